This design comes from an exercise in tuning for small area and few clock cycles on the open sky130 flow, not from production work.
In this exercise RTL edits were held to simulation tests only and were not proved equivalent to the original.
Order is by start time. A run may have started before the one above it ended, and the first run may already hold edits.
The series may have gaps, and a smaller design here may also do less where the tests do not look.
Power and IR drop assume default switching activity.

File: flow/design.v
`default_nettype none
package wbps_pkg;
    localparam int PATTERN_MAX_DEF = 128;
    localparam int ADDR_W          = 48;
    localparam int COUNT_W         = 16;
    localparam int LEN_W           = 8;
    localparam int IDX_W           = 7;
    localparam int BYTE_W          = 8;
    localparam int CFG_IDX_W       = 1;
    localparam int GROUP           = 16;     
    localparam logic [1:0] ACT_LOAD    = 2'd0;
    localparam logic [1:0] ACT_RESTART = 2'd1;
    localparam logic [1:0] ACT_DATA    = 2'd2;
    localparam logic [CFG_IDX_W-1:0] CFG_PATTERN_LENGTH = 1'b0;
    localparam logic [CFG_IDX_W-1:0] CFG_SCAN_END       = 1'b1;
    localparam logic [LEN_W-1:0]   LEN_RESET = 8'd1;
    localparam logic [ADDR_W-1:0]  END_RESET = {ADDR_W{1'b1}};
    localparam logic [COUNT_W-1:0] COUNT_MAX = {COUNT_W{1'b1}};
    typedef struct packed {
        logic [1:0]        action;
        logic [IDX_W-1:0]  entry_index;
        logic [BYTE_W-1:0] entry_value;
        logic              entry_wildcard;
        logic [ADDR_W-1:0] region_start;
        logic [BYTE_W-1:0] data_byte;
    } scan_item_t;
    typedef struct packed {
        logic               match_found;
        logic [ADDR_W-1:0]  match_address;
        logic [COUNT_W-1:0] match_total;
        logic               single_match;
    } scan_result_t;
    typedef struct packed {
        logic              wild;
        logic [BYTE_W-1:0] value;
    } pat_entry_t;
    typedef struct packed {
        logic       shift;       
        logic       rotate;      
        pat_entry_t entry;       
    } cell_ctl_t;
    typedef struct packed {
        logic              cand;     
        logic [ADDR_W-1:0] addr;     
    } side_t;
endpackage
`default_nettype wire
`default_nettype none
module wbps_cell (
    input  wire logic                        clk,
    input  wire wbps_pkg::cell_ctl_t         ctl,
    input  wire logic                        load_en,
    input  wire logic                        active,
    input  wire logic [wbps_pkg::BYTE_W-1:0] win_in,
    input  wire wbps_pkg::pat_entry_t        pat_in,
    output logic      [wbps_pkg::BYTE_W-1:0] win_out,
    output wbps_pkg::pat_entry_t             pat_out,
    output logic                             hit
);
    logic [wbps_pkg::BYTE_W-1:0] win_reg;
    wbps_pkg::pat_entry_t        pat_reg;
    logic                        hit_reg;
    logic                        hit_next;
    assign hit_next = !active || pat_reg.wild || (win_in == pat_reg.value);
    always_ff @(posedge clk)
    begin
        if (ctl.shift)
        begin
            win_reg <= win_in;
            hit_reg <= hit_next;
        end
        if (load_en)
        begin
            pat_reg <= ctl.entry;
        end
        else if (ctl.rotate)
        begin
            pat_reg <= pat_in;
        end
    end
    assign win_out = win_reg;
    assign pat_out = pat_reg;
    assign hit     = hit_reg;
endmodule
`default_nettype wire
`default_nettype none
module wbps_reduce #(
    parameter int N = wbps_pkg::PATTERN_MAX_DEF
) (
    input  wire logic                  clk,
    input  wire logic                  en,
    input  wire logic [N-1:0]          hits,
    output logic [(N + wbps_pkg::GROUP - 1) / wbps_pkg::GROUP - 1:0] groups
);
    localparam int NG = (N + wbps_pkg::GROUP - 1) / wbps_pkg::GROUP;
    logic [NG-1:0] grp_reg;
    logic [NG-1:0] grp_next;
    for (genvar g = 0; g < NG; g++)
    begin : g_grp
        localparam int LO = g * wbps_pkg::GROUP;
        localparam int HI = ((LO + wbps_pkg::GROUP) < N) ? (LO + wbps_pkg::GROUP - 1) : (N - 1);
        assign grp_next[g] = &hits[HI:LO];
    end
    always_ff @(posedge clk)
    begin
        if (en)
        begin
            grp_reg <= grp_next;
        end
    end
    assign groups = grp_reg;
endmodule
`default_nettype wire
`default_nettype none
module wildcard_byte_pattern_scanner #(
    parameter int PATTERN_MAX = wbps_pkg::PATTERN_MAX_DEF
) (
    input  wire logic                           clk,
    input  wire logic                           rst_n,
    input  wire logic                           item_valid,
    output logic                                item_stall,
    input  wire wbps_pkg::scan_item_t           item,
    output logic                                result_valid,
    input  wire logic                           result_stall,
    output wbps_pkg::scan_result_t              result,
    input  wire logic                           cfg_valid,
    output logic                                cfg_ready,
    input  wire logic [wbps_pkg::CFG_IDX_W-1:0] cfg_index,
    input  wire logic [wbps_pkg::ADDR_W-1:0]    cfg_data
);
    localparam int PW = (PATTERN_MAX > 1) ? $clog2(PATTERN_MAX) : 1;
    localparam int BW = $clog2(PATTERN_MAX + 1);
    localparam int DW = ((PW > wbps_pkg::IDX_W) ? PW : wbps_pkg::IDX_W) + 1;
    localparam int NG = (PATTERN_MAX + wbps_pkg::GROUP - 1) / wbps_pkg::GROUP;
    localparam logic [8:0]    N_LEN   = 9'(PATTERN_MAX);
    localparam logic [PW-1:0] OFF_MAX = PW'(PATTERN_MAX - 1);
    localparam logic [BW-1:0] BIR_MAX = BW'(PATTERN_MAX);
    localparam logic [DW-1:0] N_D     = DW'(PATTERN_MAX);
    logic [wbps_pkg::LEN_W-1:0]   plen_reg;
    logic [wbps_pkg::ADDR_W-1:0]  end_reg;
    logic [PW-1:0]                rot_reg, rot_next;
    logic [wbps_pkg::ADDR_W-1:0]  addr_reg, addr_next;
    logic [BW-1:0]                bir_reg, bir_next;
    logic [wbps_pkg::COUNT_W-1:0] cnt_reg, cnt_next;
    logic                  s1_vld_reg, s2_vld_reg, out_vld_reg;
    wbps_pkg::side_t       side1_reg, side1_next, side2_reg;
    wbps_pkg::scan_result_t result_reg, result_next;
    logic [NG-1:0]         groups;
    logic       adv, rot_busy, item_acc, cfg_acc;
    logic [8:0] eff_len;
    logic [PW-1:0] off_tgt;
    logic       pass, shift, full, load_go, fin_found;
    logic [BW-1:0] bir_inc;
    logic [DW-1:0] pos_d;
    logic [PW-1:0] wr_pos;
    wbps_pkg::cell_ctl_t ctl;
    always_comb
    begin
        if (plen_reg == '0)
            eff_len = 9'd1;
        else if ({1'b0, plen_reg} > N_LEN)
            eff_len = N_LEN;
        else
            eff_len = {1'b0, plen_reg};
        off_tgt = PW'(eff_len - 9'd1);
    end
    assign rot_busy   = (rot_reg != off_tgt);
    assign adv        = !out_vld_reg || !result_stall;
    assign item_stall = rot_busy || !adv;
    assign item_acc   = item_valid && !item_stall;
    assign cfg_ready  = !rot_busy;
    assign cfg_acc    = cfg_valid && cfg_ready;
    assign pass    = (addr_reg < end_reg);
    assign shift   = item_acc && (item.action == wbps_pkg::ACT_DATA) && pass;
    assign bir_inc = (bir_reg == BIR_MAX) ? bir_reg : bir_reg + 1'b1;
    assign full    = (bir_inc > BW'(rot_reg));
    always_comb
    begin
        pos_d = DW'(rot_reg) - DW'(item.entry_index);
        if (pos_d[DW-1])
            pos_d = pos_d + N_D;
        wr_pos = pos_d[PW-1:0];
    end
    assign load_go = item_acc && (item.action == wbps_pkg::ACT_LOAD)
                     && (DW'(item.entry_index) < N_D);
    assign ctl.shift        = shift;
    assign ctl.rotate       = rot_busy;
    assign ctl.entry.wild   = item.entry_wildcard;
    assign ctl.entry.value  = item.entry_value;
    assign rot_next = (rot_reg == OFF_MAX) ? '0 : rot_reg + 1'b1;
    logic [wbps_pkg::BYTE_W-1:0] win   [PATTERN_MAX];
    logic [wbps_pkg::BYTE_W:0]   pat   [PATTERN_MAX];
    logic [PATTERN_MAX-1:0]      hits;
    for (genvar k = 0; k < PATTERN_MAX; k++)
    begin : g_cell
        logic [wbps_pkg::BYTE_W-1:0] w_in;
        wbps_pkg::pat_entry_t        p_in;
        if (k == 0)
        begin : g_head
            assign w_in = item.data_byte;
            assign p_in = pat[PATTERN_MAX-1];
        end
        else
        begin : g_body
            assign w_in = win[k-1];
            assign p_in = pat[k-1];
        end
        wbps_cell u_cell (
            .clk     (clk),
            .ctl     (ctl),
            .load_en (load_go && (wr_pos == PW'(k))),
            .active  (PW'(k) <= rot_reg),
            .win_in  (w_in),
            .pat_in  (p_in),
            .win_out (win[k]),
            .pat_out (pat[k]),
            .hit     (hits[k])
        );
    end
    wbps_reduce #(
        .N (PATTERN_MAX)
    ) u_reduce (
        .clk    (clk),
        .en     (adv),
        .hits   (hits),
        .groups (groups)
    );
    always_comb
    begin
        addr_next = addr_reg;
        bir_next  = bir_reg;
        if (item_acc)
        begin
            unique case (item.action)
                wbps_pkg::ACT_RESTART:
                begin
                    addr_next = item.region_start;
                    bir_next  = '0;
                end
                wbps_pkg::ACT_DATA:
                begin
                    if (pass)
                    begin
                        addr_next = addr_reg + 1'b1;
                        bir_next  = bir_inc;
                    end
                end
                default:
                begin
                    addr_next = addr_reg;
                end
            endcase
        end
    end
    always_comb
    begin
        side1_next.cand = shift && full;
        side1_next.addr = (shift && full)
                          ? addr_reg - wbps_pkg::ADDR_W'(rot_reg) : '0;
    end
    assign fin_found = side2_reg.cand && (&groups);
    always_comb
    begin
        cnt_next = cnt_reg;
        if (adv && s2_vld_reg && fin_found && (cnt_reg != wbps_pkg::COUNT_MAX))
            cnt_next = cnt_reg + 1'b1;
        result_next.match_found   = fin_found;
        result_next.match_address = fin_found ? side2_reg.addr : '0;
        result_next.match_total   = cnt_next;
        result_next.single_match  = (cnt_next == wbps_pkg::COUNT_W'(1));
    end
    always_ff @(posedge clk or negedge rst_n)
    begin
        if (!rst_n)
        begin
            plen_reg    <= wbps_pkg::LEN_RESET;
            end_reg     <= wbps_pkg::END_RESET;
            rot_reg     <= '0;
            addr_reg    <= '0;
            bir_reg     <= '0;
            cnt_reg     <= '0;
            s1_vld_reg  <= 1'b0;
            s2_vld_reg  <= 1'b0;
            out_vld_reg <= 1'b0;
        end
        else
        begin
            if (cfg_acc)
            begin
                unique case (cfg_index)
                    wbps_pkg::CFG_PATTERN_LENGTH: plen_reg <= cfg_data[wbps_pkg::LEN_W-1:0];
                    wbps_pkg::CFG_SCAN_END:       end_reg  <= cfg_data;
                    default:                      end_reg  <= end_reg;
                endcase
            end
            if (rot_busy)
            begin
                rot_reg <= rot_next;
            end
            addr_reg <= addr_next;
            bir_reg  <= bir_next;
            cnt_reg  <= cnt_next;
            if (adv)
            begin
                s1_vld_reg  <= item_acc;
                s2_vld_reg  <= s1_vld_reg;
                out_vld_reg <= s2_vld_reg;
            end
        end
    end
    always_ff @(posedge clk)
    begin
        if (adv)
        begin
            side1_reg  <= side1_next;
            side2_reg  <= side1_reg;
            result_reg <= result_next;
        end
    end
    assign result_valid = out_vld_reg;
    assign result       = result_reg;
endmodule
`default_nettype wire
File: flow/run.sh
#!/bin/bash
# synth_recipe.tcl (not shown) runs the flow's synth.tcl, then flattens the netlist and writes it again
# the make line also repeats each setting of config.mk as NAME=value (left out here)
make -C /OpenROAD-flow-scripts/flow DESIGN_CONFIG=/design/flow/config.mk WORK_HOME=/design/flow/orfs CLKGATE_MAP_FILE= SYNTH_SCRIPT=/design/flow/synth_recipe.tcl finish
File: flow/config.mk
export PLATFORM = sky130hd
export DESIGN_NAME = wildcard_byte_pattern_scanner
export DESIGN_NICKNAME = wildcard_byte_pattern_scanner
export VERILOG_FILES = /design/flow/design.v
export SDC_FILE = /design/flow/constraint.sdc
export NUM_CORES = 4
export LEC_CHECK = 0
export CAP_MARGIN = 20
export CORE_MARGIN = 2
export CORE_UTILIZATION = 40
export SLEW_MARGIN = 20
File: flow/constraint.sdc
create_clock -name core_clock -period 7.0 [get_ports {clk}]
set_input_delay 1.4000 -clock core_clock [delete_from_list [all_inputs] [get_ports {clk}]]
set_output_delay 1.4000 -clock core_clock [all_outputs]
set_load 0.01 [all_outputs]
==> metrics.yaml, run 1 <==
outcome:
  status: "no timing/DRC/antenna violations"
hold_path:
  hold_path_class: "reg2reg"
  whs_path_depth: 0
die:
  fp.dieW_um: 545
  io_pins: 197
  die_area_mm2: 0.298
  die_h_um: 545
  fp-row-count: 198
  core_area_mm2: 0.291
  initial_core_util_pct: 40.3
yosys:
  synth_compound_area_share_pct: 2.80
  synth_comb_area_leader: "multiplexers"
  yosys_warnings: 5
  synth_edf_count: 2468
  ys_types: 80
  synth-simple-area-share_pct: 6.97
  syn_inst: 7118
  synthesis.nets: 7324
  syn_area_per_cell_um2: 16.5
  postSynth.asyncResetShare_pct: 5.30
  muxShareOfSynthArea_pct: 13.6
  ys_ff_latch: 2606
  synthAdderAreaFrac_pct: 0.845
  synthFlopType: "edfxtp_1"
  ys_seq_area_share_pct: 66.2
  syn-cell-area_mm2: 0.117
  synthXorXnorAreaFrac_pct: 8.21
drt:
  via_per_inst: 5.48
  dr_wl_met3_um: 20600
  dr_wl_met2_um: 144000
  drtPass1Iterations: 5
  wl_met1_um: 137000
  routedWlPerCell_um: 26.8
  routed_wl_um: 312000
  highest-signal-layer: "met5"
  drt-initial-drc-count: 6075
  num_vias: 63865
  drcViolationCount: 0
  ant_nets: 0
power_and_ir_drop:
  power_frac_comb_pct: 17.2
  cellPowerDensity_mw_per_mm2: 303
  seqPwrFrac_pct: 46.5
  p_sw_share_pct: 29.7
  p_int_uw: 28500
  p_leak_uw: 0.0405
  power_switching_uw: 12000
  ir_worst_vdd_uv: 279
  clkPwrFrac_pct: 36.2
placement:
  hpwl_um: 207000
  place_congestion: 0.853
  port_buffers: 196
  placedInstanceArea_mm2: 0.125
cts:
  path_clk_slew_ps: 60
  ctsHoldBuffers: 0
  cts_buffers: 287
  clockBufferDepth: 4
  post-cts-setup-buffers: 0
  insertion_delay_ps: 870
  cts_sinks: 2606
  root_buffer: "clkbuf_16"
  ctsHtreeMaxLevel: 5
  cts_tree: "built"
  cts_resized: 0
sta:
  tns_ps: 0
  post-route-period-util_pct: 93.3
  skew_ps: 84.2
  finalHoldViolCount: 0
  grt_setup_unrepaired: "false"
  slew_violations: 0
  finalSetupViolCount: 0
  timing.slew.headroom_pct: 22.5
  worstMarginPinSlew_ps: 1160
  fin_crit_ps: 6530
  max_freq_mhz: 153
worst_setup_path:
  crit_required_ps: 5600
  crit_type: "reg2out"
  arrival_ps: 5130
  reg2reg_depth: 13
  critPathLaunchType: "register"
  worst_setup_path_end_kind: "output pin"
  crit_path_max_fanout: 36
layout:
  drive_above_1_share_pct: 27.0
  largest_reg_flops: 1152
  stdcell_area_mm2: 0.134
  num-nets-final: 7729
  fillCellCount: 24944
  syn2layout_area_growth_pct: 14.3
flow_run:
  drv_cap: 0
grt:
  grtUsageTotal_pct: 20.5
  first_global_vias: 65485
  grt_pass1_wl_um: 455000
  grt_max_degree: 119
  antenna_found_initial: 15
  overflow: 0
[layout make-up]
cell class / count / area, um2 / share of cell area (%)
sequential: 2606 / 77600 / 57.9
multi-input combinational: 4117 / 38200 / 28.5
clock buffer: 345 / 7550 / 5.63
tap: 3900 / 4880 / 3.64
timing repair buffer: 429 / 4010 / 2.99
clock inverter: 163 / 1440 / 1.07
inverter: 82 / 319 / 0.238
antenna: 4 / 10.0 / 0.00747
[placed cells by master (no fill, tap or decap), types with 76 or more instances in the layout]
| cell type | instances |
|---|---|
| dfrtp_1 | 86 |
| nor4_1 | 87 |
| inv_1 | 77 |
| clkdlybuf4s50_1 | 185 |
| nor2_1 | 134 |
| xnor2_1 | 861 |
| o21ai_0 | 155 |
| nor3_1 | 90 |
| buf_4 | 210 |
| xor2_1 | 236 |
| nand2_1 | 139 |
| edfxtp_1 | 2468 |
| clkbuf_16 | 292 |
| a21oi_1 | 113 |
| mux2_4 | 603 |
| ha_1 | 76 |
| nand2b_1 | 106 |
| nand4_1 | 271 |
| mux2_2 | 611 |
[power by group through the flow]
stage	combinational [uW]	sequential, uW	clock, uW
2_1_floorplan	4050	18900	0
3_3_place_gp	6820	19200	0
3_5_place_dp	6930	19200	0
4_1_cts	6960	18900	15000
5_1_grt	7360	18900	15600
6_report	6990	18900	14700
[routing by layer]
layer	GRT usage (%)	vias to the layer above
met2	32.7	2243
met3	3.38	543
met1	28.4	33040
met4	6.59	6
met5	0	-
li1	-	28033
[per-stage QoR]
step	worst slack, ps	std cells	hold WS (ps)	power [uW]	utilization (%)
floorplan	-13250	7118	400	22900	-
global route	210	11644	421	41900	46.0
detailed placement	661	11134	405	26100	42.9
global placement	773	11134	401	26000	42.9
finish	469	11646	412	40600	46.0
CTS	364	11642	416	40800	46.0
[cells in the mapped netlist, drive strengths merged, types with 106 or more instances]
master	number	area, um2
a21oi	114	571
clkbuf	253	950
edfxtp	2468	74100
mux2	1214	15900
nand2	143	537
nand2b	106	663
nand4	271	1700
nor2	139	524
nor3	150	1170
nor4	157	1990
o21ai	158	791
xnor2	861	7540
xor2	237	2080
[cells by family after synthesis]
| group | after synthesis |
|---|---|
| AND/OR/NAND/NOR | 1215 |
| AO/OA/AOI/OAI | 507 |
| adder cells (fa/ha/maj) | 78 |
| XOR/XNOR | 1098 |
| multiplexers | 1219 |
| buffers and inverters | 395 |
| flip-flops | 2606 |
[critical path: stages, from the launching register on]
cell and delay, ps:
dfrtp_1 460, or4_1 600, a2bb2oi_1 200, ha_1 260
nand4bb_1 120, a21oi_1 90, o21a_1 180, nor3_1 330
nand3_4 590, inv_8 560, nand2_1 290, clkdlybuf4s50_1 560
[worst paths after layout]
check                             start            to  slack (ps)
min                        side1_reg[9]  side2_reg[9]         410
max                         plen_reg[4]    item_stall         470
max reg2reg                 plen_reg[4]   end_reg[41]        1200
min reg2reg                side1_reg[9]  side2_reg[9]         410
max in group asynchronous         rst_n   cnt_reg[10]        4890
min in group asynchronous         rst_n  addr_reg[19]         600
Testbench counts, summed over its fixed seeds: cycles 51,030.
==> run 2, diff against run 1 <==
==> flow/design.v (replaced) <==
`default_nettype none
package wbps_pkg;
    localparam int PATTERN_MAX_DEF = 128;
    localparam int ADDR_W          = 48;
    localparam int COUNT_W         = 16;
    localparam int LEN_W           = 8;
    localparam int IDX_W           = 7;
    localparam int BYTE_W          = 8;
    localparam int CFG_IDX_W       = 1;
    localparam int GROUP           = 16;     
    localparam logic [1:0] ACT_LOAD    = 2'd0;
    localparam logic [1:0] ACT_RESTART = 2'd1;
    localparam logic [1:0] ACT_DATA    = 2'd2;
    localparam logic [CFG_IDX_W-1:0] CFG_PATTERN_LENGTH = 1'b0;
    localparam logic [CFG_IDX_W-1:0] CFG_SCAN_END       = 1'b1;
    localparam logic [LEN_W-1:0]   LEN_RESET = 8'd1;
    localparam logic [ADDR_W-1:0]  END_RESET = {ADDR_W{1'b1}};
    localparam logic [COUNT_W-1:0] COUNT_MAX = {COUNT_W{1'b1}};
    typedef struct packed {
        logic [1:0]        action;
        logic [IDX_W-1:0]  entry_index;
        logic [BYTE_W-1:0] entry_value;
        logic              entry_wildcard;
        logic [ADDR_W-1:0] region_start;
        logic [BYTE_W-1:0] data_byte;
    } scan_item_t;
    typedef struct packed {
        logic               match_found;
        logic [ADDR_W-1:0]  match_address;
        logic [COUNT_W-1:0] match_total;
        logic               single_match;
    } scan_result_t;
    typedef struct packed {
        logic              wild;
        logic [BYTE_W-1:0] value;
    } pat_entry_t;
    typedef struct packed {
        logic       shift;       
        logic       rotate;      
        pat_entry_t entry;       
    } cell_ctl_t;
    typedef struct packed {
        logic              cand;     
        logic [ADDR_W-1:0] addr;     
    } side_t;
endpackage
`default_nettype wire
`default_nettype none
module wildcard_byte_pattern_scanner (
    input  wire logic                           clk,
    input  wire logic                           rst_n,
    input  wire logic                           item_valid,
    output logic                                item_stall,
    input  wire wbps_pkg::scan_item_t           item,
    output logic                                result_valid,
    input  wire logic                           result_stall,
    output wbps_pkg::scan_result_t              result,
    input  wire logic                           cfg_valid,
    output logic                                cfg_ready,
    input  wire logic [wbps_pkg::CFG_IDX_W-1:0] cfg_index,
    input  wire logic [wbps_pkg::ADDR_W-1:0]    cfg_data
);
    localparam int N  = 128;
    localparam int AW = wbps_pkg::ADDR_W;
    localparam int CW = wbps_pkg::COUNT_W;
    logic [6:0]    off_reg;      
    logic [6:0]    hoff_reg;     
    logic [7:0]    fill_reg;     
    logic [AW-1:0] end_reg;
    logic [AW-1:0] addr_reg;
    logic [CW-1:0] cnt_reg;      
    logic          vld_reg;
    logic          full_reg;     
    logic          dat_reg;      
    logic [7:0] pval [N];
    logic       pwld [N];
    logic [7:0] hist [N];
    logic adv, item_acc, cfg_acc, is_data, is_load, is_rst, pass, shift;
    logic rot_busy, rot_step, hjump;
    logic [7:0] cfg_len;
    logic [6:0] cfg_off;
    assign adv       = !(vld_reg && result_stall);
    assign is_data   = (item.action == wbps_pkg::ACT_DATA);
    assign is_load   = (item.action == wbps_pkg::ACT_LOAD);
    assign is_rst    = (item.action == wbps_pkg::ACT_RESTART);
    assign rot_busy  = (hoff_reg != off_reg);
    assign item_stall = !adv || (is_data && rot_busy);
    assign item_acc   = item_valid && !item_stall;
    assign cfg_ready  = adv && !item_valid;
    assign cfg_acc    = cfg_valid && cfg_ready;
    logic load_go, rst_go;
    assign load_go = item_valid && adv && is_load;
    assign rst_go  = item_valid && adv && is_rst;
    assign pass  = (addr_reg < end_reg);
    assign shift = item_valid && adv && is_data && !rot_busy && pass;
    assign hjump    = rot_busy && (fill_reg == 8'd0);
    assign rot_step = rot_busy && (fill_reg != 8'd0) && adv;
    assign cfg_len = cfg_data[7:0];
    assign cfg_off = (cfg_len == 8'd0) ? 7'd0
                   : (cfg_len[7] ? 7'd127 : 7'(cfg_len - 8'd1));
    for (genvar i = 0; i < N; i++)
    begin : g_pat
        always_ff @(posedge clk)
        begin
            if (load_go && (item.entry_index == 7'(i)))
            begin
                pval[i] <= item.entry_value;
                pwld[i] <= item.entry_wildcard;
            end
        end
    end
    logic hen, hold;
    assign hen  = shift || rot_step;
    assign hold = !hen;
    for (genvar j = 0; j < N; j++)
    begin : g_hist
        logic at, s_ins, s_nxt;
        assign at    = (hoff_reg == 7'(j));
        assign s_ins = shift && at;
        assign s_nxt = hen && !(shift && at);
        always_ff @(posedge clk)
        begin
            hist[j] <= ~(~({8{s_ins}} & item.data_byte)
                       & ~(({8{s_nxt}} & hist[(j + 1) % N]) | ({8{hold}} & hist[j])));
        end
    end
    logic [N-1:0] hit;
    for (genvar i = 0; i < N; i++)
    begin : g_cmp
        assign hit[i] = (7'(i) > off_reg) || pwld[i] || (pval[i] == hist[i]);
    end
    logic          found;
    logic [CW-1:0] cnt_inc;
    logic [CW-1:0] total;
    logic [AW-1:0] start_addr;
    assign cnt_inc    = (cnt_reg == wbps_pkg::COUNT_MAX) ? cnt_reg : cnt_reg + 1'b1;
    assign start_addr = addr_reg - AW'(off_reg) - 1'b1;
    assign found      = vld_reg && dat_reg && full_reg && (&hit);
    assign total      = found ? cnt_inc : cnt_reg;
    assign result_valid         = vld_reg;
    assign result.match_found   = found;
    assign result.match_address = found ? start_addr : '0;
    assign result.match_total   = total;
    assign result.single_match  = found ? (cnt_reg == '0) : (cnt_reg == CW'(1));
    logic [7:0] fill_next;
    logic [6:0] off_next;
    always_comb
    begin
        fill_next = fill_reg;
        if (rst_go)
            fill_next = '0;
        else if (shift && !fill_reg[7])
            fill_next = fill_reg + 1'b1;
        off_next = off_reg;
        if (cfg_acc && (cfg_index == wbps_pkg::CFG_PATTERN_LENGTH))
            off_next = cfg_off;
    end
    always_ff @(posedge clk or negedge rst_n)
    begin
        if (!rst_n)
        begin
            off_reg  <= '0;
            hoff_reg <= '0;
            fill_reg <= '0;
            end_reg  <= wbps_pkg::END_RESET;
            addr_reg <= '0;
            cnt_reg  <= '0;
            vld_reg  <= 1'b0;
            dat_reg  <= 1'b0;
            full_reg <= 1'b0;
        end
        else
        begin
            off_reg  <= off_next;
            fill_reg <= fill_next;
            full_reg <= (fill_next > {1'b0, off_next});
            if (cfg_acc && (cfg_index == wbps_pkg::CFG_SCAN_END))
                end_reg <= cfg_data;
            if (rst_go)
            begin
                addr_reg <= item.region_start;
                hoff_reg <= off_reg;
            end
            else
            begin
                if (shift)
                begin
                    addr_reg <= addr_reg + 1'b1;
                end
                if (hjump)
                    hoff_reg <= off_reg;
                else if (rot_step)
                    hoff_reg <= hoff_reg - 1'b1;
            end
            if (vld_reg && !result_stall)
                cnt_reg <= total;
            if (adv)
            begin
                vld_reg <= item_acc;
                dat_reg <= shift;
            end
        end
    end
endmodule
`default_nettype wire
==> run 2 against run 1 <==
  * Hold slack gained 72 ps
  * Largest cell class unchanged
  * Critical endpoint is now result[9]
  * Combinational power shrank 33%
  * Critical path depth grew 1
==> metrics.yaml, run 2 <==
cts:
  clockBufferDepth: 3  # was 4
  cts_sinks: 2313  # was 2,606
  ctsHtreeMaxLevel: 4  # was 5
  path_clk_slew_ps: 60  # about the same
  insertion_delay_ps: 920  # was 870 ps
  root_buffer: "clkbuf_16"  # unchanged
  cts_tree: "built"  # unchanged
  cts_buffers: 233  # was 287
sta:
  timing.slew.headroom_pct: 12.3  # was 22.5%
  finalHoldViolCount: 0  # unchanged
  skew_ps: 51.1  # was 84.2 ps
  hold_ws_ps: 483  # was 412 ps
  max_freq_mhz: 144  # was 153 MHz
  post-route-period-util_pct: 98.9  # was 93.3%
  finalSetupViolCount: 0  # unchanged
  slew_violations: 0  # unchanged
  fin_crit_ps: 6920  # was 6530 ps
  worstMarginPinSlew_ps: 1280  # was 1160 ps
layout:
  syn2layout_area_growth_pct: 15.3  # was 14.3%
  drive_above_1_share_pct: 9.42  # was 27.0%
  fillCellCount: 21917  # was 24,944
  final_cell_mix: "edfxtp_1, dfxtp_1, xor2_1"  # was edfxtp_1, xnor2_1, mux2_2
  mostFrequentLayoutCell: "edfxtp_1"  # unchanged
  stdcell_area_mm2: 0.113  # was 0.134 mm2
  num-nets-final: 8807  # was 7,729
hold_path:
  min_from: "end_reg[7]"  # was side1_reg[9]
  whs_path_depth: 2  # was 0
  hold_path_class: "reg2reg"  # unchanged
grt:
  antenna_found_initial: 40  # was 15
  first_global_vias: 69673  # was 65,485
  overflow: 0  # unchanged
  grt_max_degree: 157  # was 119
  grt_pass1_wl_um: 528000  # was 455,000 um
  grtUsageTotal_pct: 29.4  # was 20.5%
yosys:
  synthesis.nets: 8555  # was 7,324
  synth_top_area_share_pct: 35.3  # was 63.2%
  postSynth.asyncResetShare_pct: 5.92  # was 5.30%
  syn_inst: 8352  # was 7,118
  syn-cell-area_mm2: 0.0979  # was 0.117 mm2
  synthFlopType: "edfxtp_1"  # unchanged
  ys_ff_latch: 2313  # was 2,606
  yosysMostFrequentCell: "edfxtp_1"  # unchanged
  synthTopCellsByArea: "edfxtp_1, dfxtp_1, xor2_1, o221ai_1, a22o_1"  # was edfxtp_1, mux2_4, xnor2_1, mux2_2, dfrtp_1
  syn_area_per_cell_um2: 11.7  # was 16.5 um2
  ys_seq_area_share_pct: 59.8  # was 66.2%
  synth.largest_area_cell: "edfxtp_1"  # unchanged
  ys_top_cells_by_count: "edfxtp_1, dfxtp_1, xor2_1"  # was edfxtp_1, xnor2_1, mux2_2
  yosys_warnings: 4  # was 5
  synth_edf_count: 1152  # was 2,468
  ys_types: 81  # was 80
power_and_ir_drop:
  cellPowerDensity_mw_per_mm2: 297  # was 303 mW/mm2
  p_leak_uw: 0.0444  # was 0.0405 uW
  power_frac_comb_pct: 14.0  # was 17.2%
  p_int_uw: 23900  # was 28,500 uW
  ir_worst_vdd_uv: 217  # was 279 uV
  seqPwrFrac_pct: 47.4  # was 46.5%
  power_switching_uw: 9650  # was 12,000 uW
  p_sw_share_pct: 28.8  # was 29.7%
  clkPwrFrac_pct: 38.6  # was 36.2%
drt:
  num_vias: 73193  # was 63,865
  routedWlPerCell_um: 31.3  # was 26.8 um
  routed_wl_um: 377000  # was 312,000 um
  drt-initial-drc-count: 10391  # was 6,075
  ant_nets: 0  # unchanged
  drtPass1Iterations: 6  # was 5
  via_per_inst: 6.08  # was 5.48
  drcViolationCount: 0  # unchanged
worst_setup_path:
  startpoint: "pval[19][0]"  # was plen_reg[4]
  critPathLaunchType: "register"  # unchanged
  crit_type: "reg2out"  # unchanged
  reg2reg_depth: 10  # was 13
  worstReg2RegStart: "off_reg[5]"  # was plen_reg[4]
  crit_path_max_fanout: 25  # was 36
  crit_required_ps: 5600  # about the same
  arrival_ps: 5520  # was 5130 ps
  worst_setup_path_end_kind: "output pin"  # unchanged
die:
  fp.dieW_um: 499  # was 545 um
  io_pins: 197  # unchanged
  initial_core_util_pct: 40.3  # about the same
  die_h_um: 499  # was 545 um
  die_area_mm2: 0.249  # was 0.298 mm2
  fp-row-count: 181  # was 198
  core_area_mm2: 0.243  # was 0.291 mm2
placement:
  port_buffers: 196  # unchanged
  hpwl_um: 255000  # was 207,000 um
  place_congestion: 1.00  # was 0.853
  placedInstanceArea_mm2: 0.105  # was 0.125 mm2
flow_run:
  drv_cap: 0  # unchanged
outcome:
  status: "no timing/DRC/antenna violations"  # unchanged
[run 2: routing by layer]
layer / routed length [um] / part of all wire [%] / GRT usage [%] / vias up
li1: - / - / - / 31234
met1: 150000 / 40 / 39.3 / 36721
met2: 163000 / 43 / 44.0 / 4330
met3: 41400 / 11 / 7.20 / 890
met4: 22500 / 6.0 / 15.9 / 18
met5: 143 / 0.038 / 0 / -
[run 2: what timing repair did]
| action | 4_1_cts | 5_1_grt |
|---|---|---|
| gates resized for setup | 23 | 13 |
| endpoints found under the setup margin | 66 | 28 |
| setup buffers | 2 | 0 |
| hold buffers | 0 | 0 |
| pin swaps | 1 | 1 |
[run 2: final cells by class]
type                    count  area (um2)  area share, %
well taps                3202        4010           3.55
clock inverters            89         892          0.790
clock buffers             359        7050           6.25
flip-flops and latches   2313       58600           51.9
inverters                 600        2250           2.00
multi-input cells        5040       36100           32.0
repair buffers            416        3930           3.48
diodes                     17        42.5         0.0377
[run 2: through the flow]
stage,setup TNS (ps),power (uW),setup slack [ps],util (%),instances
3_5_place_dp,0,20600,478,43.0,11568
4_1_cts,0,33400,38.1,46.3,12018
2_1_floorplan,0,18400,2140,-,8352
3_3_place_gp,0,20600,119,43.0,11562
5_1_grt,-0.0435,34400,-0.0435,46.4,12023
6_report,0,33500,76.7,46.4,12036
[run 2: final timing paths]
check	endpoint	slack (ps)
worst max-delay path	result[9]	80
worst min-delay path	end_reg[7]	480
worst max register to register	hist[123][4]	1640
worst min register to register	end_reg[7]	480
max in group asynchronous	addr_reg[33]	5060
min in group asynchronous	cnt_reg[9]	550
[run 2: power by group through the flow]
stage | logic, uW | registers, uW | clock network (uW)
final | 4710 | 15900 | 12900
after floorplan | 2630 | 15800 | 0
after detailed placement | 4500 | 16100 | 0
after global placement | 4450 | 16100 | 0
after CTS | 4550 | 15900 | 13000
after global routing | 4960 | 16000 | 13500
[run 2: kinds of logic after synthesis]
kind of cell	after synthesis	synth area share, %
AND/OR/NAND/NOR	1779	8.52
multiplexers	55	0.627
flip-flops	2313	59.8
AO/OA/AOI/OAI	2009	16.2
buffers and inverters	999	3.86
XOR/XNOR	1122	10.0
adder cells (fa/ha/maj)	75	0.966
[run 2: worst max-delay path: stages (launching register included)]
cell and delay (ps):
edfxtp_1 400, xor2_1 160, nor4_1 660, a211oi_1 290, or4b_1 570, or4_1 600, nor4_4 380, nand4_4 290
nor2b_2 230, buf_12 180, nand4_1 120, xnor2_1 170, clkdlybuf4s50_1 550
Testbench counts for the RTL of run 2, summed over its fixed seeds: cycles 45,564.
==> run 3, diff against run 2 <==
--- a/flow/design.v
+++ b/flow/design.v
@@ -46,2 +46,36 @@
 endpackage
+`default_nettype wire
+`default_nettype none
+module wbps_cell (
+    input  wire logic       clk,
+    input  wire logic       ld,          
+    input  wire logic [7:0] ld_val,
+    input  wire logic       ld_wild,
+    input  wire logic       s_ins,       
+    input  wire logic       s_nxt,       
+    input  wire logic       hold,        
+    input  wire logic [7:0] nb,
+    input  wire logic [7:0] w_up,
+    input  wire logic       off_len,     
+    output logic      [7:0] w,
+    output logic            hit          
+);
+    logic [7:0] pval;
+    logic       pwld;
+    always_ff @(posedge clk)
+    begin
+        if (ld)
+        begin
+            pval <= ld_val;
+            pwld <= ld_wild;
+        end
+    end
+    logic [7:0] w_next;
+    assign w_next = ~(~({8{s_ins}} & nb) & ~(({8{s_nxt}} & w_up) | ({8{hold}} & w)));
+    always_ff @(posedge clk)
+    begin
+        w <= w_next;
+    end
+    assign hit = off_len || pwld || (pval == w_next);
+endmodule
 `default_nettype wire
@@ -72,6 +106,4 @@
     logic          vld_reg;
-    logic          full_reg;     
-    logic          dat_reg;      
-    logic [7:0] pval [N];
-    logic       pwld [N];
+    logic          fnd_reg;      
+    logic          pass_reg;     
     logic [7:0] hist [N];
@@ -93,3 +125,3 @@
     assign rst_go  = item_valid && adv && is_rst;
-    assign pass  = (addr_reg < end_reg);
+    assign pass  = pass_reg;
     assign shift = item_valid && adv && is_data && !rot_busy && pass;
@@ -100,32 +132,30 @@
                    : (cfg_len[7] ? 7'd127 : 7'(cfg_len - 8'd1));
-    for (genvar i = 0; i < N; i++)
-    begin : g_pat
-        always_ff @(posedge clk)
-        begin
-            if (load_go && (item.entry_index == 7'(i)))
-            begin
-                pval[i] <= item.entry_value;
-                pwld[i] <= item.entry_wildcard;
-            end
-        end
-    end
     logic hen, hold;
+    logic [N-1:0] hit;
     assign hen  = shift || rot_step;
     assign hold = !hen;
+    logic [N:0] beyond;
     for (genvar j = 0; j < N; j++)
-    begin : g_hist
-        logic at, s_ins, s_nxt;
-        assign at    = (hoff_reg == 7'(j));
-        assign s_ins = shift && at;
-        assign s_nxt = hen && !(shift && at);
-        always_ff @(posedge clk)
-        begin
-            hist[j] <= ~(~({8{s_ins}} & item.data_byte)
-                       & ~(({8{s_nxt}} & hist[(j + 1) % N]) | ({8{hold}} & hist[j])));
-        end
-    end
-    logic [N-1:0] hit;
-    for (genvar i = 0; i < N; i++)
-    begin : g_cmp
-        assign hit[i] = (7'(i) > off_reg) || pwld[i] || (pval[i] == hist[i]);
+    begin : g_beyond
+        assign beyond[j] = (7'(j) > off_reg);
+    end
+    assign beyond[N] = 1'b1;
+    for (genvar j = 0; j < N; j++)
+    begin : g_slot
+        logic at;
+        assign at = beyond[j + 1] && !beyond[j];
+        wbps_cell u_cell (
+            .clk     (clk),
+            .ld      (load_go && (item.entry_index == 7'(j))),
+            .ld_val  (item.entry_value),
+            .ld_wild (item.entry_wildcard),
+            .s_ins   (shift && at),
+            .s_nxt   (hen && !(shift && at)),
+            .hold    (hold),
+            .nb      (item.data_byte),
+            .w_up    (hist[(j + 1) % N]),
+            .off_len (beyond[j]),
+            .w       (hist[j]),
+            .hit     (hit[j])
+        );
     end
@@ -137,3 +167,3 @@
     assign start_addr = addr_reg - AW'(off_reg) - 1'b1;
-    assign found      = vld_reg && dat_reg && full_reg && (&hit);
+    assign found      = vld_reg && fnd_reg;
     assign total      = found ? cnt_inc : cnt_reg;
@@ -144,6 +174,15 @@
     assign result.single_match  = found ? (cnt_reg == '0) : (cnt_reg == CW'(1));
-    logic [7:0] fill_next;
-    logic [6:0] off_next;
+    logic [7:0]    fill_next;
+    logic [6:0]    off_next;
+    logic [AW-1:0] addr_next, end_next;
     always_comb
     begin
+        addr_next = addr_reg;
+        if (rst_go)
+            addr_next = item.region_start;
+        else if (shift)
+            addr_next = addr_reg + 1'b1;
+        end_next = end_reg;
+        if (cfg_acc && (cfg_index == wbps_pkg::CFG_SCAN_END))
+            end_next = cfg_data;
         fill_next = fill_reg;
@@ -168,4 +207,4 @@
             vld_reg  <= 1'b0;
-            dat_reg  <= 1'b0;
-            full_reg <= 1'b0;
+            fnd_reg  <= 1'b0;
+            pass_reg <= 1'b1;
         end
@@ -175,8 +214,7 @@
             fill_reg <= fill_next;
-            full_reg <= (fill_next > {1'b0, off_next});
-            if (cfg_acc && (cfg_index == wbps_pkg::CFG_SCAN_END))
-                end_reg <= cfg_data;
+            end_reg  <= end_next;
+            addr_reg <= addr_next;
+            pass_reg <= (addr_next < end_next);
             if (rst_go)
             begin
-                addr_reg <= item.region_start;
                 hoff_reg <= off_reg;
@@ -185,6 +223,2 @@
             begin
-                if (shift)
-                begin
-                    addr_reg <= addr_reg + 1'b1;
-                end
                 if (hjump)
@@ -199,3 +233,3 @@
                 vld_reg <= item_acc;
-                dat_reg <= shift;
+                fnd_reg <= shift && (fill_next > {1'b0, off_reg}) && (&hit);
             end
==> flow/flow/run.sh (new file) <==
#!/bin/bash
# The standard layout (standard.sh, standard synthesis included) with
# two changes: the port buffers are buf_1 cells, and the clock tree is built
# with larger sink clusters and without dummy loads. Make's full output goes
# to flow.log here; ORFS keeps each step's log under orfs/logs.
set -euo pipefail
bash standard.sh \
  "BUFFER_PORTS_ARGS=-buffer_cell sky130_fd_sc_hd__buf_1" \
  "CTS_ARGS=-sink_clustering_enable -repair_clock_nets -sink_clustering_size 22 -sink_clustering_max_diameter 80 -dont_use_dummy_load" \
  finish > flow.log 2>&1
==> flow/standard.sh (new file) <==
#!/bin/bash
# synth_recipe.tcl (not shown) runs the flow's synth.tcl, then flattens the netlist and writes it again
# the make line also repeats each setting of config.mk as NAME=value (left out here)
make -C /OpenROAD-flow-scripts/flow DESIGN_CONFIG=/design/flow/config.mk WORK_HOME=/design/flow/orfs CLKGATE_MAP_FILE= SYNTH_SCRIPT=/design/flow/synth_recipe.tcl "${@:-finish}"
--- a/flow/config.mk
+++ b/flow/config.mk
@@ -11 +11,2 @@
 export SLEW_MARGIN = 20
+export SYNTH_HIERARCHICAL = 1
removed: flow/run.sh
==> run 3 against run 2 <==
  * Still clean
  * Non-clock buffer count is 41 higher
  * Sequential power down 8%
  * Via count decreased by 5.8%
  * Synthesized cell count down 3.2%
  * Global-route usage down 3.9 points
  * Wire length shrank 14%
  * Largest cell class unchanged
  * Largest power group unchanged
  * Highest routed layer unchanged
==> metrics.yaml, run 3 <==
outcome:
  status: "no timing/DRC/antenna violations"  # unchanged
yosys:
  syn_area_per_cell_um2: 11.9  # was 11.7 um2
  ys_top_cells_by_count: "edfxtp_1, inv_1, xor2_1"  # was edfxtp_1, dfxtp_1, xor2_1
  synthTopCellsByArea: "edfxtp_1, dfxtp_1, a222oi_1, xor2_1, inv_1"  # was edfxtp_1, dfxtp_1, xor2_1, o221ai_1, a22o_1
  ys_ff_latch: 2313  # unchanged
  yosysMostFrequentCell: "edfxtp_1"  # unchanged
  postSynth.asyncResetShare_pct: 5.92  # unchanged
  synth_top_area_share_pct: 35.9  # was 35.3%
  syn-cell-area_mm2: 0.0964  # was 0.0979 mm2
  syn_inst: 8087  # was 8,352
  synthesis.nets: 8285  # was 8,555
  ys_seq_area_share_pct: 60.8  # was 59.8%
  synth.largest_area_cell: "edfxtp_1"  # unchanged
  synth_edf_count: 1152  # unchanged
  synthFlopType: "edfxtp_1"  # unchanged
  yosys_warnings: 9  # was 4
  ys_types: 72  # was 81
worst_setup_path:
  crit_path_max_fanout: 17  # was 25
  crit_type: "in2reg"  # was reg2out
  worst_setup_path_end_kind: "register"  # was output pin
  arrival_ps: 7430  # was 5520 ps
  critPathLaunchType: "primary input"  # was register
  crit_required_ps: 7760  # was 5600 ps
sta:
  fin_crit_ps: 6680  # was 6920 ps
  finalSetupViolCount: 0  # unchanged
  finalHoldViolCount: 0  # unchanged
  slew_violations: 0  # unchanged
  worstMarginPinSlew_ps: 1190  # was 1280 ps
  max_freq_mhz: 150  # was 144 MHz
  post-route-period-util_pct: 95.4  # was 98.9%
  fin_ws_ps: 325  # was 76.7 ps
  timing.slew.headroom_pct: 20.6  # was 12.3%
  grt_setup_unrepaired: "false"
  skew_ps: 68.7  # was 51.1 ps
cts:
  path_clk_slew_ps: 90  # was 60 ps
  cts_tree: "built"  # unchanged
  ctsHtreeMaxLevel: 3  # was 4
  cts_buffers: 121  # was 233
  ctsHoldBuffers: 0  # unchanged
  insertion_delay_ps: 830  # was 920 ps
  post-cts-setup-buffers: 0  # was 2
  root_buffer: "clkbuf_16"  # unchanged
  cts_sinks: 2313  # unchanged
  cts_resized: 0  # was 23
  clockBufferDepth: 3  # unchanged
placement:
  dp_cells: 11216  # was 11,568
  port_buffers: 196  # unchanged
  pre_cts_ws_ps: -268  # was 478 ps
  hpwl_um: 217000  # was 255,000 um
  placedInstanceArea_mm2: 0.101  # was 0.105 mm2
  place_congestion: 0.930  # was 1.00
drt:
  drtPass1Iterations: 14  # was 6
  via_per_inst: 6.07  # was 6.08
  ant_nets: 0  # unchanged
  drcViolationCount: 0  # unchanged
  drt-initial-drc-count: 13694  # was 10,391
  routedWlPerCell_um: 28.5  # was 31.3 um
  num_vias: 68918  # was 73,193
  routed_wl_um: 324000  # was 377,000 um
die:
  fp-row-count: 180  # was 181
  io_pins: 197  # unchanged
  die_area_mm2: 0.245  # was 0.249 mm2
  die_h_um: 495  # was 499 um
  fp.dieW_um: 495  # was 499 um
  initial_core_util_pct: 40.2  # was 40.3%
  core_area_mm2: 0.240  # was 0.243 mm2
layout:
  stdcell_count: 11347  # was 12,036
  final_cell_mix: "edfxtp_1, inv_1, xor2_1"  # was edfxtp_1, dfxtp_1, xor2_1
  mostFrequentLayoutCell: "edfxtp_1"  # unchanged
  syn2layout_area_growth_pct: 7.69  # was 15.3%
  stdcell_area_mm2: 0.104  # was 0.113 mm2
  fin_util_pct: 43.3  # was 46.4%
  fillCellCount: 22174  # was 21,917
  drive_above_1_share_pct: 6.15  # was 9.42%
  num-nets-final: 8352  # was 8,807
grt:
  grtUsageTotal_pct: 25.5  # was 29.4%
  grt_busiest_layer: "met2"  # unchanged
  grt_max_degree: 199  # was 157
  antenna_found_initial: 32  # was 40
  grt_pass1_wl_um: 460000  # was 528,000 um
  overflow: 0  # unchanged
  met2_usage_pct: 40.4  # was 44.0%
  use_met3_pct: 4.59  # was 7.20%
  first_global_vias: 66262  # was 69,673
  globalRouteMet1Util_pct: 33.3  # was 39.3%
flow_run:
  drv_cap: 0  # unchanged
power_and_ir_drop:
  finalPower_uw: 24800  # was 33,500 uW
  ir_worst_vdd_uv: 199  # was 217 uV
  cellPowerDensity_mw_per_mm2: 239  # was 297 mW/mm2
  p_leak_uw: 0.0426  # was 0.0444 uW
hold_path:
  hold_path_class: "reg2reg"  # unchanged
-- run 3: changes by cell type in the layout (fill, tap and decap cells not counted), moves of 214 or more --
cell,before,now
a222oi_1,0,1024
inv_1,598,1124
o221ai_1,514,0
nand2_1,679,191
a21o_1,471,10
a22o_1,448,0
nand4_1,103,317
-- run 3: path summary, 6_finish.rpt --
| kind | start | endpoint | slack (ps) | cells past startpoint |
|---|---|---|---|---|
| worst min register to register | g_slot[16].u_cell.w[1] | g_slot[15].u_cell.w[1] | 510 | 2 |
| worst min-delay path | g_slot[16].u_cell.w[1] | g_slot[15].u_cell.w[1] | 510 | 2 |
| worst max register to register | off_reg[6] | fnd_reg | 450 | 20 |
| max in group asynchronous | rst_n | off_reg[6] | 5110 | 2 |
| worst max-delay path | item_valid | fnd_reg | 320 | 20 |
| min in group asynchronous | rst_n | addr_reg[33] | 560 | 1 |
-- run 3: per-layer routing --
| layer | share of wire [%] | wire [um] | vias to the layer above |
|---|---|---|---|
| met3 | 11 | 34500 | 787 |
| met4 | 5.8 | 18900 | 30 |
| met5 | 0.060 | 194 | - |
| li1 | - | - | 30041 |
| met2 | 45 | 145000 | 4148 |
| met1 | 39 | 125000 | 33912 |
-- run 3: cell families after synthesis --
family | share of synthesized area [%]
flops | 60.8
buf+inv | 7.25
compound gates | 13.1
simple gates | 7.12
xor+xnor | 10.2
fa+ha+maj | 0.916
mux | 0.625
other cells | 0.00389
-- run 3: layout make-up --
class / instances / area [um2] / share of cell area (%)
clock buffers: 121 / 3030 / 2.92
well taps: 3185 / 3990 / 3.84
flip-flops and latches: 2313 / 58600 / 56.4
diodes: 10 / 25.0 / 0.0241
inverters: 1129 / 4240 / 4.08
repair buffers: 457 / 3050 / 2.94
multi-input cells: 4132 / 30900 / 29.8
-- run 3: worst max-delay path: stages --
cell and delay, ps:
buf_1 200, and4b_1 400, nand4_1 200, nor3_2 280, buf_12 230, nand2_1 600
nor2_1 770, nor2_1 320, a222oi_1 520, xor2_1 220, nand4_1 150, o21ai_1 250
nand4_1 130, buf_4 180, nor4_1 470, buf_4 210, nand2_1 100, nor4_1 420
nand4_1 180, o21ai_0 170
-- run 3: power breakdown --
group	leakage [uW]	total (uW)	switching [uW]	internal [uW]
clock network	0.00149	7280	4220	3050
registers	0.0202	14700	228	14400
logic	0.0209	2870	2190	681
-- run 3: stage by stage --
step | hold WS, ps | TNS, ps
2_1_floorplan | 465 | 0
3_3_place_gp | 488 | -193
3_5_place_dp | 492 | -268
4_1_cts | 495 | 0
5_1_grt | 538 | 0
6_report | 507 | 0
-- run 3: modules after synthesis (local to each module, per instance) --
module / area (um2) / flops+latches / cells
wildcard_byte_pattern_scanner: 13300 / 137 / 1943
wbps_cell: 649 / 17 / 48
Testbench counts for the RTL of run 3, summed over its fixed seeds: cycles 45,564.
==> run 4, diff against run 3 <==
==> flow/flow/run.sh (replaced) <==
#!/bin/bash
# The standard layout (standard.sh, standard synthesis included) with
# two changes: the port buffers are buf_1 cells, and the clock tree is built
# with clkbuf_8 sink buffers and without dummy loads. Make's full output goes
# to flow.log here; ORFS keeps each step's log under orfs/logs.
set -euo pipefail
bash standard.sh \
  "BUFFER_PORTS_ARGS=-buffer_cell sky130_fd_sc_hd__buf_1" \
  "CTS_ARGS=-sink_clustering_enable -repair_clock_nets -sink_clustering_size 16 -sink_clustering_max_diameter 60 -dont_use_dummy_load -sink_clustering_buffer sky130_fd_sc_hd__clkbuf_8" \
  finish > flow.log 2>&1
==> run 4 against run 3 <==
  * Still clean on timing, DRC and antenna
  * Non-clock buffer count unchanged
  * Utilization down 0.16 points
  * Final cell count is 0.55% higher
  * Register-to-register slack hardly changed
  * Sequential power is essentially flat
  * Hold slack got worse by 5.3 ps
  * Critical path depth did not move
  * Total power fell by 2.1%
  * Clock-buffer cell count up 57
  * Critical path type unchanged
  * Largest cell class unchanged
==> metrics.yaml, run 4 <==
worst_setup_path:
  crit_type: "in2reg"  # unchanged
  crit_required_ps: 7750  # was 7760 ps
  worst_setup_path_end_kind: "register"  # unchanged
  path_cells: "buf_1, and4b_1, nand4_1, nor3_2, buf_12, nand2_1, nor2_1, nor2_1, a222oi_1, xor2_1, nand4_1, o21ai_1, nand4_1, buf_4, nor4_1, buf_4, nand2_1, nor4_1, nand4_1, o21ai_0"  # unchanged
  critPathLaunchType: "primary input"  # unchanged
  slowest_stage: "nor2_1"  # unchanged
  crit_path_max_fanout: 17  # unchanged
  path_buf_inv: 4  # unchanged
  r2r_slack_ps: 450  # about the same
  crit_family: "simple AND/OR/NAND/NOR gates"  # unchanged
  cp_common_cell: "nand4_1"  # unchanged
  slowest_delay_ps: 760  # was 770 ps
  arrival_ps: 7390  # was 7430 ps
power_and_ir_drop:
  power_switching_uw: 6670  # was 6640 uW
  ir_worst_vdd_uv: 247  # was 199 uV
  p_leak_uw: 0.0425  # was 0.0426 uW
  seqPwrFrac_pct: 60.4  # was 59.1%
  clkPwrFrac_pct: 27.8  # was 29.3%
  cellPowerDensity_mw_per_mm2: 235  # was 239 mW/mm2
  p_sw_share_pct: 27.5  # was 26.8%
  power_frac_comb_pct: 11.9  # was 11.6%
  p_int_uw: 17600  # was 18,200 uW
sta:
  hold_ws_ps: 502  # was 507 ps
  finalSetupViolCount: 0  # unchanged
  slew_violations: 0  # unchanged
  skew_ps: 89.7  # was 68.7 ps
  finalHoldViolCount: 0  # unchanged
  post-route-period-util_pct: 94.8  # was 95.4%
  max_freq_mhz: 151  # was 150 MHz
  worstMarginPinSlew_ps: 1200  # was 1190 ps
  fin_crit_ps: 6640  # was 6680 ps
  grt_setup_unrepaired: "false"  # unchanged
  timing.slew.headroom_pct: 20.1  # was 20.6%
yosys:
  ys_seq_area_share_pct: 60.8  # unchanged
  syn_inst: 8087  # unchanged
  ys_top_cells_by_count: "edfxtp_1, inv_1, xor2_1"  # unchanged
  synth_top_area_share_pct: 35.9  # unchanged
  postSynth.asyncResetShare_pct: 5.92  # unchanged
  synthesis.nets: 8285  # unchanged
  ys_types: 72  # unchanged
  synth_edf_count: 1152  # unchanged
  syn-cell-area_mm2: 0.0964  # unchanged
  yosys_warnings: 9  # unchanged
  ys_ff_latch: 2313  # unchanged
  synthFlopType: "edfxtp_1"  # unchanged
  synth.largest_area_cell: "edfxtp_1"  # unchanged
  syn_area_per_cell_um2: 11.9  # unchanged
  synthTopCellsByArea: "edfxtp_1, dfxtp_1, a222oi_1, xor2_1, inv_1"  # unchanged
  yosysMostFrequentCell: "edfxtp_1"  # unchanged
die:
  die_h_um: 495  # unchanged
  die_area_mm2: 0.245  # unchanged
  initial_core_util_pct: 40.2  # unchanged
  fp.dieW_um: 495  # unchanged
  core_area_mm2: 0.240  # unchanged
  io_pins: 197  # unchanged
  fp-row-count: 180  # unchanged
placement:
  port_buffers: 196  # unchanged
  place_congestion: 0.930  # unchanged
  dp_cells: 11216  # unchanged
  hpwl_um: 217000  # unchanged
grt:
  grt_pass1_wl_um: 462000  # was 460,000 um
  antenna_found_initial: 36  # was 32
  grt_max_degree: 199  # unchanged
  first_global_vias: 66808  # was 66,262
  overflow: 0  # unchanged
  grtUsageTotal_pct: 25.7  # was 25.5%
cts:
  clockBufferDepth: 3  # unchanged
  ctsHoldBuffers: 0  # unchanged
  insertion_delay_ps: 830  # about the same
  path_clk_slew_ps: 100  # was 90 ps
  ctsHtreeMaxLevel: 4  # was 3
  cts_sinks: 2313  # unchanged
  cts_tree: "built"  # unchanged
  cts_resized: 0  # unchanged
  root_buffer: "clkbuf_16"  # unchanged
  post-cts-setup-buffers: 0  # unchanged
  cts_buffers: 178  # was 121
drt:
  routed_wl_um: 325000  # was 324,000 um
  routedWlPerCell_um: 28.5  # about the same
  drt-initial-drc-count: 13538  # was 13,694
  ant_nets: 0  # unchanged
  drtPass1Iterations: 14  # unchanged
  num_vias: 69189  # was 68,918
  drcViolationCount: 0  # unchanged
  via_per_inst: 6.06  # was 6.07
layout:
  num-nets-final: 8409  # was 8,352
  fillCellCount: 22255  # was 22,174
  drive_above_1_share_pct: 6.80  # was 6.15%
  stdcell_count: 11409  # was 11,347
  final_cell_mix: "edfxtp_1, inv_1, xor2_1"  # unchanged
  syn2layout_area_growth_pct: 7.30  # was 7.69%
  mostFrequentLayoutCell: "edfxtp_1"  # unchanged
hold_path:
  hold_path_class: "reg2reg"  # unchanged
flow_run:
  drv_cap: 0  # unchanged
outcome:
  status: "no timing/DRC/antenna violations"  # unchanged
run 4: cell count changes in the layout (fill, tap and decap cells not counted):
cell / delta
clkbuf_8: +161
clkbuf_16: -104
diode_2: +5
run 4: final cells by class:
cell class / count / area [um2] / area share (%)
inverters: 1129 / 4240 / 4.10
diodes: 15 / 37.5 / 0.0363
flip-flops and latches: 2313 / 58600 / 56.6
repair buffers: 457 / 3050 / 2.95
multi-input cells: 4132 / 30900 / 29.9
well taps: 3185 / 3990 / 3.85
clock buffers: 178 / 2640 / 2.55
run 4: worst paths after layout:
path	start	end	depth (start not counted)
worst min register to register	g_slot[46].u_cell.w[6]	g_slot[45].u_cell.w[6]	2
max in group asynchronous	rst_n	off_reg[6]	2
min in group asynchronous	rst_n	addr_reg[20]	1
worst max register to register	off_reg[6]	fnd_reg	20
worst max-delay path	item_valid	fnd_reg	20
worst min-delay path	g_slot[46].u_cell.w[6]	g_slot[45].u_cell.w[6]	2
run 4: cells by family (layout without fill, tap and decap cells):
logic type               count (synthesis)  in the layout  synth area share, %
AND/OR/NAND/NOR                       1419           1419                 7.12
other                                    1             16              0.00389
adder cells (fa/ha/maj)                 70             70                0.916
XOR/XNOR                              1122           1122                 10.2
AO/OA/AOI/OAI                         1461           1461                 13.1
multiplexers                            59             59                0.625
buffers and inverters                 1642           1764                 7.25
flip-flops                            2313           2313                 60.8
run 4: worst reg2reg max path, delay by kind of cell, from the launching register on:
family	cells	cell delay, ps
AND/OR/NAND/NOR	11	3820
XOR/XNOR	2	380
flip-flops	1	370
AO/OA/AOI/OAI	3	940
buffers and inverters	4	950
run 4: per-module statistics from Yosys (local to each module, per instance):
module / cell area [um2] / copies in the design / cells inside
wildcard_byte_pattern_scanner: 13300 / 1 / 1943
wbps_cell: 649 / 128 / 48
run 4: per-stage QoR:
stage	util, %	instance area (um2)	setup TNS (ps)	setup WS [ps]	total power (uW)
after global routing	43.1	103000	0	305	25000
after floorplan	-	96400	0	25.7	16200
after global placement	42.0	101000	-193	-193	17700
after CTS	43.1	103000	0	576	24300
final	43.1	103000	0	362	24300
after detailed placement	42.0	101000	-268	-268	17700
run 4: layer usage:
layer	wire (um)	global-route usage, %	up-vias
met4	18700	13.8	30
met3	34300	5.11	845
li1	-	-	30127
met1	126000	33.4	34028
met5	208	0	-
met2	146000	40.4	4159
run 4: power by group through the flow:
| stage | clock network, uW | registers [uW] | logic, uW |
|---|---|---|---|
| 6_report | 6750 | 14700 | 2880 |
| 5_1_grt | 7350 | 14700 | 3000 |
| 4_1_cts | 6880 | 14600 | 2800 |
| 3_5_place_dp | 0 | 15000 | 2790 |
| 3_3_place_gp | 0 | 14900 | 2760 |
| 2_1_floorplan | 0 | 14800 | 1340 |
==> run 5, diff against run 4 <==
--- a/flow/design.v
+++ b/flow/design.v
@@ -107,5 +107,5 @@
     logic          fnd_reg;      
-    logic          pass_reg;     
+    logic          ok_reg;       
     logic [7:0] hist [N];
-    logic adv, item_acc, cfg_acc, is_data, is_load, is_rst, pass, shift;
+    logic adv, item_acc, cfg_acc, is_data, is_load, is_rst, shift;
     logic rot_busy, rot_step, hjump;
@@ -125,4 +125,3 @@
     assign rst_go  = item_valid && adv && is_rst;
-    assign pass  = pass_reg;
-    assign shift = item_valid && adv && is_data && !rot_busy && pass;
+    assign shift = item_valid && adv && is_data && ok_reg;
     assign hjump    = rot_busy && (fill_reg == 8'd0);
@@ -175,3 +174,3 @@
     logic [7:0]    fill_next;
-    logic [6:0]    off_next;
+    logic [6:0]    off_next, hoff_next;
     logic [AW-1:0] addr_next, end_next;
@@ -195,2 +194,7 @@
             off_next = cfg_off;
+        hoff_next = hoff_reg;
+        if (rst_go || hjump)
+            hoff_next = off_reg;
+        else if (rot_step)
+            hoff_next = hoff_reg - 1'b1;
     end
@@ -208,3 +212,3 @@
             fnd_reg  <= 1'b0;
-            pass_reg <= 1'b1;
+            ok_reg   <= 1'b1;
         end
@@ -216,14 +220,4 @@
             addr_reg <= addr_next;
-            pass_reg <= (addr_next < end_next);
-            if (rst_go)
-            begin
-                hoff_reg <= off_reg;
-            end
-            else
-            begin
-                if (hjump)
-                    hoff_reg <= off_reg;
-                else if (rot_step)
-                    hoff_reg <= hoff_reg - 1'b1;
-            end
+            hoff_reg <= hoff_next;
+            ok_reg   <= (hoff_next == off_next) && (addr_next < end_next);
             if (vld_reg && !result_stall)
@@ -233,3 +227,3 @@
                 vld_reg <= item_acc;
-                fnd_reg <= shift && (fill_next > {1'b0, off_reg}) && (&hit);
+                fnd_reg <= shift && (fill_reg >= {1'b0, off_reg}) && (&hit);
             end
==> run 5 against run 4 <==
  * Still clean on timing, DRC and antenna
  * Clock-buffer cell count down 1
  * Critical endpoint unchanged
  * Cell area about the same
  * Critical path depth shrank 2
==> metrics.yaml, run 5 <==
layout:
  drive_above_1_share_pct: 6.73  # was 6.80%
  fillCellCount: 22271  # was 22,255
  stdcell_count: 11335  # was 11,409
  num-nets-final: 8340  # was 8,409
  mostFrequentLayoutCell: "edfxtp_1"  # unchanged
  syn2layout_area_growth_pct: 7.30  # about the same
  final_cell_mix: "edfxtp_1, inv_1, xor2_1"  # unchanged
yosys:
  yosysMostFrequentCell: "edfxtp_1"  # unchanged
  synthFlopType: "edfxtp_1"  # unchanged
  postSynth.asyncResetShare_pct: 5.92  # unchanged
  syn_inst: 8037  # was 8,087
  ys_ff_latch: 2313  # unchanged
  ys_top_cells_by_count: "edfxtp_1, inv_1, xor2_1"  # unchanged
  ys_types: 78  # was 72
  ys_seq_area_share_pct: 60.8  # about the same
  synthesis.nets: 8236  # was 8,285
  synth_top_area_share_pct: 35.9  # about the same
  synthTopCellsByArea: "edfxtp_1, dfxtp_1, a222oi_1, xor2_1, inv_1"  # unchanged
  synth_edf_count: 1152  # unchanged
  syn_area_per_cell_um2: 12.0  # was 11.9 um2
  synth.largest_area_cell: "edfxtp_1"  # unchanged
  yosys_warnings: 9  # unchanged
  syn-cell-area_mm2: 0.0963  # was 0.0964 mm2
die:
  fp-row-count: 180  # unchanged
  fp.dieW_um: 495  # about the same
  initial_core_util_pct: 40.1  # was 40.2%
  core_area_mm2: 0.240  # unchanged
  io_pins: 197  # unchanged
  die_area_mm2: 0.245  # about the same
  die_h_um: 495  # about the same
hold_path:
  min_from: "g_slot[90].u_cell.w[1]"  # was g_slot[46].u_cell.w[6]
  whs_path_depth: 2  # unchanged
  hold_path_class: "reg2reg"  # unchanged
  hold_path_end: "g_slot[89].u_cell.w[1]"  # was g_slot[45].u_cell.w[6]
drt:
  num_vias: 68440  # was 69,189
  via_per_inst: 6.04  # was 6.06
  drtPass1Iterations: 14  # unchanged
  routed_wl_um: 310000  # was 325,000 um
  ant_nets: 0  # unchanged
  drt-initial-drc-count: 13303  # was 13,538
  drcViolationCount: 0  # unchanged
  routedWlPerCell_um: 27.4  # was 28.5 um
worst_setup_path:
  crit_required_ps: 7730  # was 7750 ps
  r2r-end: "fnd_reg"  # unchanged
  worstReg2RegStart: "off_reg[4]"  # was off_reg[6]
  arrival_ps: 7580  # was 7390 ps
  slowest_stage: "nor2_1"  # unchanged
  reg2reg_depth: 18  # was 20
  crit_path_max_fanout: 9  # was 17
  crit_family: "simple AND/OR/NAND/NOR gates"  # unchanged
  path_cells: "clkinv_1, nor2_1, nand3_1, o21ai_0, nor3b_1, buf_4, nor2_1, a222oi_1, xor2_1, nand4_1, o21ai_1, nand4_1, nor4_2, buf_4, buf_4, and4_1, nand4_1, o21ai_0"  # was buf_1, and4b_1, nand4_1, nor3_2, buf_12, nand2_1, nor2_1, nor2_1, a222oi_1, xor2_1, nand4_1, o21ai_1, nand4_1, buf_4, nor4_1, buf_4, nand2_1, nor4_1, nand4_1, o21ai_0
  path_buf_inv: 4  # unchanged
  slowest_delay_ps: 940  # was 760 ps
  crit_type: "reg2reg"  # was in2reg
  worst_setup_path_end_kind: "register"  # unchanged
  critPathLaunchType: "register"  # was primary input
  r2r_slack_ps: 150  # was 450 ps
sta:
  worstMarginPinSlew_ps: 1180  # was 1200 ps
  finalSetupViolCount: 0  # unchanged
  fin_ws_ps: 154  # was 362 ps
  tns_ps: 0  # unchanged
  timing.slew.headroom_pct: 21.0  # was 20.1%
  slew_violations: 0  # unchanged
  fin_crit_ps: 6850  # was 6640 ps
  grt_setup_unrepaired: "false"  # unchanged
  finalHoldViolCount: 0  # unchanged
  post-route-period-util_pct: 97.8  # was 94.8%
  max_freq_mhz: 146  # was 151 MHz
  hold_ws_ps: 490  # was 502 ps
  skew_ps: 96.3  # was 89.7 ps
cts:
  root_buffer: "clkbuf_16"  # unchanged
  ctsHoldBuffers: 0  # unchanged
  path_clk_slew_ps: 90  # was 100 ps
  cts_tree: "built"  # unchanged
  cts_sinks: 2313  # unchanged
  cts_resized: 0  # unchanged
  insertion_delay_ps: 860  # was 830 ps
  cts_buffers: 177  # was 178
  clockBufferDepth: 3  # unchanged
  post-cts-setup-buffers: 0  # unchanged
  ctsHtreeMaxLevel: 4  # unchanged
placement:
  dp_cells: 11147  # was 11,216
  hpwl_um: 203000  # was 217,000 um
  pre_cts_ws_ps: 136  # was -268 ps
  place_congestion: 0.929  # was 0.930
  port_buffers: 196  # unchanged
power_and_ir_drop:
  p_leak_uw: 0.0425  # about the same
  cellPowerDensity_mw_per_mm2: 246  # was 235 mW/mm2
  finalPower_uw: 25400  # was 24,300 uW
  ir_worst_vdd_uv: 239  # was 247 uV
outcome:
  status: "no timing/DRC/antenna violations"  # unchanged
grt:
  grt_pass1_wl_um: 447000  # was 462,000 um
  first_global_vias: 66119  # was 66,808
  grt_max_degree: 143  # was 199
  grtUsageTotal_pct: 24.4  # was 25.7%
  overflow: 0  # unchanged
  antenna_found_initial: 19  # was 36
flow_run:
  drv_cap: 0  # unchanged
==> run 5: worst reg2reg max path: cells and delay by family (launching register included) <==
family / cells / cell delay, ps
AOI/OAI and AO/OA: 4 / 1650
DFF: 1 / 680
xor gates and xnor gates: 1 / 190
buffers and inverters: 4 / 960
and+or+nand+nor: 9 / 3270
==> run 5: worst max-delay path by stage <==
stage	from	to	slack, ps	depth (start not counted)
finish	off_reg[4]	fnd_reg	150	18
global route	off_reg[5]	fnd_reg	20	17
CTS	off_reg[4]	fnd_reg	320	18
detailed placement	item_valid	fnd_reg	140	18
global placement	off_reg[4]	fnd_reg	-480	17
floorplan	result_stall	fnd_reg	8	18
==> run 5: layer usage <==
| metal | wire, um | GRT usage (%) |
|---|---|---|
| met2 | 140000 | 38.6 |
| met1 | 124000 | 32.7 |
| met5 | 103 | 0 |
| met4 | 14100 | 11.0 |
| met3 | 32500 | 4.31 |
==> run 5: final cells by class <==
class	count	area, um2	share of cell area [%]
tap	3185	3990	3.85
antenna	11	27.5	0.0266
multi-input combinational	4084	31000	30.0
timing repair buffer	438	2930	2.84
clock buffer	177	2630	2.54
sequential	2313	58600	56.7
inverter	1127	4230	4.09
==> run 5: cells by family after synthesis <==
kind of cell,after synthesis,share of synthesized area [%]
compound gates,1425,13.0
flops,2313,60.8
other cells,1,0.00389
simple gates,1384,7.05
fa+ha+maj,71,0.930
buf+inv,1640,7.24
mux,52,0.549
xor+xnor,1151,10.5
==> run 5: metrics by stage <==
| step | util, % | area (um2) |
|---|---|---|
| floorplan | - | 96300 |
| global placement | 41.9 | 101000 |
| detailed placement | 41.9 | 101000 |
| CTS | 43.0 | 103000 |
| global route | 43.1 | 103000 |
| finish | 43.1 | 103000 |
==> run 5: report_power, final <==
group | internal [uW] | total, uW | switching [uW]
sequential | 14700 | 15100 | 390
combinational | 946 | 3630 | 2680
clock | 2490 | 6720 | 4230
==> run 5: Yosys stat by module, one instance, submodules excluded <==
module                         cells inside  flip-flops and latches  times used
wildcard_byte_pattern_scanner          1893                     137           1
wbps_cell                                48                      17         128
Testbench counts for the RTL of run 5, summed over its fixed seeds: cycles 45,564.
==> run 6, diff against run 5 <==
--- a/flow/design.v
+++ b/flow/design.v
@@ -100,2 +100,3 @@
     logic [6:0]    off_reg;      
+    logic [6:0]    off_res;      
     logic [6:0]    hoff_reg;     
@@ -120,3 +121,3 @@
     assign item_acc   = item_valid && !item_stall;
-    assign cfg_ready  = adv && !item_valid;
+    assign cfg_ready  = adv;
     assign cfg_acc    = cfg_valid && cfg_ready;
@@ -165,3 +166,3 @@
     assign cnt_inc    = (cnt_reg == wbps_pkg::COUNT_MAX) ? cnt_reg : cnt_reg + 1'b1;
-    assign start_addr = addr_reg - AW'(off_reg) - 1'b1;
+    assign start_addr = addr_reg - AW'(off_res) - 1'b1;
     assign found      = vld_reg && fnd_reg;
@@ -195,3 +196,5 @@
         hoff_next = hoff_reg;
-        if (rst_go || hjump)
+        if (rst_go)
+            hoff_next = off_next;
+        else if (hjump)
             hoff_next = off_reg;
@@ -199,2 +202,7 @@
             hoff_next = hoff_reg - 1'b1;
+    end
+    always_ff @(posedge clk)
+    begin
+        if (item_acc)
+            off_res <= off_reg;
     end
==> run 6 against run 5 <==
  * Highest routed layer unchanged
  * Wire length shrank 0.34%
  * Sequential cell count grew 7
  * Worst setup slack gained 390 ps
  * Register-to-register slack gained 390 ps
  * Sequential power is essentially flat
  * First-iteration DRC count shrank 11%
  * Critical path depth shrank 1
  * Synthesized area grew 0.39%
  * Die area grew 0.38%
==> metrics.yaml, run 6 <==
outcome:
  status: "no timing/DRC/antenna violations"  # unchanged
yosys:
  synthAdderAreaFrac_pct: 0.926  # was 0.930%
  postSynth.asyncResetShare_pct: 5.91  # was 5.92%
  synth_comb_area_leader: "compound AO/OA/AOI/OAI gates"  # unchanged
  synthXorXnorAreaFrac_pct: 10.4  # was 10.5%
  synth_edf_count: 1159  # was 1,152
  syn_area_per_cell_um2: 12.0  # about the same
  synth_top_area_share_pct: 36.0  # was 35.9%
  synthTopCellsByArea: "edfxtp_1, dfxtp_1, a222oi_1, xor2_1, inv_1"  # unchanged
  muxShareOfSynthArea_pct: 0.523  # was 0.549%
  ys_ff_latch: 2320  # was 2,313
  synth.largest_area_cell: "edfxtp_1"  # unchanged
  syn_inst: 8075  # was 8,037
  yosys_warnings: 9  # unchanged
  syn-cell-area_mm2: 0.0967  # was 0.0963 mm2
  ys_types: 77  # was 78
  ys_top_cells_by_count: "edfxtp_1, inv_1, xor2_1"  # unchanged
  ys_seq_area_share_pct: 60.8  # about the same
  yosysMostFrequentCell: "edfxtp_1"  # unchanged
  synthesis.nets: 8274  # was 8,236
  synthFlopType: "edfxtp_1"  # unchanged
  synth-simple-area-share_pct: 7.28  # was 7.05%
  synth_compound_area_share_pct: 12.8  # was 13.0%
cts:
  cts_tree: "built"  # unchanged
  cts_buffers: 177  # unchanged
  ctsHtreeMaxLevel: 4  # unchanged
  path_clk_slew_ps: 90  # about the same
  insertion_delay_ps: 820  # was 860 ps
  post-cts-setup-buffers: 0  # unchanged
  root_buffer: "clkbuf_16"  # unchanged
  clockBufferDepth: 3  # unchanged
  cts_resized: 0  # unchanged
  ctsHoldBuffers: 0  # unchanged
  cts_sinks: 2320  # was 2,313
flow_run:
  drv_cap: 0  # unchanged
hold_path:
  whs_path_depth: 2  # unchanged
  min_from: "g_slot[28].u_cell.w[6]"  # was g_slot[90].u_cell.w[1]
  hold_path_end: "g_slot[27].u_cell.w[6]"  # was g_slot[89].u_cell.w[1]
  hold_path_class: "reg2reg"  # unchanged
die:
  die_h_um: 496  # was 495 um
  io_pins: 197  # unchanged
  die_area_mm2: 0.246  # was 0.245 mm2
  fp.dieW_um: 496  # was 495 um
  core_area_mm2: 0.241  # was 0.240 mm2
  initial_core_util_pct: 40.2  # was 40.1%
  fp-row-count: 180  # unchanged
worst_setup_path:
  worst_setup_path_end_kind: "register"  # unchanged
  critPathLaunchType: "register"  # unchanged
  worstReg2RegStart: "off_reg[1]"  # was off_reg[4]
  r2r_slack_ps: 540  # was 150 ps
  reg2reg_depth: 17  # was 18
  arrival_ps: 7190  # was 7580 ps
  crit_type: "reg2reg"  # unchanged
  crit_path_max_fanout: 12  # was 9
  r2r-end: "fnd_reg"  # unchanged
  crit_required_ps: 7730  # about the same
sta:
  max_freq_mhz: 155  # was 146 MHz
  skew_ps: 90.9  # was 96.3 ps
  worstMarginPinSlew_ps: 1240  # was 1180 ps
  finalSetupViolCount: 0  # unchanged
  post-route-period-util_pct: 92.3  # was 97.8%
  grt_setup_unrepaired: "false"  # unchanged
  finalHoldViolCount: 0  # unchanged
  tns_ps: 0  # unchanged
  slew_violations: 0  # unchanged
  timing.slew.headroom_pct: 17.1  # was 21.0%
  fin_crit_ps: 6460  # was 6850 ps
  hold_ws_ps: 490  # about the same
grt:
  overflow: 0  # unchanged
  antenna_found_initial: 23  # was 19
  grtUsageTotal_pct: 24.3  # was 24.4%
  first_global_vias: 66106  # was 66,119
  grt_pass1_wl_um: 443000  # was 447,000 um
  grt_max_degree: 129  # was 143
drt:
  routed_wl_um: 309000  # was 310,000 um
  drtPass1Iterations: 14  # unchanged
  via_per_inst: 5.98  # was 6.04
  routedWlPerCell_um: 27.1  # was 27.4 um
  drcViolationCount: 0  # unchanged
  num_vias: 68193  # was 68,440
  drt-initial-drc-count: 11859  # was 13,303
  ant_nets: 0  # unchanged
layout:
  drive_above_1_share_pct: 6.95  # was 6.73%
  num-nets-final: 8404  # was 8,340
  mostFrequentLayoutCell: "edfxtp_1"  # unchanged
  fin_util_pct: 43.2  # was 43.1%
  final_cell_mix: "edfxtp_1, inv_1, xor2_1"  # unchanged
  syn2layout_area_growth_pct: 7.53  # was 7.30%
placement:
  port_buffers: 196  # unchanged
  hpwl_um: 205000  # was 203,000 um
  place_congestion: 0.926  # was 0.929
power_and_ir_drop:
  finalPower_uw: 25200  # was 25,400 uW
  power_switching_uw: 7080  # was 7300 uW
  p_sw_share_pct: 28.1  # was 28.7%
  p_leak_uw: 0.0428  # was 0.0425 uW
  ir_worst_vdd_uv: 168  # was 239 uV
  seqPwrFrac_pct: 59.9  # was 59.3%
  cellPowerDensity_mw_per_mm2: 243  # was 246 mW/mm2
  power_frac_comb_pct: 13.4  # was 14.3%
  p_int_uw: 18200  # was 18,100 uW
  clkPwrFrac_pct: 26.7  # was 26.4%
[run 6: cell types whose count changed in the layout (fill, tap and decap cells not counted), moves of 10 or more]
cell | before | now
nor2_1 | 547 | 569
buf_4 | 217 | 232
nand2_1 | 199 | 214
and3_1 | 21 | 34
o21ai_0 | 122 | 135
a21oi_1 | 64 | 52
buf_12 | 25 | 35
[run 6: cell families (layout without fill, tap and decap cells)]
kind of cell    count (synthesis)  in the layout
simple gates                 1431           1431
fa+ha+maj                      71             71
xor+xnor                     1150           1150
buf+inv                      1637           1765
mux                            50             50
compound gates               1415           1415
other cells                     1              8
flops                        2320           2320
[run 6: critical path, stage by stage (launching register included)]
cell	delay, ps
dfrtp_1	820
inv_1	440
nand2_1	200
nor2_1	100
nor2_1	790
o21ai_0	410
nor3b_1	870
nor2_1	330
a222oi_1	510
xor2_1	190
nand4_1	130
o21ai_1	340
nand4_1	150
nor4_1	330
buf_4	250
and4_1	210
nand4_1	80
o21ai_0	180
[run 6: power by group through the flow]
stage / clock [uW] / sequential (uW) / combinational (uW)
global route: 7310 / 15200 / 3610
global placement: 0 / 15400 / 3250
CTS: 6860 / 15100 / 3320
detailed placement: 0 / 15400 / 3300
finish: 6730 / 15100 / 3380
floorplan: 0 / 15200 / 1890
[run 6: final cells by class]
type | instances | area, um2
Inverter | 1128 | 4230
Sequential cell | 2320 | 58800
Antenna cell | 7 | 17.5
Tap cell | 3185 | 3990
Multi-Input combinational cell | 4118 | 31100
Clock buffer | 177 | 2630
Timing Repair Buffer | 460 | 3220
Fill cell | 22227 | 137000
[run 6: how the worst max path moves through the flow]
| stage | startpoint | end | slack [ps] | cells after the start |
|---|---|---|---|---|
| after CTS | off_reg[1] | fnd_reg | 580 | 15 |
| after detailed placement | result_stall | fnd_reg | 390 | 16 |
| after global routing | off_reg[1] | fnd_reg | 360 | 17 |
| final | off_reg[1] | fnd_reg | 540 | 17 |
| after global placement | result_stall | ok_reg | 500 | 18 |
| after floorplan | result_stall | fnd_reg | 120 | 17 |
[run 6: Yosys stat by module (local to each module, per instance)]
| module | flops+latches | cells inside |
|---|---|---|
| wildcard_byte_pattern_scanner | 144 | 1931 |
| wbps_cell | 17 | 48 |
[run 6: routing by layer]
metal | GRT usage, % | vias to the layer above | part of all wire [%]
met5 | 0 | - | 0.032
met4 | 10.0 | 16 | 4.4
met3 | 4.07 | 671 | 9.8
met2 | 39.9 | 3730 | 47
met1 | 31.7 | 33791 | 39
li1 | - | 29985 | -
[run 6: per-stage QoR]
step | area (um2) | worst slack (ps) | cells
2_1_floorplan | 96700 | 122 | 8075
3_3_place_gp | 101000 | 504 | 11210
3_5_place_dp | 101000 | 388 | 11210
4_1_cts | 104000 | 583 | 11387
5_1_grt | 104000 | 363 | 11390
6_report | 104000 | 540 | 11395
Testbench counts for the RTL of run 6, summed over its fixed seeds: cycles 45,564.

[what the ideal ports hide]
The flow's constraints put no driver on any port. The routed layouts listed below were extracted and timed again, unchanged, in two steps. Step 1 sets driving cells, clkbuf_16 on the clock port and buf_2 on the other inputs (assumed; they add their load-dependent delay and slew). Step 2 also shifts input and output timing later by t, the mid clock arrival at the registers, as if the neighbouring blocks saw the same clock. Three values: ideal ports, drivers, drivers and shift; two values: the first two.
run	t, ns	setup WS [ns]	worst setup path after step 2	latest minus earliest clock arrival (ns)
run 1	0.927	0.469 / 0.372 / 0.621	input to register	0.085 / 0.085
run 2	0.981	0.077 / -0.014 / 0.967	register to output	0.052 / 0.052
run 3	0.897	0.325 / 0.400 / -0.497	input to register	0.074 / 0.074
run 4	0.893	0.362 / 0.438 / -0.455	input to register	0.109 / 0.108
run 5	0.883	0.154 / 0.154 / -0.122	input to register	0.130 / 0.130
run 6	0.873	0.540 / 0.540 / 0.106	input to register	0.102 / 0.101
With both steps, setup timing fails in run 3, run 4 and run 5, where it was met with ideal ports. For run 3, which loses most, drivers alone change the setup slack by +0.075 ns; drivers and shift together by -0.822 ns.
